This is an optimization exercise on Yosys and OpenROAD, whose aim is a short achievable clock period and few clock cycles, not a production implementation. The RTL was checked by simulation tests, not by an equivalence proof against the original design. Order is by start time. A run may have started before the one above it ended, and the first run may already hold edits. The series may have gaps, and a smaller design here may also do less where the tests do not look. No activity file was given, so power comes from the tool's default toggle rates.

==> design.v <==
`timescale 1ns/1ns
package cpu_pkg;
    typedef logic [63:0] word_t;
    typedef logic [4:0]  reg_id_t;
    typedef logic [40:0] imm41_t;
    typedef logic [50:0] imm51_t;
    typedef logic [4:0]  shamt_t;
    localparam reg_id_t REG_PC = 5'd31;
    localparam word_t WORD_BYTES = 64'd8;
    typedef enum logic [6:0] {
        OP_NOP     = 7'h00,
        OP_SET     = 7'h01,
        OP_LOAD    = 7'h02,
        OP_STORE   = 7'h03,
        OP_JUMP    = 7'h04,
        OP_TESTBIT = 7'h05,
        OP_SUB     = 7'h06,
        OP_SHIFTL  = 7'h07,
        OP_OR      = 7'h08,
        OP_AND     = 7'h09,
        OP_XOR     = 7'h0a,
        OP_HALT    = 7'h7f
    } opcode_e;
    typedef enum logic [1:0] {
        FMT_RRO = 2'd0,
        FMT_RIS = 2'd1,
        FMT_I   = 2'd2
    } format_e;
    typedef enum logic [3:0] {
        COND_ALWAYS = 4'd0,
        COND_Z      = 4'd1,
        COND_NZ     = 4'd9
    } cond_e;
    typedef enum logic [2:0] {
        HALT,
        INIT,
        FETCH,
        DECODE,
        REG_READ,
        EXECUTE,
        REG_WRITE
    } state_e;
    localparam int OPC_HI      = 63;
    localparam int OPC_LO      = 57;
    localparam int FMT_HI      = 56;
    localparam int FMT_LO      = 55;
    localparam int COND_HI     = 54;
    localparam int COND_LO     = 51;
    localparam int RA_HI       = 50;
    localparam int RA_LO       = 46;
    localparam int RB_HI       = 45;
    localparam int RB_LO       = 41;
    localparam int RIS_IMM_HI  = 45;
    localparam int RIS_IMM_LO  = 5;
    localparam int SHAMT_HI    = 4;
    localparam int SHAMT_LO    = 0;
    localparam int OFF_HI      = 40;
    localparam int OFF_LO      = 0;
    localparam int IIMM_HI     = 50;
    localparam int IIMM_LO     = 0;
endpackage
`timescale 1ns/1ns
module reg_file #(
    parameter logic [63:0] RESET_PC = 64'h0000_8000_0000_0000
) (
    input  logic    clk_i,
    input  logic    rst_i,
    input  logic    we_i,
    input  cpu_pkg::reg_id_t id_i,
    input  cpu_pkg::word_t   wdata_i,
    output cpu_pkg::word_t   rdata_o
);
    cpu_pkg::word_t regs [32];
    always_ff @(posedge clk_i) begin
        if (rst_i) begin
            for (int i = 0; i < 32; i++) begin
                if (i == int'(cpu_pkg::REG_PC)) begin
                    regs[i] <= RESET_PC;
                end else begin
                    regs[i] <= '0;
                end
            end
        end else if (we_i) begin
            regs[id_i] <= wdata_i;
        end else begin
            rdata_o <= regs[id_i];
        end
    end
endmodule
`timescale 1ns/1ns
module instr_decode (
    input  cpu_pkg::word_t   instr_i,
    input  logic    zero_i,
    output cpu_pkg::opcode_e opcode_o,
    output cpu_pkg::format_e format_o,
    output cpu_pkg::reg_id_t dst_id_o,
    output cpu_pkg::reg_id_t src_id_o,
    output cpu_pkg::imm41_t  imm_o,
    output cpu_pkg::shamt_t  shamt_o,
    output cpu_pkg::imm51_t  imm_i_o,
    output logic    needs_dst_o,
    output logic    needs_src_o,
    output logic    cond_pass_o
);
    cpu_pkg::cond_e cond;
    assign opcode_o = cpu_pkg::opcode_e'(instr_i[cpu_pkg::OPC_HI:cpu_pkg::OPC_LO]);
    assign format_o = cpu_pkg::format_e'(instr_i[cpu_pkg::FMT_HI:cpu_pkg::FMT_LO]);
    assign cond     = cpu_pkg::cond_e'(instr_i[cpu_pkg::COND_HI:cpu_pkg::COND_LO]);
    assign dst_id_o = instr_i[cpu_pkg::RA_HI:cpu_pkg::RA_LO];
    assign src_id_o = instr_i[cpu_pkg::RB_HI:cpu_pkg::RB_LO];
    assign imm_o   = (format_o == cpu_pkg::FMT_RRO) ? instr_i[cpu_pkg::OFF_HI:cpu_pkg::OFF_LO]
                                           : instr_i[cpu_pkg::RIS_IMM_HI:cpu_pkg::RIS_IMM_LO];
    assign shamt_o = instr_i[cpu_pkg::SHAMT_HI:cpu_pkg::SHAMT_LO];
    assign imm_i_o = instr_i[cpu_pkg::IIMM_HI:cpu_pkg::IIMM_LO];
    assign needs_dst_o = (format_o == cpu_pkg::FMT_RRO) || (format_o == cpu_pkg::FMT_RIS);
    assign needs_src_o = (format_o == cpu_pkg::FMT_RRO);
    always_comb begin
        case (cond)
            cpu_pkg::COND_Z:  cond_pass_o = zero_i;
            cpu_pkg::COND_NZ: cond_pass_o = !zero_i;
            default: cond_pass_o = 1'b1;
        endcase
    end
endmodule
`timescale 1ns/1ns
module exec_unit (
    input  logic    clk_i,
    input  logic    rst_i,
    input  logic    exec_en_i,
    input  cpu_pkg::opcode_e opcode_i,
    input  cpu_pkg::format_e format_i,
    input  cpu_pkg::word_t   dst_val_i,
    input  cpu_pkg::word_t   src_val_i,
    input  cpu_pkg::imm41_t  imm_i,
    input  cpu_pkg::shamt_t  shamt_i,
    input  cpu_pkg::imm51_t  imm_i_i,
    input  cpu_pkg::word_t   mem_rdata_i,
    output cpu_pkg::word_t   wb_data_o,
    output cpu_pkg::word_t   mem_adr_o,
    output logic    writes_reg_o,
    output logic    zero_o
);
    cpu_pkg::word_t imm_ext;
    cpu_pkg::word_t sub_res;
    logic  bit_clear;
    assign imm_ext   = cpu_pkg::word_t'(imm_i);
    assign sub_res   = dst_val_i - imm_ext;
    assign bit_clear = (dst_val_i & (cpu_pkg::word_t'(1) << imm_i)) == '0;
    assign mem_adr_o = ((opcode_i == cpu_pkg::OP_STORE) ? dst_val_i : src_val_i) + imm_ext;
    always_comb begin
        wb_data_o    = '0;
        writes_reg_o = 1'b0;
        case (opcode_i)
            cpu_pkg::OP_SET: begin
                writes_reg_o = 1'b1;
                if (format_i == cpu_pkg::FMT_RIS) begin
                    wb_data_o = imm_ext << shamt_i;
                end else begin
                    wb_data_o = src_val_i;
                end
            end
            cpu_pkg::OP_SUB: begin
                writes_reg_o = 1'b1;
                wb_data_o    = sub_res;
            end
            cpu_pkg::OP_SHIFTL: begin
                writes_reg_o = 1'b1;
                wb_data_o    = dst_val_i << imm_i;
            end
            cpu_pkg::OP_OR: begin
                writes_reg_o = 1'b1;
                wb_data_o    = dst_val_i | src_val_i;
            end
            cpu_pkg::OP_AND: begin
                writes_reg_o = 1'b1;
                wb_data_o    = dst_val_i & src_val_i;
            end
            cpu_pkg::OP_XOR: begin
                writes_reg_o = 1'b1;
                wb_data_o    = dst_val_i ^ src_val_i;
            end
            cpu_pkg::OP_JUMP: begin
                writes_reg_o = 1'b1;
                if (format_i == cpu_pkg::FMT_I) begin
                    wb_data_o = cpu_pkg::word_t'(imm_i_i);
                end else begin
                    wb_data_o = dst_val_i;
                end
            end
            cpu_pkg::OP_LOAD: begin
                writes_reg_o = 1'b1;
                wb_data_o    = mem_rdata_i;
            end
            default: begin
                writes_reg_o = 1'b0;
            end
        endcase
    end
    always_ff @(posedge clk_i) begin
        if (rst_i) begin
            zero_o <= 1'b0;
        end else if (exec_en_i) begin
            if (opcode_i == cpu_pkg::OP_SUB) begin
                zero_o <= (sub_res == '0);
            end else if (opcode_i == cpu_pkg::OP_TESTBIT) begin
                zero_o <= bit_clear;
            end
        end
    end
endmodule
`timescale 1ns/1ns
module cpu_control (
    input  logic    clk_i,
    input  logic    rst_i,
    output logic    stb_o,
    output logic    we_o,
    output cpu_pkg::word_t   adr_o,
    output cpu_pkg::word_t   dat_o,
    input  cpu_pkg::word_t   dat_i,
    input  logic    ack_i,
    input  logic    err_i,
    output logic    rf_we_o,
    output cpu_pkg::reg_id_t rf_id_o,
    output cpu_pkg::word_t   rf_wdata_o,
    input  cpu_pkg::word_t   rf_rdata_i,
    output cpu_pkg::word_t   instr_o,
    input  cpu_pkg::opcode_e opcode_i,
    input  cpu_pkg::reg_id_t dst_id_i,
    input  cpu_pkg::reg_id_t src_id_i,
    input  logic    needs_dst_i,
    input  logic    needs_src_i,
    input  logic    cond_pass_i,
    output cpu_pkg::word_t   dst_val_o,
    output cpu_pkg::word_t   src_val_o,
    output logic    exec_en_o,
    input  cpu_pkg::word_t   wb_data_i,
    input  cpu_pkg::word_t   mem_adr_i,
    input  logic    writes_reg_i
);
    cpu_pkg::state_e     state;
    logic [1:0] phase;
    assign exec_en_o = (state == cpu_pkg::EXECUTE) && (phase == 2'd0);
    always_ff @(posedge clk_i) begin
        if (rst_i) begin
            state   <= cpu_pkg::INIT;
            phase   <= 2'd0;
            stb_o   <= 1'b0;
            we_o    <= 1'b0;
            rf_we_o <= 1'b0;
            rf_id_o <= cpu_pkg::REG_PC;
        end else begin
            case (state)
                cpu_pkg::INIT: begin
                    rf_id_o <= cpu_pkg::REG_PC;
                    phase   <= 2'd0;
                    state   <= cpu_pkg::FETCH;
                end
                cpu_pkg::FETCH: begin
                    if (phase == 2'd0) begin
                        phase <= 2'd1;
                    end else begin
                        stb_o      <= 1'b1;
                        we_o       <= 1'b0;
                        adr_o      <= rf_rdata_i;
                        rf_we_o    <= 1'b1;
                        rf_wdata_o <= rf_rdata_i + cpu_pkg::WORD_BYTES;
                        phase      <= 2'd0;
                        state      <= cpu_pkg::DECODE;
                    end
                end
                cpu_pkg::DECODE: begin
                    rf_we_o <= 1'b0;
                    if (phase == 2'd0) begin
                        if (ack_i) begin
                            stb_o   <= 1'b0;
                            instr_o <= dat_i;
                            phase   <= 2'd1;
                        end else if (err_i) begin
                            stb_o <= 1'b0;
                            state <= cpu_pkg::HALT;
                        end
                    end else begin
                        phase <= 2'd0;
                        if (!cond_pass_i) begin
                            state <= cpu_pkg::REG_WRITE;
                        end else if (needs_dst_i) begin
                            rf_id_o <= dst_id_i;
                            state   <= cpu_pkg::REG_READ;
                        end else begin
                            state <= cpu_pkg::EXECUTE;
                        end
                    end
                end
                cpu_pkg::REG_READ: begin
                    case (phase)
                        2'd0: begin
                            if (needs_src_i) begin
                                rf_id_o <= src_id_i;
                            end
                            phase <= 2'd1;
                        end
                        2'd1: begin
                            dst_val_o <= rf_rdata_i;
                            if (needs_src_i) begin
                                phase <= 2'd2;
                            end else begin
                                phase <= 2'd0;
                                state <= cpu_pkg::EXECUTE;
                            end
                        end
                        default: begin
                            src_val_o <= rf_rdata_i;
                            phase     <= 2'd0;
                            state     <= cpu_pkg::EXECUTE;
                        end
                    endcase
                end
                cpu_pkg::EXECUTE: begin
                    if (opcode_i == cpu_pkg::OP_LOAD || opcode_i == cpu_pkg::OP_STORE) begin
                        if (phase == 2'd0) begin
                            stb_o <= 1'b1;
                            we_o  <= (opcode_i == cpu_pkg::OP_STORE);
                            adr_o <= mem_adr_i;
                            dat_o <= src_val_o;
                            phase <= 2'd1;
                        end else if (ack_i || err_i) begin
                            stb_o <= 1'b0;
                            we_o  <= 1'b0;
                            phase <= 2'd0;
                            state <= cpu_pkg::REG_WRITE;
                            if (opcode_i == cpu_pkg::OP_LOAD) begin
                                rf_we_o    <= 1'b1;
                                rf_id_o    <= dst_id_i;
                                rf_wdata_o <= wb_data_i;
                            end
                        end
                    end else if (opcode_i == cpu_pkg::OP_HALT) begin
                        state <= cpu_pkg::HALT;
                    end else begin
                        if (writes_reg_i) begin
                            rf_we_o    <= 1'b1;
                            rf_id_o    <= (opcode_i == cpu_pkg::OP_JUMP) ? cpu_pkg::REG_PC : dst_id_i;
                            rf_wdata_o <= wb_data_i;
                        end
                        state <= cpu_pkg::REG_WRITE;
                    end
                end
                cpu_pkg::REG_WRITE: begin
                    rf_we_o <= 1'b0;
                    rf_id_o <= cpu_pkg::REG_PC;
                    phase   <= 2'd0;
                    state   <= cpu_pkg::FETCH;
                end
                default: begin
                    stb_o   <= 1'b0;
                    we_o    <= 1'b0;
                    rf_we_o <= 1'b0;
                end
            endcase
        end
    end
endmodule
`timescale 1ns/1ns
module cpu_top #(
    parameter logic [63:0] RESET_PC = 64'h0000_8000_0000_0000
) (
    input  logic  clk_i,
    input  logic  rst_i,
    output logic  stb_o,
    output logic  we_o,
    output cpu_pkg::word_t adr_o,
    output cpu_pkg::word_t dat_o,
    input  cpu_pkg::word_t dat_i,
    input  logic  ack_i,
    input  logic  err_i
);
    logic    rf_we;
    cpu_pkg::reg_id_t rf_id;
    cpu_pkg::word_t   rf_wdata;
    cpu_pkg::word_t   rf_rdata;
    cpu_pkg::word_t   instr;
    cpu_pkg::opcode_e opcode;
    cpu_pkg::format_e format;
    cpu_pkg::reg_id_t dst_id;
    cpu_pkg::reg_id_t src_id;
    cpu_pkg::imm41_t  imm;
    cpu_pkg::shamt_t  shamt;
    cpu_pkg::imm51_t  imm_i;
    logic    needs_dst;
    logic    needs_src;
    logic    cond_pass;
    cpu_pkg::word_t   dst_val;
    cpu_pkg::word_t   src_val;
    logic    exec_en;
    cpu_pkg::word_t   wb_data;
    cpu_pkg::word_t   mem_adr;
    logic    writes_reg;
    logic    zero;
    reg_file #(
        .RESET_PC(RESET_PC)
    ) u_reg_file (
        .clk_i   (clk_i),
        .rst_i   (rst_i),
        .we_i    (rf_we),
        .id_i    (rf_id),
        .wdata_i (rf_wdata),
        .rdata_o (rf_rdata)
    );
    instr_decode u_decode (
        .instr_i     (instr),
        .zero_i      (zero),
        .opcode_o    (opcode),
        .format_o    (format),
        .dst_id_o    (dst_id),
        .src_id_o    (src_id),
        .imm_o       (imm),
        .shamt_o     (shamt),
        .imm_i_o     (imm_i),
        .needs_dst_o (needs_dst),
        .needs_src_o (needs_src),
        .cond_pass_o (cond_pass)
    );
    exec_unit u_exec (
        .clk_i        (clk_i),
        .rst_i        (rst_i),
        .exec_en_i    (exec_en),
        .opcode_i     (opcode),
        .format_i     (format),
        .dst_val_i    (dst_val),
        .src_val_i    (src_val),
        .imm_i        (imm),
        .shamt_i      (shamt),
        .imm_i_i      (imm_i),
        .mem_rdata_i  (dat_i),
        .wb_data_o    (wb_data),
        .mem_adr_o    (mem_adr),
        .writes_reg_o (writes_reg),
        .zero_o       (zero)
    );
    cpu_control u_control (
        .clk_i        (clk_i),
        .rst_i        (rst_i),
        .stb_o        (stb_o),
        .we_o         (we_o),
        .adr_o        (adr_o),
        .dat_o        (dat_o),
        .dat_i        (dat_i),
        .ack_i        (ack_i),
        .err_i        (err_i),
        .rf_we_o      (rf_we),
        .rf_id_o      (rf_id),
        .rf_wdata_o   (rf_wdata),
        .rf_rdata_i   (rf_rdata),
        .instr_o      (instr),
        .opcode_i     (opcode),
        .dst_id_i     (dst_id),
        .src_id_i     (src_id),
        .needs_dst_i  (needs_dst),
        .needs_src_i  (needs_src),
        .cond_pass_i  (cond_pass),
        .dst_val_o    (dst_val),
        .src_val_o    (src_val),
        .exec_en_o    (exec_en),
        .wb_data_i    (wb_data),
        .mem_adr_i    (mem_adr),
        .writes_reg_i (writes_reg)
    );
endmodule
==> run.sh <==
#!/bin/bash
# synth_recipe.tcl (not shown) runs the flow's synth.tcl, then flattens the netlist and writes it again
# the make line also repeats each setting of config.mk as NAME=value (left out here)
make -C /OpenROAD-flow-scripts/flow DESIGN_CONFIG=/design/flow/config.mk WORK_HOME=/design/flow/orfs CLKGATE_MAP_FILE= SYNTH_SCRIPT=/design/flow/synth_recipe.tcl finish
==> config.mk <==
export PLATFORM = sky130hd
export DESIGN_NAME = cpu_top
export DESIGN_NICKNAME = cpu_top
export VERILOG_FILES = /design/flow/design.v
export SDC_FILE = /design/flow/constraint.sdc
export NUM_CORES = 4
export LEC_CHECK = 0
export CAP_MARGIN = 20
export CORE_MARGIN = 2
export CORE_UTILIZATION = 40
export SLEW_MARGIN = 20
==> constraint.sdc <==
create_clock -name core_clock -period 10.0 [get_ports {clk_i}]
set_input_delay 2.0000 -clock core_clock [delete_from_list [all_inputs] [get_ports {clk_i}]]
set_output_delay 2.0000 -clock core_clock [all_outputs]
set_load 0.01 [all_outputs]
==> out/summary.md, run 1 <==
• number of buffers added to fix hold violations after cts: 0
• Setup Buffers After CTS: 0
• largest net degree at the start of global routing: 122
• highest net fanout along the worst path: 91
• post-synthesis cell area: 129700 µm²
• insertion delay to the later sink of the worst-skew pair: 930 ps
• worst setup skew after layout: 68.99 ps
• CP Class: flop to flop
• transition at the pin with the smallest max-transition slack: 1245 ps
• class of the tightest hold or removal check: flop to flop
• Worst path most repeated cell: sky130_fd_sc_hd__buf_4
• max-capacitance violation count: 0
• RePlAce Congestion: 1.062
• maximum clock rate: 143.4 MHz
• slowest stage cell, crit path: sky130_fd_sc_hd__a21oi_1
• TritonCTS clock tree: built
• height of the die: 573.5 µm
• crit share post-route: 0.6973
• largest cells by area after synthesis: sky130_fd_sc_hd__edfxtp_1, sky130_fd_sc_hd__and2_1, sky130_fd_sc_hd__mux4_2, sky130_fd_sc_hd__clkbuf_1, sky130_fd_sc_hd__a22oi_1
• Critical Path Max Stage Delay: 970 ps
• WL per Instance: 37.21 µm
• startpoint type of the worst setup path: flop
• routed wire length: 534900 µm
• final period demand of the worst path: 6973 ps
• area growth from synthesis to layout: 12.29%
• number of nets in the layout: 10.06k
• maximum clock path buffer count: 4
• number of enable-type register cells in the synthesized netlist: 2496
• post-synthesis cell type count: 116
• share of final-layout standard cells stronger than drive strength 1: 0.1462
• final core utilization: 0.4503
• overflow left after global routing: 0
• Remaining DRCs: 0
• top-level I/O count: 198
• via count: 90.96k
• data arrival at the endpoint of the critical path: 7710 ps
• count of endpoints failing setup in the final report: 0
• PD cells: 216.4 nW/µm²
• number of pins exceeding their max-slew limit in the final report: 0
• Max transition margin: 0.1702
• ranking of synthesized cells by instance count: sky130_fd_sc_hd__edfxtp_1, sky130_fd_sc_hd__and2_1, sky130_fd_sc_hd__clkbuf_1, sky130_fd_sc_hd__mux4_2, sky130_fd_sc_hd__nand2_1
• 1st-iter DRT viols: 14.16k
• area enclosed by the die boundary: 328900 µm²
• peak ir drop on the vdd network: 175.5 µV
• CTS Buf Count: 281
• htree depth: 5
• TritonRoute pass-1 iters: 8
• leading register cell type out of synthesis: sky130_fd_sc_hd__edfxtp_1
• Clock transition at path regs: 60 ps
• register bit count reported by yosys: 2510
• Placeable Area: 323500 µm²
• proportion of synthesized chip area in sequential cells: 0.5799
• Hold Vio Cnt, Final: 0
• antenna violations before repair: 60
• horizontal die dimension: 573.5 µm
• sum of buffers and inverters on the critical path: 3
• FFs w/ async S/R, synth: 0
• overall routing resource usage: 0.3175
• residual antenna-violating net count after detailed routing: 0
• critical path, cell by cell: buf_4 -> or2_2 -> buf_4 -> nand3_1 -> or3_1 -> a211oi_1 -> and2_4 -> buf_4 -> a22oi_1 -> mux4_2 -> mux2i_1 -> nor2_1 -> a21oi_1 -> a21oi_1 -> a22oi_1
• Yosys top cell by area: sky130_fd_sc_hd__edfxtp_1
• most numerous cell in the Yosys netlist: sky130_fd_sc_hd__edfxtp_1
• first-pass GRT wire length: 732200 µm
• root buffer cell: sky130_fd_sc_hd__clkbuf_16
• starting density of the core: 0.4010
• number of cells produced by synthesis: 9951
• via count of the first global-routing pass: 88.33k
• nature of the critical path endpoint: flop
• vias per cell: 6.327
• unrepaired setup endpoints after global routing: no
• outcome: no timing/DRC/antenna violations
• Clock Sinks: 2510
• critical path required time: 10730 ps
• total of warnings raised by yosys: 4
• number of port buffers: 197
• area share of the leading cell type in the synthesized netlist: 0.5778
• Static Leak: 51.85 nW
• total of cells resized after clock tree synthesis: 0
• FP Rows: 209
• Syn Area/Cell: 13.04 µm²
• Final TNS setup: 0 ps
• placed wire-length estimate: 356100 µm
• Worst path top cell family by delay: compound AO/OA/AOI/OAI gates
==> flip-flops by register name (all words and copies together) (netlist names) <==
register and flops:
u_control.adr_o 64, u_control.dat_o 64, u_control.dst_val_o 64, u_control.instr_o 64, u_control.phase 2, u_control.rf_id_o 5, u_control.rf_wdata_o 64, u_control.rf_we_o 1
u_control.src_val_o 64, u_control.state 3, u_control.stb_o 1, u_control.we_o 1, u_exec.zero_o 1, u_reg_file.rdata_o 64, u_reg_file.regs 2048
==> path summary, 6_finish.rpt <==
kind / from / end / slack [ps] / depth (start not counted)
setup / recovery: u_control.instr_o[56] / u_control.rf_wdata_o[59] / 3030 / 15
hold / removal: u_reg_file.rdata_o[2] / u_control.src_val_o[2] / 490 / 0
setup reg to reg: u_control.instr_o[56] / u_control.rf_wdata_o[59] / 3030 / 15
hold reg to reg: u_reg_file.rdata_o[2] / u_control.src_val_o[2] / 490 / 0
==> cells in the final DEF, fill, tap and decap left out, types with 29 or more instances in the layout <==
cell / n
sky130_fd_sc_hd__a211oi_1: 59
sky130_fd_sc_hd__a21o_1: 30
sky130_fd_sc_hd__a21oi_1: 323
sky130_fd_sc_hd__a221o_1: 62
sky130_fd_sc_hd__a221oi_1: 64
sky130_fd_sc_hd__a22o_1: 40
sky130_fd_sc_hd__a22oi_1: 304
sky130_fd_sc_hd__a31oi_1: 52
sky130_fd_sc_hd__and2_1: 2090
sky130_fd_sc_hd__and3_1: 39
sky130_fd_sc_hd__buf_4: 283
sky130_fd_sc_hd__clkbuf_1: 58
sky130_fd_sc_hd__clkbuf_16: 284
sky130_fd_sc_hd__clkdlybuf4s50_1: 196
sky130_fd_sc_hd__clkinv_1: 60
sky130_fd_sc_hd__clkinv_2: 41
sky130_fd_sc_hd__edfxtp_1: 2496
sky130_fd_sc_hd__ha_1: 164
sky130_fd_sc_hd__inv_1: 191
sky130_fd_sc_hd__maj3_1: 36
sky130_fd_sc_hd__mux2i_1: 173
sky130_fd_sc_hd__mux4_2: 563
sky130_fd_sc_hd__nand2_1: 446
sky130_fd_sc_hd__nand3_1: 135
sky130_fd_sc_hd__nand4_1: 93
sky130_fd_sc_hd__nor2_1: 314
sky130_fd_sc_hd__nor2_4: 38
sky130_fd_sc_hd__nor3_1: 75
sky130_fd_sc_hd__nor4_1: 30
sky130_fd_sc_hd__o211ai_1: 97
sky130_fd_sc_hd__o21a_1: 30
sky130_fd_sc_hd__o21ai_0: 302
sky130_fd_sc_hd__o221ai_1: 33
sky130_fd_sc_hd__o22ai_1: 62
sky130_fd_sc_hd__or2_4: 32
sky130_fd_sc_hd__or3_1: 29
sky130_fd_sc_hd__xnor2_1: 155
sky130_fd_sc_hd__xor2_1: 63
==> report_power, final <==
part	internal [mW]	switching, mW
Combinational	2.91	5.29
Clock	5.68	4.46
Sequential	12.3	0.839
==> worst register-to-register path: cells and delay by family (launching register included) <==
| family | cells | cell delay [ps] |
|---|---|---|
| flops | 1 | 340 |
| compound gates | 5 | 2580 |
| mux | 2 | 920 |
| simple gates | 5 | 1490 |
| buf+inv | 3 | 1460 |
==> cells by family (layout without fill, tap and decap cells) <==
| kind of cell | Yosys count | count (layout) | synth area share |
|---|---|---|---|
| simple gates | 3469 | 3469 | 0.1513 |
| flops | 2510 | 2510 | 0.5799 |
| compound gates | 1670 | 1670 | 0.08856 |
| xor+xnor | 218 | 218 | 0.01472 |
| mux | 752 | 752 | 0.1126 |
| other cells | 0 | 13 | 0 |
| buf+inv | 1127 | 1215 | 0.03383 |
| fa+ha+maj | 205 | 205 | 0.01910 |
==> routing by layer <==
layer,wire length [µm],part of all wire,up-vias,GRT usage
met5,137,0.00026,-,0
met4,29300,0.055,18,0.1503
met3,53090,0.099,1100,0.06381
met2,247000,0.46,5779,0.5032
met1,205400,0.38,47030,0.4187
li1,-,-,37040,-
==> cell type report <==
| type | count | area (µm²) |
|---|---|---|
| Fill cell | 28840 | 177800 |
| Sequential cell | 2510 | 75240 |
| Multi-Input combinational cell | 6314 | 50680 |
| Clock buffer | 342 | 7325 |
| Tap cell | 4325 | 5411 |
| Timing Repair Buffer | 518 | 4798 |
| Clock inverter | 156 | 1435 |
| Inverter | 199 | 747.0 |
| Antenna cell | 13 | 32.53 |
==> metrics by stage <==
step	power, mW	cells	cell area, µm²	setup slack [ps]	hold slack [ps]
2_1_floorplan	17.64	9951	129700	462.5	444.9
3_5_place_dp	21.37	13850	136600	3224	480.4
4_1_cts	31.41	14350	145400	3196	490.4
5_1_grt	32.29	14370	145600	3078	511.6
3_3_place_gp	21.33	13830	136300	3221	484.8
6_report	31.52	14380	145700	3027	491.2
Testbench counts, summed over its fixed seeds: cycles 423,207.
==> inputs of run 2 (changes only) <==
==> design.v (replaced) <==
`timescale 1ns/1ns
package cpu_pkg;
    typedef logic [63:0] word_t;
    typedef logic [4:0]  reg_id_t;
    typedef logic [40:0] imm41_t;
    typedef logic [50:0] imm51_t;
    typedef logic [4:0]  shamt_t;
    localparam reg_id_t REG_PC = 5'd31;
    localparam word_t WORD_BYTES = 64'd8;
    typedef enum logic [6:0] {
        OP_NOP     = 7'h00,
        OP_SET     = 7'h01,
        OP_LOAD    = 7'h02,
        OP_STORE   = 7'h03,
        OP_JUMP    = 7'h04,
        OP_TESTBIT = 7'h05,
        OP_SUB     = 7'h06,
        OP_SHIFTL  = 7'h07,
        OP_OR      = 7'h08,
        OP_AND     = 7'h09,
        OP_XOR     = 7'h0a,
        OP_HALT    = 7'h7f
    } opcode_e;
    typedef enum logic [1:0] {
        FMT_RRO = 2'd0,
        FMT_RIS = 2'd1,
        FMT_I   = 2'd2
    } format_e;
    typedef enum logic [3:0] {
        COND_ALWAYS = 4'd0,
        COND_Z      = 4'd1,
        COND_NZ     = 4'd9
    } cond_e;
    typedef enum logic [2:0] {
        HALT,
        INIT,
        FETCH,
        DECODE,
        REG_READ,
        EXECUTE,
        REG_WRITE
    } state_e;
    localparam int OPC_HI      = 63;
    localparam int OPC_LO      = 57;
    localparam int FMT_HI      = 56;
    localparam int FMT_LO      = 55;
    localparam int COND_HI     = 54;
    localparam int COND_LO     = 51;
    localparam int RA_HI       = 50;
    localparam int RA_LO       = 46;
    localparam int RB_HI       = 45;
    localparam int RB_LO       = 41;
    localparam int RIS_IMM_HI  = 45;
    localparam int RIS_IMM_LO  = 5;
    localparam int SHAMT_HI    = 4;
    localparam int SHAMT_LO    = 0;
    localparam int OFF_HI      = 40;
    localparam int OFF_LO      = 0;
    localparam int IIMM_HI     = 50;
    localparam int IIMM_LO     = 0;
endpackage
`timescale 1ns/1ns
`timescale 1ns/1ns
`timescale 1ns/1ns
`timescale 1ns/1ns
`timescale 1ns/1ns
module cpu_top #(
    parameter logic [63:0] RESET_PC = 64'h0000_8000_0000_0000
) (
    input  logic  clk_i,
    input  logic  rst_i,
    output logic  stb_o,
    output logic  we_o,
    output cpu_pkg::word_t adr_o,
    output cpu_pkg::word_t dat_o,
    input  cpu_pkg::word_t dat_i,
    input  logic  ack_i,
    input  logic  err_i
);
    logic st_e;    
    logic st_f;    
    logic st_m;    
    logic [63:0] ir;
    logic [63:0] opa;      
    logic [63:0] opb;      
    logic [63:0] pc8;      
    logic        z;
    logic [63:0] adr_q;
    logic        we_q;
    logic [63:0] rf [31];
    logic [6:0]  op;
    logic [1:0]  fmt;
    logic [3:0]  cnd;
    logic [4:0]  ra;
    logic [40:0] immx;
    logic        cond_pass;
    assign op   = ir[63:57];
    assign fmt  = ir[56:55];
    assign cnd  = ir[54:51];
    assign ra   = ir[50:46];
    assign immx = (fmt == 2'd0) ? ir[40:0] : ir[45:5];
    always_comb begin
        case (cnd)
            4'd1:    cond_pass = z;
            4'd9:    cond_pass = !z;
            default: cond_pass = 1'b1;
        endcase
    end
    logic is_set, is_load, is_store, is_jump, is_tbit, is_sub, is_shl;
    logic is_or, is_and, is_xor, is_halt, is_alu;
    assign is_set   = (op == 7'h01);
    assign is_load  = (op == 7'h02);
    assign is_store = (op == 7'h03);
    assign is_jump  = (op == 7'h04);
    assign is_tbit  = (op == 7'h05);
    assign is_sub   = (op == 7'h06);
    assign is_shl   = (op == 7'h07);
    assign is_or    = (op == 7'h08);
    assign is_and   = (op == 7'h09);
    assign is_xor   = (op == 7'h0a);
    assign is_halt  = (op == 7'h7f);
    assign is_alu   = is_set | is_sub | is_shl | is_or | is_and | is_xor;
    logic [63:0] imm64;
    logic [63:0] alu_res;
    logic        big_amt;
    assign imm64   = {23'd0, immx};
    assign big_amt = |immx[40:6];
    always_comb begin
        alu_res = '0;
        case (1'b1)
            is_set: alu_res = (fmt == 2'd1) ? (imm64 << ir[4:0]) : opb;
            is_sub: alu_res = opa - imm64;
            is_shl: alu_res = big_amt ? 64'd0 : (opa << immx[5:0]);
            is_or:  alu_res = opa | opb;
            is_and: alu_res = opa & opb;
            is_xor: alu_res = opa ^ opb;
            default: alu_res = '0;
        endcase
    end
    logic e_alu, e_wr, e_stall, e_halt, e_mem, e_jmp, e_req;
    logic [63:0] e_tgt, e_fadr, e_madr, e_adr;
    assign e_alu   = cond_pass & is_alu;
    assign e_wr    = e_alu & (ra != 5'd31);
    assign e_stall = e_alu & (ra == 5'd31);    
    assign e_halt  = cond_pass & is_halt;
    assign e_mem   = cond_pass & (is_load | is_store);
    assign e_jmp   = cond_pass & is_jump;
    assign e_req   = !e_halt & !e_stall;
    assign e_tgt  = (fmt == 2'd2) ? {13'd0, ir[50:0]} : opa;
    assign e_fadr = e_jmp ? e_tgt : pc8;
    assign e_madr = (is_store ? opa : opb) + imm64;
    assign e_adr  = e_mem ? e_madr : e_fadr;
    logic f_act, m_act, done;
    assign stb_o = st_f | st_m | (st_e & e_req);
    assign we_o  = st_m ? we_q : (st_e & e_mem & is_store);
    assign adr_o = st_e ? e_adr : adr_q;
    assign dat_o = opb;
    assign f_act = st_f | (st_e & e_req & !e_mem);
    assign m_act = st_m | (st_e & e_mem);
    assign done  = ack_i | err_i;
    logic [63:0] cur_fadr, fadr8, rd_a, rd_b;
    logic [4:0]  sel_a, sel_b;
    logic        fwd_a, fwd_b;
    assign cur_fadr = st_e ? e_fadr : adr_q;
    assign fadr8    = cur_fadr + 64'd8;
    assign sel_a    = dat_i[50:46];
    assign sel_b    = dat_i[45:41];
    assign fwd_a    = st_e & e_wr & (ra == sel_a);
    assign fwd_b    = st_e & e_wr & (ra == sel_b);
    always_comb begin
        rd_a = (sel_a == 5'd31) ? fadr8 : rf[sel_a];
        rd_b = (sel_b == 5'd31) ? fadr8 : rf[sel_b];
        if (fwd_a) rd_a = alu_res;
        if (fwd_b) rd_b = alu_res;
    end
    logic ld_done, rf_we;
    logic [63:0] rf_wd;
    assign ld_done = m_act & done & is_load;
    assign rf_we   = (st_e & e_wr) | (ld_done & (ra != 5'd31));
    assign rf_wd   = ld_done ? dat_i : alu_res;
    always_ff @(posedge clk_i) begin
        if (rst_i) begin
            for (int i = 0; i < 31; i++) rf[i] <= '0;
        end else if (rf_we) begin
            rf[ra] <= rf_wd;
        end
    end
    always_ff @(posedge clk_i) begin
        if (f_act && ack_i) begin
            ir  <= dat_i;
            opa <= rd_a;
            opb <= rd_b;
            pc8 <= fadr8;
        end
    end
    always_ff @(posedge clk_i) begin
        if (rst_i) begin
            st_e  <= 1'b0;
            st_f  <= 1'b1;
            st_m  <= 1'b0;
            adr_q <= RESET_PC;
            we_q  <= 1'b0;
            z     <= 1'b0;
        end else begin
            if (st_e) begin
                if (cond_pass && is_sub) z <= (opa == imm64);
                if (cond_pass && is_tbit) z <= big_amt | !opa[immx[5:0]];
                we_q  <= e_mem & is_store;
                adr_q <= e_stall ? alu_res : e_adr;
            end
            if (m_act && done) begin
                adr_q <= (is_load && ra == 5'd31) ? dat_i : pc8;
            end
            if (f_act) begin
                if (ack_i) begin
                    st_e <= 1'b1; st_f <= 1'b0; st_m <= 1'b0;
                end else if (err_i) begin
                    st_e <= 1'b0; st_f <= 1'b0; st_m <= 1'b0;
                end else begin
                    st_e <= 1'b0; st_f <= 1'b1; st_m <= 1'b0;
                end
            end else if (m_act) begin
                if (done) begin
                    st_e <= 1'b0; st_f <= 1'b1; st_m <= 1'b0;
                end else begin
                    st_e <= 1'b0; st_f <= 1'b0; st_m <= 1'b1;
                end
            end else if (st_e) begin
                st_e <= 1'b0; st_f <= e_stall; st_m <= 1'b0;
            end
        end
    end
endmodule
==> run 2 against run 1 <==
Power decreased by 16%. Clock-buffer cell count increased by 8. Combinational power decreased by 38%. Hold slack got worse by 26 ps. Die area increased by 12%. Sequential share of layout area decreased by 8.1 points. Global-route usage increased by 6.5 points. Critical path depth increased by 5. Cell count increased by 16%. Non-clock buffer count increased by 160. Critical path type is now flop to output pin.
==> out/summary.md, run 2 <==
• unrepaired setup endpoints after global routing: no
• transition at the pin with the smallest max-transition slack: 1238 ps, -6.909 ps
• height of the die: 606.0 µm, +5.7%
• fill cell instance count of the final layout: 32.69k, +13%
• Worst path most repeated cell: sky130_fd_sc_hd__buf_4
• Remaining DRCs: 0, unchanged
• RePlAce Congestion: 1.081, +1.7%
• maximum clock rate: 101.6 MHz, -29%
• final hold slack: 465.7 ps, -25.55 ps
• CTS Buf Count: 270, -3.9%
• total of warnings raised by yosys: 1, -3
• register-to-register setup slack: 2780 ps, -250 ps
• startpoint type of the worst setup path: flop
• area growth from synthesis to layout: 11.69%
• first-pass GRT wire length: 962700 µm, +31%
• peak ir drop on the vdd network: 139.6 µV, -20%
• antenna violations before repair: 51, -15%
• WL per Instance: 42.90 µm, +15%
• crit share post-route: 0.9840, +0.2867
• outcome: no timing/DRC/antenna violations
• number of pins exceeding their max-slew limit in the final report: 0, unchanged
• max FFs per register: 2048, unchanged
• Yosys top cell by area: sky130_fd_sc_hd__edfxtp_1
• post-synthesis cell area: 145000 µm², +12%
• number of cells produced by synthesis: 11.86k, +19%
• Crit Reg-Reg Startpoint: ir[56]
• vias per cell: 7.006, +11%
• nature of the critical path endpoint: output pin
• post-synthesis cell type count: 117, +0.86%
• Hold Vio Cnt, Final: 0, unchanged
• via count: 116.9k, +29%
• Worst setup endpoint: adr_o[38]
• ranking of synthesized cells by instance count: sky130_fd_sc_hd__nor2_1, sky130_fd_sc_hd__edfxtp_1, sky130_fd_sc_hd__mux4_2, sky130_fd_sc_hd__clkbuf_1, sky130_fd_sc_hd__nand2_1
• starting density of the core: 0.4008, about the same
• largest net degree at the start of global routing: 130, +6.6%
• sum of internal, switching and leakage power: 26.56 mW, -16%
• placed wire-length estimate: 475200 µm, +33%
• overall routing resource usage: 0.3827, +0.06514
• insertion delay to the later sink of the worst-skew pair: 880 ps, -50 ps
• max-capacitance violation count: 0, unchanged
• number of buffers added to fix hold violations after cts: 0, unchanged
• TritonRoute pass-1 iters: 7, -1
• number of nets in the layout: 11.90k, +18%
• slowest stage cell, crit path: sky130_fd_sc_hd__a21oi_1
• Clock Sinks: 2373, -5.5%
• most common cell after layout, fill and taps aside: sky130_fd_sc_hd__nor2_1
• register bit count reported by yosys: 2373, -5.5%
• number of standard cells in the layout, taps in and fillers out: 16.69k, +16%
• FP Rows: 221, +5.7%
• top-level I/O count: 198, unchanged
• register containing the most flip-flops in the final layout: rf
• maximum clock path buffer count: 4, unchanged
• number of port buffers: 197, unchanged
• final period demand of the worst path: 9840 ps, +2867 ps
• critical path required time: 8000 ps, -2730 ps
• cell count after placement: 16.18k, +17%
• sum of buffers and inverters on the critical path: 4, +1
• leading register cell type out of synthesis: sky130_fd_sc_hd__edfxtp_1
• Placeable Area: 361700 µm², +12%
• startpoint of the worst setup timing path: ir[58]
• final core utilization: 0.4476, -0.002687
• CP Class: flop to output pin
• via count of the first global-routing pass: 113.6k, +29%
• worst setup skew after layout: 60.97 ps, -8.017 ps
• FFs w/ async S/R, synth: 0, unchanged
• cell depth of the worst flop-to-flop path: 14, -1
• 1st-iter DRT viols: 20.44k, +44%
• Max transition margin: 0.1512, -0.01900
• count of endpoints failing setup in the final report: 0, unchanged
• TritonCTS clock tree: built
• commonest non-fill, non-tap cells in the layout: sky130_fd_sc_hd__nor2_1, sky130_fd_sc_hd__edfxtp_1, sky130_fd_sc_hd__mux4_2
• residual antenna-violating net count after detailed routing: 0, unchanged
• critical path, cell by cell: buf_4 -> or4b_1 -> nor2_4 -> buf_12 -> buf_4 -> o21ai_0 -> fa_1 -> a211oi_1 -> nor2_1 -> o41ai_1 -> o21ai_1 -> a311oi_1 -> or3_1 -> a211o_1 -> nand3b_1 -> a221oi_2 -> mux2i_1 -> a21oi_1 -> o21bai_1 -> buf_4
• Syn Area/Cell: 12.22 µm², -6.2%
• Critical Path Max Stage Delay: 660 ps, -310 ps
• highest net fanout along the worst path: 24, -74%
• root buffer cell: sky130_fd_sc_hd__clkbuf_16
• largest cells by area after synthesis: sky130_fd_sc_hd__edfxtp_1, sky130_fd_sc_hd__mux4_2, sky130_fd_sc_hd__nor2_1, sky130_fd_sc_hd__mux2i_1, sky130_fd_sc_hd__clkbuf_1
• Final TNS setup: 0 ps, unchanged
• overflow left after global routing: 0, unchanged
• number of enable-type register cells in the synthesized netlist: 2304, -7.7%
• Static Leak: 55.37 nW, +6.8%
• Clock transition at path regs: 50 ps, about the same
• most numerous cell in the Yosys netlist: sky130_fd_sc_hd__nor2_1
• htree depth: 5, unchanged
• proportion of synthesized chip area in sequential cells: 0.4868, -0.09310
• PD cells: 164.1 nW/µm², -24%
• class of the tightest hold or removal check: flop to flop
• hold_sp: we_q
• area share of the leading cell type in the synthesized netlist: 0.4773, -0.1005
• horizontal die dimension: 606.0 µm, +5.7%
• share of final-layout standard cells stronger than drive strength 1: 0.2174, +0.07118
• WP depth: 20, +5
• reg2reg end: opb[56]
• Worst path top cell family by delay: compound AO/OA/AOI/OAI gates
• data arrival at the endpoint of the critical path: 7840 ps, +130 ps
• area enclosed by the die boundary: 367200 µm², +12%
• routed wire length: 715900 µm, +34%
run 2: cell count changes after synthesis, moves of 159 or more:
| cell | previous run | this run |
|---|---|---|
| sky130_fd_sc_hd__edfxtp_1 | 2496 | 2304 |
| sky130_fd_sc_hd__nand2_1 | 448 | 706 |
| sky130_fd_sc_hd__a22oi_1 | 304 | 20 |
| sky130_fd_sc_hd__o21ai_0 | 304 | 484 |
| sky130_fd_sc_hd__mux2i_1 | 174 | 351 |
| sky130_fd_sc_hd__a21oi_1 | 324 | 483 |
| sky130_fd_sc_hd__nor2_1 | 351 | 2326 |
| sky130_fd_sc_hd__and2_1 | 2093 | 43 |
| sky130_fd_sc_hd__mux4_2 | 563 | 1373 |
run 2: layout make-up:
class / instances / area [µm²] / area share
Tap cell: 4794 / 5998 / 0.03705
Clock inverter: 120 / 1045 / 0.006453
Antenna cell: 36 / 90.09 / 0.0005564
Timing Repair Buffer: 678 / 6026 / 0.03722
Inverter: 298 / 1124 / 0.006940
Clock buffer: 350 / 7277 / 0.04495
Multi-Input combinational cell: 8039 / 69770 / 0.4310
Sequential cell: 2373 / 70570 / 0.4359
run 2: repair_timing:
item / 4_1_cts / 5_1_grt
endpoints found under the hold margin: 0 / 0
gates resized for setup: 1 / 2
setup buffers: 1 / 0
setup endpoints to repair: 3 / 5
pin swaps: 1 / 0
gates cloned: 0 / 0
run 2: report_power, final:
| part | switching, mW | internal (mW) | total [mW] |
|---|---|---|---|
| Combinational | 3.35 | 1.73 | 5.08 |
| Sequential | 0.342 | 11.3 | 11.7 |
| Clock | 4.27 | 5.55 | 9.82 |
| Total | 7.97 | 18.6 | 26.6 |
run 2: worst min path at each step:
| stage | end | cells after the start | slack [ps] |
|---|---|---|---|
| after floorplan | we_q | 2 | 440 |
| after global placement | we_q | 2 | 450 |
| after detailed placement | we_q | 2 | 450 |
| after CTS | we_q | 2 | 460 |
| after global routing | we_q | 2 | 470 |
| final | we_q | 2 | 470 |
run 2: worst reg2reg max path, delay by kind of cell (launching register included):
family,cells,cell delay [ps]
buffers and inverters,2,1040
and+or+nand+nor,7,3570
DFF,1,760
muxes,2,680
AOI/OAI and AO/OA,3,920
run 2: metal layers:
| metal | vias up | share of wire | global-route usage |
|---|---|---|---|
| li1 | 44850 | - | - |
| met1 | 59700 | 0.35 | 0.4781 |
| met2 | 10110 | 0.44 | 0.5789 |
| met3 | 2235 | 0.14 | 0.1178 |
| met4 | 32 | 0.076 | 0.2427 |
| met5 | - | 0.00029 | 0 |
run 2: logic make-up after synthesis:
logic type / Yosys count / synth area share
simple gates: 3834 / 0.1129
buf+inv: 1511 / 0.04143
mux: 1761 / 0.2404
other cells: 1 / 0.00002587
fa+ha+maj: 216 / 0.01801
xor+xnor: 211 / 0.01275
flops: 2373 / 0.4868
compound gates: 1953 / 0.08762
run 2: per-stage QoR:
stage                     setup slack, ps  area [µm²]
after detailed placement            796.6      153300
after global placement              708.0      153300
final                               160.2      161900
after CTS                           235.1      161700
after floorplan                     480.5      145200
after global routing                12.66      161800
Testbench counts for the RTL of run 2, summed over its fixed seeds: cycles 81,305.
==> inputs of run 3 (changes only) <==
==> design.v (replaced) <==
`timescale 1ns/1ns
package cpu_pkg;
    typedef logic [63:0] word_t;
    typedef logic [4:0]  reg_id_t;
    typedef logic [40:0] imm41_t;
    typedef logic [50:0] imm51_t;
    typedef logic [4:0]  shamt_t;
    localparam reg_id_t REG_PC = 5'd31;
    localparam word_t WORD_BYTES = 64'd8;
    typedef enum logic [6:0] {
        OP_NOP     = 7'h00,
        OP_SET     = 7'h01,
        OP_LOAD    = 7'h02,
        OP_STORE   = 7'h03,
        OP_JUMP    = 7'h04,
        OP_TESTBIT = 7'h05,
        OP_SUB     = 7'h06,
        OP_SHIFTL  = 7'h07,
        OP_OR      = 7'h08,
        OP_AND     = 7'h09,
        OP_XOR     = 7'h0a,
        OP_HALT    = 7'h7f
    } opcode_e;
    typedef enum logic [1:0] {
        FMT_RRO = 2'd0,
        FMT_RIS = 2'd1,
        FMT_I   = 2'd2
    } format_e;
    typedef enum logic [3:0] {
        COND_ALWAYS = 4'd0,
        COND_Z      = 4'd1,
        COND_NZ     = 4'd9
    } cond_e;
    typedef enum logic [2:0] {
        HALT,
        INIT,
        FETCH,
        DECODE,
        REG_READ,
        EXECUTE,
        REG_WRITE
    } state_e;
    localparam int OPC_HI      = 63;
    localparam int OPC_LO      = 57;
    localparam int FMT_HI      = 56;
    localparam int FMT_LO      = 55;
    localparam int COND_HI     = 54;
    localparam int COND_LO     = 51;
    localparam int RA_HI       = 50;
    localparam int RA_LO       = 46;
    localparam int RB_HI       = 45;
    localparam int RB_LO       = 41;
    localparam int RIS_IMM_HI  = 45;
    localparam int RIS_IMM_LO  = 5;
    localparam int SHAMT_HI    = 4;
    localparam int SHAMT_LO    = 0;
    localparam int OFF_HI      = 40;
    localparam int OFF_LO      = 0;
    localparam int IIMM_HI     = 50;
    localparam int IIMM_LO     = 0;
endpackage
`timescale 1ns/1ns
`timescale 1ns/1ns
`timescale 1ns/1ns
module ks_add #(
    parameter int W = 64
) (
    input  logic [W-1:0] a_i,
    input  logic [W-1:0] b_i,
    input  logic         c_i,
    output logic [W-1:0] s_o,
    output logic         c_o
);
    localparam int L = (W <= 2) ? 1 : (W <= 4) ? 2 : (W <= 8) ? 3 : (W <= 16) ? 4 : (W <= 32) ? 5 : (W <= 64) ? 6 : 7;
    logic [W-1:0] p;
    logic [W-1:0] g [L+1];
    logic [W-1:0] t [L+1];
    assign p = a_i ^ b_i;
    assign g[0] = (a_i & b_i) | {{(W-1){1'b0}}, p[0] & c_i};
    assign t[0] = p;
    for (genvar l = 0; l < L; l++) begin : g_lvl
        localparam int D = 1 << l;
        for (genvar i = 0; i < W; i++) begin : g_bit
            if (i >= D) begin : g_op
                assign g[l+1][i] = g[l][i] | (t[l][i] & g[l][i-D]);
                assign t[l+1][i] = t[l][i] & t[l][i-D];
            end else begin : g_pass
                assign g[l+1][i] = g[l][i];
                assign t[l+1][i] = t[l][i];
            end
        end
    end
    assign s_o = p ^ {g[L][W-2:0], c_i};
    assign c_o = g[L][W-1];
endmodule
`timescale 1ns/1ns
`timescale 1ns/1ns
module cpu_top #(
    parameter logic [63:0] RESET_PC = 64'h0000_8000_0000_0000
) (
    input  logic  clk_i,
    input  logic  rst_i,
    output logic  stb_o,
    output logic  we_o,
    output cpu_pkg::word_t adr_o,
    output cpu_pkg::word_t dat_o,
    input  cpu_pkg::word_t dat_i,
    input  logic  ack_i,
    input  logic  err_i
);
    logic        stb_q, we_q;
    logic [63:0] adr_q, dat_q;
    logic        rk_m;       
    assign stb_o = stb_q;
    assign we_o  = we_q;
    assign adr_o = adr_q;
    assign dat_o = dat_q;
    logic f_ack, f_err, m_done;
    assign f_ack  = stb_q & !rk_m & ack_i;
    assign f_err  = stb_q & !rk_m & err_i;
    assign m_done = stb_q & rk_m & (ack_i | err_i);
    logic [63:0] rf [31];    
    logic        z_q;
    logic        ph_e;       
    logic        ex_q;       
    logic        mp_q;       
    logic [63:0] opa, opb;   
    logic [63:0] pc8;        
    logic [4:0]  ra_q;
    logic [40:0] immx;       
    logic [63:0] setv;       
    logic        d_set_r, d_load, d_store, d_tbit, d_sub, d_shl, d_or, d_and;
    logic        d_xor, d_alu, d_ra31, d_big;
    logic [63:0] imm64, alu_res, sub_res, sum_ea, sum_eb;
    logic        e_wr, e_astall, e_mpend, e_z, z_new, z_eff;
    assign imm64 = {23'd0, immx};
    ks_add #(.W(64)) u_sub  (.a_i(opa), .b_i(~imm64), .c_i(1'b1), .s_o(sub_res), .c_o());
    ks_add #(.W(64)) u_adda (.a_i(opa), .b_i(imm64),  .c_i(1'b0), .s_o(sum_ea),  .c_o());
    ks_add #(.W(64)) u_addb (.a_i(opb), .b_i(imm64),  .c_i(1'b0), .s_o(sum_eb),  .c_o());
    always_comb begin
        case (1'b1)
            d_set_r: alu_res = opb;
            d_sub:   alu_res = sub_res;
            d_shl:   alu_res = d_big ? 64'd0 : (opa << immx[5:0]);
            d_or:    alu_res = opa | opb;
            d_and:   alu_res = opa & opb;
            d_xor:   alu_res = opa ^ opb;
            default: alu_res = setv;
        endcase
    end
    assign e_wr     = ph_e & ex_q & d_alu & !d_ra31;
    assign e_astall = ph_e & ex_q & d_alu & d_ra31;
    assign e_mpend  = ph_e & mp_q;
    assign e_z      = ph_e & ex_q & (d_sub | d_tbit);
    assign z_new    = d_sub ? (opa == imm64) : (d_big | !opa[immx[5:0]]);
    assign z_eff    = e_z ? z_new : z_q;
    logic [6:0]  n_op;
    logic [1:0]  n_fmt;
    logic [3:0]  n_cond;
    logic [4:0]  n_ra, n_rb;
    logic [40:0] n_off, n_immx;
    logic        n_pass, n_load, n_store, n_jump, n_halt, n_alu, n_ra31;
    assign n_op   = dat_i[63:57];
    assign n_fmt  = dat_i[56:55];
    assign n_cond = dat_i[54:51];
    assign n_ra   = dat_i[50:46];
    assign n_rb   = dat_i[45:41];
    assign n_off  = dat_i[40:0];
    assign n_immx = (n_fmt == 2'd0) ? dat_i[40:0] : dat_i[45:5];
    assign n_pass  = (n_cond == 4'd1) ? z_eff : (n_cond == 4'd9) ? !z_eff : 1'b1;
    assign n_load  = (n_op == 7'h02);
    assign n_store = (n_op == 7'h03);
    assign n_jump  = (n_op == 7'h04);
    assign n_halt  = (n_op == 7'h7f);
    assign n_alu   = (n_op == 7'h01) || (n_op == 7'h06) || (n_op == 7'h07)
                  || (n_op == 7'h08) || (n_op == 7'h09) || (n_op == 7'h0a);
    assign n_ra31  = (n_ra == 5'd31);
    logic [63:0] fadr8;
    assign fadr8 = adr_q + 64'd8;
    logic        fwd_a, fwd_b;
    logic [63:0] rd_a, rd_b;
    assign fwd_a = e_wr & (ra_q == n_ra);
    assign fwd_b = e_wr & (ra_q == n_rb);
    always_comb begin
        rd_a = fadr8 & {64{n_ra == 5'd31}};
        rd_b = fadr8 & {64{n_rb == 5'd31}};
        for (int r = 0; r < 31; r++) begin
            rd_a = rd_a | (rf[r] & {64{n_ra == 5'(r)}});
            rd_b = rd_b | (rf[r] & {64{n_rb == 5'(r)}});
        end
        if (fwd_a) rd_a = alu_res;
        if (fwd_b) rd_b = alu_res;
    end
    logic [63:0] rsum [31];
    logic [63:0] sum_a, sum_b;
    logic        off_big;
    assign off_big = |n_off[40:16];
    for (genvar r = 0; r < 31; r++) begin : g_rsum
        logic [15:0] lo;
        logic [47:0] hi1;
        logic        co;
        assign hi1 = rf[r][63:16] + 48'd1;
        ks_add #(.W(16)) u_lo (.a_i(rf[r][15:0]), .b_i(n_off[15:0]), .c_i(1'b0), .s_o(lo), .c_o(co));
        assign rsum[r] = {co ? hi1 : rf[r][63:16], lo};
    end
    always_comb begin
        sum_a = '0;
        sum_b = '0;
        for (int r = 0; r < 31; r++) begin
            sum_a = sum_a | (rsum[r] & {64{n_ra == 5'(r)}});
            sum_b = sum_b | (rsum[r] & {64{n_rb == 5'(r)}});
        end
    end
    logic go_mem, go_jmp, go_stop, mstall;
    assign go_mem  = n_pass & (n_load | n_store);
    assign mstall  = go_mem & (off_big | (n_store ? (fwd_a | n_ra31) : (fwd_b | (n_rb == 5'd31))));
    assign go_jmp  = n_pass & n_jump;
    assign go_stop = n_pass & (n_halt | (n_alu & n_ra31));
    logic        ld_done, rf_we;
    logic [63:0] rf_wd;
    assign ld_done = m_done & d_load;
    assign rf_we   = e_wr | (ld_done & !d_ra31);
    assign rf_wd   = ld_done ? dat_i : alu_res;
    always_ff @(posedge clk_i) begin
        if (rst_i) begin
            for (int i = 0; i < 31; i++) rf[i] <= '0;
        end else if (rf_we) begin
            rf[ra_q] <= rf_wd;
        end
    end
    always_ff @(posedge clk_i) begin
        if (f_ack) begin
            opa     <= rd_a;
            opb     <= rd_b;
            pc8     <= fadr8;
            ra_q    <= n_ra;
            immx    <= n_immx;
            setv    <= {23'd0, dat_i[45:5]} << dat_i[4:0];
            ex_q    <= n_pass;
            mp_q    <= mstall;
            d_set_r <= (n_op == 7'h01) && (n_fmt != 2'd1);
            d_load  <= n_load;
            d_store <= n_store;
            d_tbit  <= (n_op == 7'h05);
            d_sub   <= (n_op == 7'h06);
            d_shl   <= (n_op == 7'h07);
            d_or    <= (n_op == 7'h08);
            d_and   <= (n_op == 7'h09);
            d_xor   <= (n_op == 7'h0a);
            d_alu   <= n_alu;
            d_ra31  <= n_ra31;
            d_big   <= |n_immx[40:6];
        end
    end
    always_ff @(posedge clk_i) begin
        if (rst_i) begin
            ph_e  <= 1'b0;
            z_q   <= 1'b0;
            stb_q <= 1'b1;
            we_q  <= 1'b0;
            rk_m  <= 1'b0;
            adr_q <= RESET_PC;
        end else begin
            ph_e <= f_ack;
            z_q  <= z_eff;
            if (f_ack) begin
                stb_q <= !(go_stop | mstall);
                we_q  <= go_mem & n_store;
                rk_m  <= go_mem;
                adr_q <= go_mem ? (n_store ? sum_a : sum_b)
                       : go_jmp ? ((n_fmt == 2'd2) ? {13'd0, dat_i[50:0]} : rd_a)
                       : fadr8;
                dat_q <= rd_b;
            end else if (f_err) begin
                stb_q <= 1'b0;
            end else if (m_done) begin
                stb_q <= 1'b1;
                we_q  <= 1'b0;
                rk_m  <= 1'b0;
                adr_q <= (d_load && d_ra31) ? dat_i : pc8;
            end else if (e_astall) begin
                stb_q <= 1'b1;
                we_q  <= 1'b0;
                rk_m  <= 1'b0;
                adr_q <= alu_res;
            end else if (e_mpend) begin
                stb_q <= 1'b1;
                we_q  <= d_store;
                rk_m  <= 1'b1;
                adr_q <= d_store ? sum_ea : sum_eb;
            end
        end
    end
endmodule
--- a/config.mk
+++ b/config.mk
@@ -5,7 +5,9 @@
 export SDC_FILE = /design/flow/constraint.sdc
 export NUM_CORES = 4
 export LEC_CHECK = 0
+export ABC_CLOCK_PERIOD_IN_PS = 2500
 export CAP_MARGIN = 20
 export CORE_MARGIN = 2
 export CORE_UTILIZATION = 40
+export SETUP_SLACK_MARGIN = 5
 export SLEW_MARGIN = 20
==> run 3 against run 2 <==
Synthesized cell count rose by 110%. Area after synthesis rose by 45%. The run now fails in global routing (5_1_grt).
==> out/summary.md, run 3 <==
• ranking of synthesized cells by instance count: sky130_fd_sc_hd__nor2_1, sky130_fd_sc_hd__edfxtp_1, sky130_fd_sc_hd__nand2_1, sky130_fd_sc_hd__a22oi_1, sky130_fd_sc_hd__clkbuf_1
• horizontal die dimension: 730.1 µm, +20%
• number of buffers added to fix hold violations after cts: 0, unchanged
• area share of the leading cell type in the synthesized netlist: 0.3367, -0.1406
• starting density of the core: 0.4017, +0.0009702
• Stop stage: global routing (5_1_grt)
• overall routing resource usage: 0.9649
• Yosys top cell by area: sky130_fd_sc_hd__edfxtp_1
• number of enable-type register cells in the synthesized netlist: 2364, +2.6%
• Clock Sinks: 2433, +2.5%
• Tool Error: [ERROR GRT-0116] Global routing finished with congestion. Check the congestion regions in the DRC Viewer.
• register bit count reported by yosys: 2433, +2.5%
• top-level I/O count: 198, unchanged
• overflow left after global routing: 11.14k
• via count of the first global-routing pass: 321.1k
• first-pass GRT wire length: 3541000 µm
• most numerous cell in the Yosys netlist: sky130_fd_sc_hd__nor2_1
• height of the die: 730.1 µm, +20%
• root buffer cell: sky130_fd_sc_hd__clkbuf_16
• CTS Buf Count: 314, +16%
• post-synthesis cell area: 210900 µm², +45%
• maximum clock path buffer count: 4, unchanged
• largest net degree at the start of global routing: 103
• largest cells by area after synthesis: sky130_fd_sc_hd__edfxtp_1, sky130_fd_sc_hd__nor2_1, sky130_fd_sc_hd__a22oi_1, sky130_fd_sc_hd__xnor2_1, sky130_fd_sc_hd__ha_1
• number of port buffers: 197, unchanged
• FFs w/ async S/R, synth: 0, unchanged
• post-synthesis cell type count: 103, -12%
• FP Rows: 266, +20%
• Syn Area/Cell: 8.506 µm², -30%
• placed wire-length estimate: 1795000 µm, +280%
• htree depth: 5, unchanged
• instance area at placement: 233300 µm², +52%
• RePlAce Congestion: 1.452, +34%
• proportion of synthesized chip area in sequential cells: 0.3432, -0.1436
• leading register cell type out of synthesis: sky130_fd_sc_hd__edfxtp_1
• outcome: aborted with a tool error
• number of cells produced by synthesis: 24.79k, +110%
• total of warnings raised by yosys: 9, +8
## run 3: cell types whose count changed after synthesis, sizes merged, moves of 923 or more
cell   before   now
xnor2     151  1213
nor2     2330  3625
nand2     707  1892
a22oi      20  1693
nand4      39   962
mux4     1373   100
## run 3: how the worst max path moves through the flow
stage	slack [ps]	to	depth (start not counted)
floorplan	4550	rf[15][0]	10
global placement	510	adr_q[34]	15
detailed placement	1040	adr_q[37]	18
CTS	4350	adr_q[60]	20
## run 3: cell families after synthesis
logic type | count (synthesis) | share of synthesized area
compound gates | 7036 | 0.2362
buf+inv | 2450 | 0.04418
simple gates | 9468 | 0.2095
mux | 537 | 0.03213
xor+xnor | 2051 | 0.08519
fa+ha+maj | 814 | 0.04951
flops | 2433 | 0.3432
## run 3: stage by stage
| stage | hold slack (ps) | instances | setup WS, ps |
|---|---|---|---|
| detailed placement | 499.9 | 31670 | 1043 |
| CTS | 507.8 | 32930 | 4350 |
| global placement | 495.8 | 31660 | 512.2 |
| floorplan | 476.9 | 24790 | 4549 |
## run 3: power by group through the flow
stage          Clock (mW)  Sequential [mW]  Combinational (mW)
3_5_place_dp            0             13.1                10.6
4_1_cts              12.1             12.9                11.5
3_3_place_gp            0             13.1                10.5
2_1_floorplan           0             12.4                4.86
## run 3: layer usage
| metal | track usage | GRT overflow |
|---|---|---|
| met1 | 0.9632 | 1885 |
| met2 | 1.007 | 4194 |
| met3 | 0.9363 | 2159 |
| met4 | 0.9541 | 2611 |
| met5 | 0.8357 | 286 |
## run 3: timing repair
| action | CTS |
|---|---|
| setup endpoints to repair | 4104 |
| gates cloned | 62 |
| gates resized for setup | 2254 |
| pin swaps | 539 |
| endpoints found under the hold margin | 0 |
| setup buffers | 631 |
Testbench counts for the RTL of run 3, summed over its fixed seeds: cycles 81,341.
==> inputs of run 4 (changes only) <==
--- a/design.v
+++ b/design.v
@@ -120,6 +120,7 @@
     assign f_err  = stb_q & !rk_m & err_i;
     assign m_done = stb_q & rk_m & (ack_i | err_i);
     logic [63:0] rf [31];    
+    logic [63:0] rf_eff [31];
     logic        z_q;
     logic        ph_e;       
     logic        ex_q;       
@@ -185,48 +186,35 @@
         rd_a = fadr8 & {64{n_ra == 5'd31}};
         rd_b = fadr8 & {64{n_rb == 5'd31}};
         for (int r = 0; r < 31; r++) begin
-            rd_a = rd_a | (rf[r] & {64{n_ra == 5'(r)}});
-            rd_b = rd_b | (rf[r] & {64{n_rb == 5'(r)}});
+            rd_a = rd_a | (rf_eff[r] & {64{n_ra == 5'(r)}});
+            rd_b = rd_b | (rf_eff[r] & {64{n_rb == 5'(r)}});
         end
         if (fwd_a) rd_a = alu_res;
         if (fwd_b) rd_b = alu_res;
     end
-    logic [63:0] rsum [31];
-    logic [63:0] sum_a, sum_b;
-    logic        off_big;
-    assign off_big = |n_off[40:16];
-    for (genvar r = 0; r < 31; r++) begin : g_rsum
-        logic [15:0] lo;
-        logic [47:0] hi1;
-        logic        co;
-        assign hi1 = rf[r][63:16] + 48'd1;
-        ks_add #(.W(16)) u_lo (.a_i(rf[r][15:0]), .b_i(n_off[15:0]), .c_i(1'b0), .s_o(lo), .c_o(co));
-        assign rsum[r] = {co ? hi1 : rf[r][63:16], lo};
-    end
-    always_comb begin
-        sum_a = '0;
-        sum_b = '0;
-        for (int r = 0; r < 31; r++) begin
-            sum_a = sum_a | (rsum[r] & {64{n_ra == 5'(r)}});
-            sum_b = sum_b | (rsum[r] & {64{n_rb == 5'(r)}});
-        end
-    end
     logic go_mem, go_jmp, go_stop, mstall;
     assign go_mem  = n_pass & (n_load | n_store);
-    assign mstall  = go_mem & (off_big | (n_store ? (fwd_a | n_ra31) : (fwd_b | (n_rb == 5'd31))));
+    assign mstall  = go_mem;
     assign go_jmp  = n_pass & n_jump;
     assign go_stop = n_pass & (n_halt | (n_alu & n_ra31));
-    logic        ld_done, rf_we;
-    logic [63:0] rf_wd;
-    assign ld_done = m_done & d_load;
-    assign rf_we   = e_wr | (ld_done & !d_ra31);
-    assign rf_wd   = ld_done ? dat_i : alu_res;
+    logic [30:0] wr_hot;
+    logic [63:0] wr_d;
+    logic        wr_go;
+    assign wr_go = e_wr | (m_done & d_load & !d_ra31);
+    for (genvar r = 0; r < 31; r++) begin : g_eff
+        assign rf_eff[r] = wr_hot[r] ? wr_d : rf[r];
+        always_ff @(posedge clk_i) begin
+            if (rst_i) begin
+                rf[r]     <= '0;
+                wr_hot[r] <= 1'b0;
+            end else begin
+                if (wr_hot[r]) rf[r] <= wr_d;
+                wr_hot[r] <= wr_go && (ra_q == 5'(r));
+            end
+        end
+    end
     always_ff @(posedge clk_i) begin
-        if (rst_i) begin
-            for (int i = 0; i < 31; i++) rf[i] <= '0;
-        end else if (rf_we) begin
-            rf[ra_q] <= rf_wd;
-        end
+        wr_d <= (m_done & d_load) ? dat_i : alu_res;
     end
     always_ff @(posedge clk_i) begin
         if (f_ack) begin
@@ -267,8 +255,7 @@
                 stb_q <= !(go_stop | mstall);
                 we_q  <= go_mem & n_store;
                 rk_m  <= go_mem;
-                adr_q <= go_mem ? (n_store ? sum_a : sum_b)
-                       : go_jmp ? ((n_fmt == 2'd2) ? {13'd0, dat_i[50:0]} : rd_a)
+                adr_q <= go_jmp ? ((n_fmt == 2'd2) ? {13'd0, dat_i[50:0]} : rd_a)
                        : fadr8;
                 dat_q <= rd_b;
             end else if (f_err) begin
==> flow/run.sh (new file) <==
#!/bin/bash
set -euo pipefail
cd "$(dirname "$0")/.."
bash standard.sh SETUP_SLACK_MARGIN=6.5 TNS_END_PERCENT=5 MATCH_CELL_FOOTPRINT=0 \
    'BUFFER_PORTS_ARGS=-buffer_cell sky130_fd_sc_hd__buf_4' finish > flow_run.log 2>&1
==> standard.sh (new file) <==
#!/bin/bash
# synth_recipe.tcl (not shown) runs the flow's synth.tcl, then flattens the netlist and writes it again
# the make line also repeats each setting of config.mk as NAME=value (left out here)
make -C /OpenROAD-flow-scripts/flow DESIGN_CONFIG=/design/flow/config.mk WORK_HOME=/design/flow/orfs CLKGATE_MAP_FILE= SYNTH_SCRIPT=/design/flow/synth_recipe.tcl "${@:-finish}"
--- a/config.mk
+++ b/config.mk
@@ -8,6 +8,5 @@
 export ABC_CLOCK_PERIOD_IN_PS = 2500
 export CAP_MARGIN = 20
 export CORE_MARGIN = 2
-export CORE_UTILIZATION = 40
-export SETUP_SLACK_MARGIN = 5
+export CORE_UTILIZATION = 50
 export SLEW_MARGIN = 20
removed: run.sh
==> run 4 against run 3 <==
The flow again stops in global routing (5_1_grt). Area after synthesis fell by 35%. Synthesized cell count fell by 37%.
==> out/summary.md, run 4 <==
• number of enable-type register cells in the synthesized netlist: 380, -84%
• via count of the first global-routing pass: 157.9k
• total of warnings raised by yosys: 6, -3
• register bit count reported by yosys: 2528, +3.9%
• first-pass GRT wire length: 1457000 µm
• height of the die: 528.3 µm, -28%
• overflow left after global routing: 135
• most numerous cell in the Yosys netlist: sky130_fd_sc_hd__nor2_1
• placed wire-length estimate: 584800 µm, -67%
• post-synthesis cell area: 137400 µm², -35%
• number of cells produced by synthesis: 15.50k, -37%
• Tool Error: [ERROR GRT-0116] Global routing finished with congestion. Check the congestion regions in the DRC Viewer.
• largest cells by area after synthesis: sky130_fd_sc_hd__dfxtp_1, sky130_fd_sc_hd__mux2i_1, sky130_fd_sc_hd__edfxtp_1, sky130_fd_sc_hd__nor2_1, sky130_fd_sc_hd__o22ai_1
• maximum clock path buffer count: 4, unchanged
• RePlAce Congestion: 1.239, -15%
• post-synthesis cell type count: 109, +5.8%
• ranking of synthesized cells by instance count: sky130_fd_sc_hd__nor2_1, sky130_fd_sc_hd__mux2i_1, sky130_fd_sc_hd__dfxtp_1, sky130_fd_sc_hd__o22ai_1, sky130_fd_sc_hd__clkbuf_1
• Syn Area/Cell: 8.869 µm², +4.3%
• outcome: aborted with a tool error
• Yosys top cell by area: sky130_fd_sc_hd__dfxtp_1
• number of port buffers: 197, unchanged
• Clock Sinks: 2528, +3.9%
• starting density of the core: 0.5022, +0.1005
• overall routing resource usage: 0.7499
• leading register cell type out of synthesis: sky130_fd_sc_hd__dfxtp_1
• horizontal die dimension: 528.3 µm, -28%
• CTS Buf Count: 280, -11%
• largest net degree at the start of global routing: 239
• area share of the leading cell type in the synthesized netlist: 0.3129, -0.02375
• top-level I/O count: 198, unchanged
• root buffer cell: sky130_fd_sc_hd__clkbuf_16
• proportion of synthesized chip area in sequential cells: 0.3960, +0.05274
• htree depth: 5, unchanged
• FFs w/ async S/R, synth: 0, unchanged
• FP Rows: 192, -28%
• Stop stage: global routing (5_1_grt)
## run 4: cell types whose count changed after synthesis, sizes merged, moves of 963 or more
cell and change:
dfxtp +2079, nor2 -963, o22ai +1041, edfxtp -1984, a22oi -1663, mux2i +1882
xnor2 -1062, nand2 -1254
## run 4: repair_timing
action	4_1_cts
pin swaps	243
gates resized for setup	1249
setup buffers	723
hold buffers	0
cloned	114
endpoints found under the setup margin	1096
## run 4: worst max-delay path by stage
stage	end	slack [ps]	cells after the start	startpoint
2_1_floorplan	adr_q[47]	5630	12	dat_i[49]
3_3_place_gp	adr_q[0]	3040	12	dat_i[46]
3_5_place_dp	adr_q[0]	3010	13	dat_i[46]
4_1_cts	adr_q[26]	5710	14	dat_i[49]
## run 4: kinds of logic after synthesis
| kind of cell | Yosys count | synth area share |
|---|---|---|
| AOI/OAI and AO/OA | 3497 | 0.1696 |
| xor gates and xnor gates | 193 | 0.01230 |
| adders and majority gates | 256 | 0.02347 |
| buffers and inverters | 1724 | 0.04968 |
| DFF | 2528 | 0.3960 |
| muxes | 2490 | 0.1934 |
| and+or+nand+nor | 4807 | 0.1556 |
## run 4: stage by stage
step / area, µm² / cells / setup slack [ps] / total power, mW / utilization
floorplan: 137700 / 15500 / 5633 / 13.46 / -
global placement: 143400 / 18390 / 3039 / 15.84 / 0.5240
detailed placement: 143500 / 18390 / 3007 / 15.86 / 0.5243
CTS: 167900 / 19730 / 5711 / 27.04 / 0.6137
## run 4: metal layers
layer / GRT overflow / global-route usage
met1: 2 / 0.7796
met2: 58 / 0.8922
met3: 4 / 0.5910
met4: 70 / 0.7161
met5: 1 / 0.3370
## run 4: power groups by stage
stage	logic (mW)	clock network (mW)	registers [mW]
floorplan	2.45	0	11.0
global placement	4.61	0	11.2
detailed placement	4.62	0	11.2
CTS	5.30	10.7	11.0
Testbench counts for the RTL of run 4, summed over its fixed seeds: cycles 88,643.
==> inputs of run 5 (changes only) <==
--- a/design.v
+++ b/design.v
@@ -110,19 +110,22 @@
 );
     logic        stb_q, we_q;
     logic [63:0] adr_q, dat_q;
-    logic        rk_m;       
+    logic        fo_q;       
+    logic        mo_q;       
+    logic [63:0] nfa8;       
     assign stb_o = stb_q;
     assign we_o  = we_q;
     assign adr_o = adr_q;
     assign dat_o = dat_q;
     logic f_ack, f_err, m_done;
-    assign f_ack  = stb_q & !rk_m & ack_i;
-    assign f_err  = stb_q & !rk_m & err_i;
-    assign m_done = stb_q & rk_m & (ack_i | err_i);
+    assign f_ack  = fo_q & ack_i;
+    assign f_err  = fo_q & err_i;
+    assign m_done = mo_q & (ack_i | err_i);
     logic [63:0] rf [31];    
     logic [63:0] rf_eff [31];
     logic        z_q;
     logic        ph_e;       
+    logic        as_q;       
     logic        ex_q;       
     logic        mp_q;       
     logic [63:0] opa, opb;   
@@ -131,9 +134,9 @@
     logic [40:0] immx;       
     logic [63:0] setv;       
     logic        d_set_r, d_load, d_store, d_tbit, d_sub, d_shl, d_or, d_and;
-    logic        d_xor, d_alu, d_ra31, d_big;
+    logic        d_xor, d_alu, d_ra31, d_big, d_jreg;
     logic [63:0] imm64, alu_res, sub_res, sum_ea, sum_eb;
-    logic        e_wr, e_astall, e_mpend, e_z, z_new, z_eff;
+    logic        e_wr, e_astall, e_mpend, e_jreg, e_z, z_new, z_eff;
     assign imm64 = {23'd0, immx};
     ks_add #(.W(64)) u_sub  (.a_i(opa), .b_i(~imm64), .c_i(1'b1), .s_o(sub_res), .c_o());
     ks_add #(.W(64)) u_adda (.a_i(opa), .b_i(imm64),  .c_i(1'b0), .s_o(sum_ea),  .c_o());
@@ -152,6 +155,7 @@
     assign e_wr     = ph_e & ex_q & d_alu & !d_ra31;
     assign e_astall = ph_e & ex_q & d_alu & d_ra31;
     assign e_mpend  = ph_e & mp_q;
+    assign e_jreg   = ph_e & ex_q & d_jreg;
     assign e_z      = ph_e & ex_q & (d_sub | d_tbit);
     assign z_new    = d_sub ? (opa == imm64) : (d_big | !opa[immx[5:0]]);
     assign z_eff    = e_z ? z_new : z_q;
@@ -176,15 +180,13 @@
     assign n_alu   = (n_op == 7'h01) || (n_op == 7'h06) || (n_op == 7'h07)
                   || (n_op == 7'h08) || (n_op == 7'h09) || (n_op == 7'h0a);
     assign n_ra31  = (n_ra == 5'd31);
-    logic [63:0] fadr8;
-    assign fadr8 = adr_q + 64'd8;
     logic        fwd_a, fwd_b;
     logic [63:0] rd_a, rd_b;
     assign fwd_a = e_wr & (ra_q == n_ra);
     assign fwd_b = e_wr & (ra_q == n_rb);
     always_comb begin
-        rd_a = fadr8 & {64{n_ra == 5'd31}};
-        rd_b = fadr8 & {64{n_rb == 5'd31}};
+        rd_a = nfa8 & {64{n_ra == 5'd31}};
+        rd_b = nfa8 & {64{n_rb == 5'd31}};
         for (int r = 0; r < 31; r++) begin
             rd_a = rd_a | (rf_eff[r] & {64{n_ra == 5'(r)}});
             rd_b = rd_b | (rf_eff[r] & {64{n_rb == 5'(r)}});
@@ -192,11 +194,10 @@
         if (fwd_a) rd_a = alu_res;
         if (fwd_b) rd_b = alu_res;
     end
-    logic go_mem, go_jmp, go_stop, mstall;
+    logic go_mem, go_jmp, go_stop;
     assign go_mem  = n_pass & (n_load | n_store);
-    assign mstall  = go_mem;
     assign go_jmp  = n_pass & n_jump;
-    assign go_stop = n_pass & (n_halt | (n_alu & n_ra31));
+    assign go_stop = n_pass & (n_halt | (n_alu & n_ra31) | (n_jump & (n_fmt != 2'd2)));
     logic [30:0] wr_hot;
     logic [63:0] wr_d;
     logic        wr_go;
@@ -217,64 +218,82 @@
         wr_d <= (m_done & d_load) ? dat_i : alu_res;
     end
     always_ff @(posedge clk_i) begin
+        opa     <= rd_a;
+        opb     <= rd_b;
+        immx    <= n_immx;
+        setv    <= {23'd0, dat_i[45:5]} << dat_i[4:0];
+        ex_q    <= n_pass;
+        mp_q    <= go_mem;
+        d_set_r <= (n_op == 7'h01) && (n_fmt != 2'd1);
+        d_tbit  <= (n_op == 7'h05);
+        d_sub   <= (n_op == 7'h06);
+        d_shl   <= (n_op == 7'h07);
+        d_or    <= (n_op == 7'h08);
+        d_and   <= (n_op == 7'h09);
+        d_xor   <= (n_op == 7'h0a);
+        d_alu   <= n_alu;
+        d_jreg  <= n_jump & (n_fmt != 2'd2);
+        d_big   <= |n_immx[40:6];
+    end
+    always_ff @(posedge clk_i) begin
         if (f_ack) begin
-            opa     <= rd_a;
-            opb     <= rd_b;
-            pc8     <= fadr8;
+            pc8     <= nfa8;
             ra_q    <= n_ra;
-            immx    <= n_immx;
-            setv    <= {23'd0, dat_i[45:5]} << dat_i[4:0];
-            ex_q    <= n_pass;
-            mp_q    <= mstall;
-            d_set_r <= (n_op == 7'h01) && (n_fmt != 2'd1);
             d_load  <= n_load;
             d_store <= n_store;
-            d_tbit  <= (n_op == 7'h05);
-            d_sub   <= (n_op == 7'h06);
-            d_shl   <= (n_op == 7'h07);
-            d_or    <= (n_op == 7'h08);
-            d_and   <= (n_op == 7'h09);
-            d_xor   <= (n_op == 7'h0a);
-            d_alu   <= n_alu;
             d_ra31  <= n_ra31;
-            d_big   <= |n_immx[40:6];
-        end
+        end
+    end
+    always_ff @(posedge clk_i) begin
+        if (ph_e) dat_q <= opb;
     end
     always_ff @(posedge clk_i) begin
         if (rst_i) begin
             ph_e  <= 1'b0;
+            as_q  <= 1'b0;
             z_q   <= 1'b0;
             stb_q <= 1'b1;
+            fo_q  <= 1'b1;
+            mo_q  <= 1'b0;
             we_q  <= 1'b0;
-            rk_m  <= 1'b0;
             adr_q <= RESET_PC;
+            nfa8  <= RESET_PC + 64'd8;
         end else begin
             ph_e <= f_ack;
+            as_q <= e_astall;
             z_q  <= z_eff;
-            if (f_ack) begin
-                stb_q <= !(go_stop | mstall);
-                we_q  <= go_mem & n_store;
-                rk_m  <= go_mem;
-                adr_q <= go_jmp ? ((n_fmt == 2'd2) ? {13'd0, dat_i[50:0]} : rd_a)
-                       : fadr8;
-                dat_q <= rd_b;
+            if (e_mpend) begin
+                stb_q <= 1'b1;
+                mo_q  <= 1'b1;
+                we_q  <= d_store;
+                adr_q <= d_store ? sum_ea : sum_eb;
+            end else if (e_jreg) begin
+                stb_q <= 1'b1;
+                fo_q  <= 1'b1;
+                adr_q <= opa;
+                nfa8  <= opa + 64'd8;
+            end else if (e_astall) begin
+                adr_q <= alu_res;
+                nfa8  <= alu_res;
+            end else if (as_q) begin
+                stb_q <= 1'b1;
+                fo_q  <= 1'b1;
+                nfa8  <= nfa8 + 64'd8;
+            end else if (f_ack) begin
+                stb_q <= !(go_stop | go_mem);
+                fo_q  <= !(go_stop | go_mem);
+                adr_q <= go_jmp ? {13'd0, dat_i[50:0]} : nfa8;
+                nfa8  <= go_jmp ? {13'd0, dat_i[50:0]} + 64'd8 : nfa8 + 64'd8;
             end else if (f_err) begin
                 stb_q <= 1'b0;
+                fo_q  <= 1'b0;
             end else if (m_done) begin
                 stb_q <= 1'b1;
+                fo_q  <= 1'b1;
+                mo_q  <= 1'b0;
                 we_q  <= 1'b0;
-                rk_m  <= 1'b0;
                 adr_q <= (d_load && d_ra31) ? dat_i : pc8;
-            end else if (e_astall) begin
-                stb_q <= 1'b1;
-                we_q  <= 1'b0;
-                rk_m  <= 1'b0;
-                adr_q <= alu_res;
-            end else if (e_mpend) begin
-                stb_q <= 1'b1;
-                we_q  <= d_store;
-                rk_m  <= 1'b1;
-                adr_q <= d_store ? sum_ea : sum_eb;
+                nfa8  <= (d_load && d_ra31) ? dat_i + 64'd8 : pc8 + 64'd8;
             end
         end
     end
==> run.sh (new file) <==
#!/bin/bash
# synth_recipe.tcl (not shown) runs the flow's synth.tcl, then flattens the netlist and writes it again
# the make line also repeats each setting of config.mk as NAME=value (left out here)
make -C /OpenROAD-flow-scripts/flow DESIGN_CONFIG=/design/flow/config.mk WORK_HOME=/design/flow/orfs CLKGATE_MAP_FILE= SYNTH_SCRIPT=/design/flow/synth_recipe.tcl finish
==> config.mk (replaced) <==
export PLATFORM = sky130hd
export DESIGN_NAME = cpu_top
export DESIGN_NICKNAME = cpu_top
export VERILOG_FILES = /design/flow/design.v
export SDC_FILE = /design/flow/constraint.sdc
export NUM_CORES = 4
export LEC_CHECK = 0
export ABC_CLOCK_PERIOD_IN_PS = 1200
export CAP_MARGIN = 40
export CORE_MARGIN = 2
export CORE_UTILIZATION = 40
export SETUP_SLACK_MARGIN = 5
export SLEW_MARGIN = 40
removed: flow/run.sh
removed: standard.sh
==> run 5 against run 4 <==
The run now finishes clean. Synthesized cell count grew 6.9%. Area after synthesis up 2.4%.
==> out/summary.md, run 5 <==
• share of final-layout standard cells stronger than drive strength 1: 0.1085
• area enclosed by the die boundary: 356600 µm²
• horizontal die dimension: 597.2 µm, +13%
• WL per Instance: 42.86 µm
• layer carrying the most global-route usage: met2
• first-pass GRT wire length: 1201000 µm
• overflow left after global routing: 0
• number of nets in the layout: 16.49k
• TritonRoute pass-1 iters: 10
• largest net degree at the start of global routing: 191
• critical path required time: 10830 ps
• PD cells: 158.4 nW/µm²
• FFs w/ async S/R, synth: 0, unchanged
• Placeable Area: 349700 µm²
• data arrival at the endpoint of the critical path: 6140 ps
• TritonCTS clock tree: built
• number of cells produced by synthesis: 16.57k, +6.9%
• largest cells by area after synthesis: sky130_fd_sc_hd__dfxtp_1, sky130_fd_sc_hd__mux2i_1, sky130_fd_sc_hd__nor2_1, sky130_fd_sc_hd__o22ai_1, sky130_fd_sc_hd__clkbuf_1
• number of pins exceeding their max-slew limit in the final report: 0
• number of enable-type register cells in the synthesized netlist: 136, -64%
• via count of the first global-routing pass: 138.6k
• most numerous cell in the Yosys netlist: sky130_fd_sc_hd__nor2_1
• Setup Slack @ Placement: 3337 ps, +329.5 ps
• starting density of the core: 0.4024, -0.09981
• 1st-iter DRT viols: 29.22k
• Max transition margin: 0.2926
• placed wire-length estimate: 578200 µm, -1.1%
• via count: 154.1k
• count of endpoints failing setup in the final report: 0
• number of buffers added to fix hold violations after cts: 0, unchanged
• fill cell instance count of the final layout: 34.32k
• height of the die: 597.2 µm, +13%
• final hold slack: 478.7 ps
• met2 usage in global routing: 0.6596
• met1 usage: 0.5667
• ranking of synthesized cells by instance count: sky130_fd_sc_hd__nor2_1, sky130_fd_sc_hd__dfxtp_1, sky130_fd_sc_hd__mux2i_1, sky130_fd_sc_hd__o22ai_1, sky130_fd_sc_hd__clkbuf_1
• startpoint type of the worst setup path: input pin
• Remaining DRCs: 0
• top-level I/O count: 198, unchanged
• residual antenna-violating net count after detailed routing: 0
• routed wire length: 905500 µm
• transition at the pin with the smallest max-transition slack: 1056 ps
• instance area at placement: 149200 µm², +4.0%
• total of warnings raised by yosys: 6, unchanged
• insertion delay to the later sink of the worst-skew pair: 980 ps
• area share of the leading cell type in the synthesized netlist: 0.3498, +0.03688
• CP Class: input pin to flop
• leading register cell type out of synthesis: sky130_fd_sc_hd__dfxtp_1
• CTS Buf Count: 293, +4.6%
• class of the tightest hold or removal check: flop to flop
• outcome: no timing/DRC/antenna violations
• root buffer cell: sky130_fd_sc_hd__clkbuf_16
• area growth from synthesis to layout: 14.26%
• Syn Area/Cell: 8.493 µm², -4.2%
• overall routing resource usage: 0.4826
• nature of the critical path endpoint: flop
• number of port buffers: 197, unchanged
• FP Rows: 217, +13%
• maximum clock rate: 188.5 MHz
• maximum clock path buffer count: 4, unchanged
• register containing the most flip-flops in the final layout: rf
• peak ir drop on the vdd network: 128.3 µV
• unrepaired setup endpoints after global routing: yes
• register area: 53510 µm²
• crit share post-route: 0.5305
• multi-input logic area: 82180 µm²
• commonest non-fill, non-tap cells in the layout: sky130_fd_sc_hd__nor2_1, sky130_fd_sc_hd__dfxtp_1, sky130_fd_sc_hd__mux2i_1
• register bit count reported by yosys: 2595, +2.7%
• RePlAce Congestion: 1.127, -9.0%
• GR Util met3: 0.2217
• vias per cell: 7.296
• htree depth: 5, unchanged
• highest net fanout along the worst path: 40
• final standard cell area without fillers: 160800 µm²
• post-route setup slack: 4695 ps
• Hold Vio Cnt, Final: 0
• max FFs per register: 1984
• worst setup skew after layout: 72.94 ps
• post-synthesis cell area: 140700 µm², +2.4%
• Static Leak: 53.45 nW
• proportion of synthesized chip area in sequential cells: 0.3788, -0.01713
• most common cell after layout, fill and taps aside: sky130_fd_sc_hd__nor2_1
• Clock Sinks: 2595, +2.7%
• final period demand of the worst path: 5305 ps
• Final TNS setup: 0 ps
• final core utilization: 0.4598
• Yosys top cell by area: sky130_fd_sc_hd__dfxtp_1
• Clock transition at path regs: 60 ps
• post-synthesis cell type count: 105, -3.7%
• max-capacitance violation count: 0
• antenna violations before repair: 82
==> run 5: cell types whose count changed after synthesis, sizes merged, moves of 106 or more <==
cell	before	now
nor2	2662	2970
clkbuf	994	1242
buf	463	340
nand2	638	773
a21oi	431	633
o221ai	193	299
dfxtp	2148	2459
edfxtp	380	136
xnor2	151	276
==> run 5: worst max-delay path: stages <==
cell,delay (ps)
sky130_fd_sc_hd__clkdlybuf4s50_1,390
sky130_fd_sc_hd__buf_4,220
sky130_fd_sc_hd__nor2b_1,170
sky130_fd_sc_hd__buf_4,320
sky130_fd_sc_hd__nand2_4,730
sky130_fd_sc_hd__buf_12,510
sky130_fd_sc_hd__o22ai_1,130
sky130_fd_sc_hd__or4_1,530
sky130_fd_sc_hd__nor4_1,400
sky130_fd_sc_hd__nand3_1,290
sky130_fd_sc_hd__mux2_2,350
==> run 5: area by class of cell <==
cell class                 instances  share of cell area
sequential                      2595              0.3328
tap                             4599             0.03578
antenna                          130            0.002023
clock inverter                    99            0.006995
clock buffer                     429             0.05397
timing repair buffer             877             0.05130
inverter                         258            0.006108
multi-input combinational      12140              0.5111
==> run 5: stage by stage <==
| stage | instances | power [mW] |
|---|---|---|
| 2_1_floorplan | 16570 | 12.48 |
| 6_report | 21130 | 25.47 |
| 3_5_place_dp | 20420 | 13.95 |
| 5_1_grt | 21010 | 25.72 |
| 4_1_cts | 20970 | 25.03 |
| 3_3_place_gp | 20410 | 13.94 |
==> run 5: timing repair <==
action,in CTS,in global routing
cloned,0,5
setup endpoints to repair,221,137
setup buffers,17,17
gates resized for setup,70,118
pin swaps,9,12
==> run 5: worst paths after layout <==
check | from | endpoint | slack (ps) | depth (start not counted)
max reg2reg | immx[1] | adr_q[43] | 4780 | 14
max | dat_i[49] | opa[6] | 4700 | 11
min | adr_q[37] | adr_q[37] | 480 | 2
min reg2reg | adr_q[37] | adr_q[37] | 480 | 2
==> run 5: power by group <==
part / total (mW) / internal (mW) / switching [mW]
Sequential: 11.0 / 10.6 / 0.415
Combinational: 3.06 / 0.808 / 2.25
Clock: 11.4 / 6.46 / 4.93
Total: 25.5 / 17.9 / 7.60
==> run 5: cell families (layout without fill, tap and decap cells) <==
| kind of cell | after synthesis | in the layout | share of synthesized area |
|---|---|---|---|
| flops | 2595 | 2595 | 0.3788 |
| other cells | 0 | 130 | 0 |
| mux | 2504 | 2504 | 0.1867 |
| compound gates | 3821 | 3821 | 0.1779 |
| buf+inv | 1840 | 1663 | 0.05043 |
| simple gates | 5175 | 5179 | 0.1596 |
| xor+xnor | 376 | 376 | 0.02340 |
| fa+ha+maj | 259 | 259 | 0.02319 |
==> run 5: metal layers <==
metal / wire length, µm / vias to the layer above
li1: - / 59900
met1: 312300 / 73390
met2: 347700 / 15610
met3: 146300 / 5197
met4: 98910 / 28
met5: 310 / -
Testbench counts for the RTL of run 5, summed over its fixed seeds: cycles 89,187.

[re-timing with driven ports]
The results above use ideal ports. As a check the final layouts listed here were re-extracted and re-timed, cells and wires unchanged.
Step 1: set_driving_cell puts a clkbuf_16 on clk_i and a buf_2 on each other input, an assumption about the parent block.
Step 2 adds t to the input delays and takes it off the output delays; t is the mean of the earliest and latest rising clock arrival at the registers after step 1. Input paths then give back, and output paths get back, about the clock's delay inside the block.
Slacks: ideal / step 1 / step 2; pairs: ideal / step 1.
run	shift t [ns]	setup WS [ns]	hold slack, ns	worst setup path at the end	worst register clock-pin slew, ns
run 1	0.992	3.027 / 3.027 / 3.027	0.491 / 0.491 / 0.491	register to register	0.07 / 0.07
run 2	0.955	0.160 / 0.061 / 1.015	0.466 / 0.466 / 0.466	register to output	0.08 / 0.08
run 5	1.048	4.695 / 4.779 / 3.731	0.479 / 0.479 / 0.479	input to register	0.07 / 0.07
After both steps setup and hold are still met in every run listed. The setup slack of run 5, which loses most, moves by +0.084 ns with the drivers and by -0.964 ns with both steps.
